Context: an optimization exercise on an open-source flow, tuned for small area. The choices shown serve that exercise and are no tape-out recipe. The RTL was checked by simulation tests, not by an equivalence proof against the original design. The runs stand in the order in which they began. Some may have run side by side, so a run need not build on the results above it, and the first need not be the original design. Not every run is shown, and edits may drop behaviour that the tests do not exercise.

### design.v
module volume_scaler #(
    parameter int AUDIO_W = 16,
    parameter int GAIN_W  = 16,
    parameter int STEP    = 64
) (
    input  logic                       Clk,
    input  logic                       nReset,
    input  logic                       Strobe,
    input  logic [AUDIO_W-1:0]         Audio_L,
    input  logic [AUDIO_W-1:0]         Audio_R,
    input  logic [GAIN_W-1:0]          Gain_L,
    input  logic [GAIN_W-1:0]          Gain_R,
    input  logic                       Mute,
    output logic [AUDIO_W+GAIN_W-1:0]  Out_L,
    output logic [AUDIO_W+GAIN_W-1:0]  Out_R,
    output logic                       Out_Valid,
    output logic                       Muted,
    output logic [1:0]                 Dbg_State
);
    localparam int OUT_W = AUDIO_W + GAIN_W;
    localparam logic [GAIN_W-1:0] STEP_G = GAIN_W'(STEP);
    typedef enum logic [1:0] {
        UNMUTED   = 2'd0,
        RAMP_DOWN = 2'd1,
        MUTED     = 2'd2,
        RAMP_UP   = 2'd3
    } state_t;
    state_t            state, state_nxt;
    logic [GAIN_W-1:0] g_l, g_r, g_l_nxt, g_r_nxt, t_l, t_r;
    function automatic logic [GAIN_W-1:0] ramp(input logic [GAIN_W-1:0] g,
                                               input logic [GAIN_W-1:0] t);
        if (t >= g) ramp = ((t - g) <= STEP_G) ? t : g + STEP_G;
        else        ramp = ((g - t) <= STEP_G) ? t : g - STEP_G;
    endfunction
    always_comb begin
        state_nxt = state;
        t_l       = Mute ? '0 : Gain_L;
        t_r       = Mute ? '0 : Gain_R;
        g_l_nxt   = ramp(g_l, t_l);
        g_r_nxt   = ramp(g_r, t_r);
        case (state)
            UNMUTED:   if (Mute) state_nxt = RAMP_DOWN;
            RAMP_DOWN: begin
                if (!Mute)                                state_nxt = RAMP_UP;
                else if (g_l_nxt == '0 && g_r_nxt == '0)  state_nxt = MUTED;
            end
            MUTED:     if (!Mute) state_nxt = RAMP_UP;
            RAMP_UP: begin
                if (Mute)                                          state_nxt = RAMP_DOWN;
                else if (g_l_nxt == Gain_L && g_r_nxt == Gain_R)   state_nxt = UNMUTED;
            end
            default:   state_nxt = MUTED;
        endcase
    end
    always_ff @(posedge Clk or negedge nReset) begin
        if (!nReset) begin
            state <= MUTED;
            g_l   <= '0;
            g_r   <= '0;
        end else if (Strobe) begin
            state <= state_nxt;
            g_l   <= g_l_nxt;
            g_r   <= g_r_nxt;
        end
    end
    assign Muted     = (state == MUTED);
    assign Dbg_State = state;
    logic                s1_valid, s1_sign_l, s1_sign_r;
    logic [AUDIO_W-1:0]  s1_abs_l, s1_abs_r;
    logic [GAIN_W-1:0]   s1_g_l, s1_g_r;
    logic                s2_valid, s2_sign_l, s2_sign_r;
    logic [OUT_W-1:0]    s2_prod_l, s2_prod_r;
    always_ff @(posedge Clk or negedge nReset) begin
        if (!nReset) begin
            s1_valid  <= 1'b0;
            s1_sign_l <= 1'b0;
            s1_sign_r <= 1'b0;
            s1_abs_l  <= '0;
            s1_abs_r  <= '0;
            s1_g_l    <= '0;
            s1_g_r    <= '0;
            s2_valid  <= 1'b0;
            s2_sign_l <= 1'b0;
            s2_sign_r <= 1'b0;
            s2_prod_l <= '0;
            s2_prod_r <= '0;
            Out_L     <= '0;
            Out_R     <= '0;
            Out_Valid <= 1'b0;
        end else begin
            s1_valid  <= Strobe;
            if (Strobe) begin
                s1_sign_l <= Audio_L[AUDIO_W-1];
                s1_sign_r <= Audio_R[AUDIO_W-1];
                s1_abs_l  <= Audio_L[AUDIO_W-1] ? -Audio_L : Audio_L;
                s1_abs_r  <= Audio_R[AUDIO_W-1] ? -Audio_R : Audio_R;
                s1_g_l    <= g_l;
                s1_g_r    <= g_r;
            end
            s2_valid <= s1_valid;
            if (s1_valid) begin
                s2_sign_l <= s1_sign_l;
                s2_sign_r <= s1_sign_r;
                s2_prod_l <= OUT_W'(s1_abs_l) * OUT_W'(s1_g_l);
                s2_prod_r <= OUT_W'(s1_abs_r) * OUT_W'(s1_g_r);
            end
            Out_Valid <= s2_valid;
            if (s2_valid) begin
                Out_L <= s2_sign_l ? -s2_prod_l : s2_prod_l;
                Out_R <= s2_sign_r ? -s2_prod_r : s2_prod_r;
            end
        end
    end
endmodule
### run.sh
#!/bin/bash
# synth_recipe.tcl (not shown) runs the flow's synth.tcl, then flattens the netlist and writes it again
# the make line also repeats each setting of config.mk as NAME=value (left out here)
make -C /OpenROAD-flow-scripts/flow DESIGN_CONFIG=/design/flow/config.mk WORK_HOME=/design/flow/orfs CLKGATE_MAP_FILE= SYNTH_SCRIPT=/design/flow/synth_recipe.tcl finish
### config.mk
export PLATFORM = sky130hd
export DESIGN_NAME = volume_scaler
export DESIGN_NICKNAME = volume_scaler
export VERILOG_FILES = /design/flow/design.v
export SDC_FILE = /design/flow/constraint.sdc
export NUM_CORES = 4
export LEC_CHECK = 0
export CAP_MARGIN = 20
export CORE_MARGIN = 2
export CORE_UTILIZATION = 40
export SLEW_MARGIN = 20
### constraint.sdc
create_clock -name core_clock -period 7.5 [get_ports {Clk}]
set_input_delay 1.5000 -clock core_clock [delete_from_list [all_inputs] [get_ports {Clk}]]
set_output_delay 1.5000 -clock core_clock [all_outputs]
set_load 0.01 [all_outputs]
==> flow_summary_export.csv, run 1 <==
group,metric,value,unit
logic_synthesis,netlist_area,32800,um^2
global_route,grt_pass1_vias,26500,
floorplan,row_count,105,
routing,antenna_left,0,
routing,viasPerCell,5.28,
routing,top_layer_used,"met5",
sta,fmax,142,MHz
global_route,gr-usage-all-layers,0.219,
routing,met1Wirelength,44.6,mm
floorplan,fp.dieArea,84400,um^2
logic_synthesis,synth_cells,3712,
routing,wl_met2,40.2,mm
global_route,gr-total-overflow,0,
sta,hold_viol,0,
cts,cts_buffers,30,
cts,clkLatencyLatePin,0.58,ns
sta,relSlewSlack,0.378,
cts,htreeDepth,1,
routing,wl_per_cell,18.7,um
routing,wl,91.9,mm
critical_path,worstPathArrival,7.48,ns
cts,cts.sinks,233,
layout,ff_latch_area,5840,um^2
sta,rsz0062_at_grt,"no",
logic_synthesis,synth-edff-count,0,
logic_synthesis,yosys_register_bits,233,
layout,num-nets-final,4563,
cts,cts_buffer_depth,3,
critical_path,end_kind,"flop",
cts,clkTransAtPathRegs,0.07,ns
flow_run,max_cap_viol_count,0,
logic_synthesis,netlist_top_cells_area,"fa_1 24%, dfrtp_1 18%, ha_1 11%",
layout,area_growth,11.8,%
logic_synthesis,yosys.cell_types.count,101,
min_path,hold_path.class,"reg2reg",
logic_synthesis,synthSimpleGateAreaFrac,0.169,
routing,route.vias.total,25900,
placement,gp_congestion,0.951,
logic_synthesis,syn-num-nets,4458,
sta,fin_crit_sh,0.936,
logic_synthesis,synth_fa_ha_area_frac,0.347,
logic_synthesis,synth_comb_area_leader,"adder cells",
layout,diodes,0,
floorplan,die_width,291,um
cts,cts_root_buffer,"clkbuf_16",
cts,post-cts-setup-buffer-count,0,
logic_synthesis,avgSynthCellArea,8.85,um^2
logic_synthesis,yosys.area.top_type_share,0.236,
critical_path,cp.required,7.96,ns
critical_path,worstSetupPathType,"reg2reg",
logic_synthesis,synth_compound_area_frac,0.119,
logic_synthesis,synth_xor_xnor_area_share,0.0533,
global_route,grt_max_degree,153,
routing,drtPass1Iterations,7,
placement,port-buffer-count,135,
routing,drc,0,
logic_synthesis,muxShareOfSynthArea,0.0487,
critical_path,cp-start-kind,"flop",
cts,hold_buffers,0,
sta,maxSlewViolCount,0,
global_route,antenna_found_initial,6,
critical_path,worst-path-max-fanout,17,
logic_synthesis,ys_async_sr_fraction,1.00,
logic_synthesis,synth_warnings,1,
global_route,grt_pass1_wl,149,mm
placement,hpwlAfterDp,73.6,mm
sta,tightest_slew,0.933,ns
layout,filler_cell_count,7991,
routing,drtIter0Drc,1804,
logic_synthesis,ys.flop_type,"dfrtp_1",
routing,routed-wl-met3,5.28,mm
floorplan,ios,136,
sta,final.min_clock_period,7.02,ns
floorplan,initial_core_util,0.402,
floorplan,die_h,291,um
run_status,outcome,"finished clean",
layout,multiInputGateArea,24200,um^2
logic_synthesis,ys_seq_area_frac,0.178,
floorplan,core_area,81700,um^2
cts,cts_tree,"done",
cts,post_cts_resized,0,
sta,skew,0.0134,ns
logic_synthesis,synth_top_area_cell,"fa_1",
sta,finalSetupTns,0,ns
sta,setup_viol,0,
layout,drive_gt1_frac,0.0828,
[cell type report]
type,count,area share
flip-flops and latches,233,0.159
well taps,1070,0.0365
repair buffers,236,0.0579
multi-input cells,2739,0.659
clock buffers,41,0.0241
inverters,577,0.0590
clock inverters,13,0.00429
[worst paths after layout]
kind                                            start                   endpoint  slack (ns)  cells after the start
worst max-delay path            s1_g_r[6]$_DFFE_PN0P_  s2_prod_r[30]$_DFFE_PN0P_        0.48                     26
worst min-delay path            Out_L[31]$_DFFE_PN0P_      Out_L[31]$_DFFE_PN0P_        0.50                      1
worst max register to register  s1_g_r[6]$_DFFE_PN0P_  s2_prod_r[30]$_DFFE_PN0P_        0.48                     26
worst min register to register  Out_L[31]$_DFFE_PN0P_      Out_L[31]$_DFFE_PN0P_        0.50                      1
max in group asynchronous                      nReset      s1_g_l[1]$_DFFE_PN0P_        5.22                      2
min in group asynchronous                      nReset      Out_L[10]$_DFFE_PN0P_        0.92                      1
[flip-flops by register name, summed over array words and instances, names as in the netlist]
name	cells
s2_prod_r	32
s2_prod_l	32
Out_Valid	1
g_r	16
s1_sign_l	1
s1_g_l	16
s1_valid	1
Out_L	32
s2_valid	1
s2_sign_l	1
s1_abs_l	16
s1_abs_r	16
s1_sign_r	1
s1_g_r	16
Out_R	32
state	2
g_l	16
s2_sign_r	1
[critical path, cell delays in order, from the launching register on]
cell	delay [ns]
dfrtp_1	0.82
nand2_1	0.14
fa_1	0.52
inv_1	0.05
fa_1	0.41
fa_1	0.55
inv_1	0.06
fa_1	0.53
inv_1	0.05
fa_1	0.50
inv_1	0.06
fa_1	0.54
inv_1	0.07
ha_1	0.34
a21o_1	0.18
nand2_1	0.08
nand2b_1	0.09
a21oi_1	0.15
nor2b_1	0.06
o21ai_0	0.15
nand2b_1	0.09
a21oi_1	0.23
a41oi_1	0.18
or4_1	0.44
a31oi_1	0.21
xnor2_1	0.14
mux2_2	0.28
[layout by cell type, fill, tap and decap left out, types with 23 or more instances in the layout]
cell / synthesis / layout
buf_4: 1 / 101
mux2i_1: 23 / 23
nand3_1: 39 / 39
o21ai_0: 122 / 122
mux2_2: 117 / 117
dfrtp_1: 232 / 230
ha_1: 290 / 290
fa_1: 388 / 388
nor3_1: 31 / 31
inv_1: 577 / 577
a21oi_1: 189 / 189
xnor2_1: 102 / 102
a21o_1: 33 / 33
nor2_1: 161 / 161
nand2_1: 464 / 464
or3_1: 34 / 34
clkbuf_16: 0 / 31
and2_1: 248 / 248
xor2_1: 98 / 98
nand4_1: 24 / 24
or4_1: 24 / 24
clkdlybuf4s50_1: 0 / 133
[cell families after synthesis]
logic type                 count (synthesis)
AOI/OAI and AO/OA                        589
adders and majority gates                678
buffers and inverters                    740
xor gates and xnor gates                 200
DFF                                      233
and+or+nand+nor                         1129
muxes                                    143
[cells in the mapped netlist, types with 14 or more instances]
library cell,number
clkbuf_1,146
nand2_1,464
ha_1,290
nand3_1,39
o21a_1,15
mux2i_1,23
inv_1,577
nor4_1,14
or4_1,24
xnor2_1,102
fa_1,388
o21ai_0,122
xor2_1,98
nor3_1,31
nor2b_1,16
mux2_2,117
nor2_1,161
o21bai_1,16
dfrtp_1,232
nand4_1,24
o41ai_1,19
a211oi_1,22
o31ai_1,22
o211ai_1,19
and3_1,18
a31oi_1,15
and2_1,248
a21oi_1,189
or3_1,34
a21o_1,33
[through the flow]
| step | cells | instance area, um^2 | setup slack, ns | hold WS, ns | utilization |
|---|---|---|---|---|---|
| global route | 4909 | 36700 | 0.102 | 0.533 | 0.449 |
| floorplan | 3712 | 32800 | 0.284 | 0.352 | - |
| detailed placement | 4855 | 35700 | 0.347 | 0.496 | 0.437 |
| finish | 4909 | 36700 | 0.480 | 0.504 | 0.449 |
| global placement | 4855 | 35700 | 0.329 | 0.490 | 0.437 |
| CTS | 4909 | 36700 | 0.492 | 0.509 | 0.449 |
[layer usage]
| metal | vias to the layer above | GRT usage |
|---|---|---|
| met5 | - | 0 |
| met4 | 8 | 0.0435 |
| met3 | 102 | 0.0295 |
| met2 | 689 | 0.342 |
| met1 | 12800 | 0.325 |
| li1 | 12300 | - |
Power of run 1 is not shown: default switching activity piles up to over one toggle a cycle in this logic, so the estimate is an artifact.
==> run 2, diff against run 1 <==
==> design.v (replaced) <==
module volume_scaler #(
    parameter int AUDIO_W = 16,
    parameter int GAIN_W  = 16,
    parameter int STEP    = 64
) (
    input  logic                       Clk,
    input  logic                       nReset,
    input  logic                       Strobe,
    input  logic [AUDIO_W-1:0]         Audio_L,
    input  logic [AUDIO_W-1:0]         Audio_R,
    input  logic [GAIN_W-1:0]          Gain_L,
    input  logic [GAIN_W-1:0]          Gain_R,
    input  logic                       Mute,
    output logic [AUDIO_W+GAIN_W-1:0]  Out_L,
    output logic [AUDIO_W+GAIN_W-1:0]  Out_R,
    output logic                       Out_Valid,
    output logic                       Muted,
    output logic [1:0]                 Dbg_State
);
    localparam int OUT_W = AUDIO_W + GAIN_W;
    typedef enum logic [1:0] {
        UNMUTED   = 2'd0,
        RAMP_DOWN = 2'd1,
        MUTED     = 2'd2,
        RAMP_UP   = 2'd3
    } state_t;
    state_t            state, state_nxt;
    logic [GAIN_W-1:0] g_l, g_r, g_l_nxt, g_r_nxt;
    logic close_l, close_r;
    volume_scaler_ramp u_ramp_l (.g(g_l), .gain(Gain_L), .mute(Mute), .strobe(Strobe),
                                 .g_next(g_l_nxt), .close(close_l));
    volume_scaler_ramp u_ramp_r (.g(g_r), .gain(Gain_R), .mute(Mute), .strobe(Strobe),
                                 .g_next(g_r_nxt), .close(close_r));
    always_comb begin
        state_nxt = state;
        case (state)
            UNMUTED:   if (Mute) state_nxt = RAMP_DOWN;
            RAMP_DOWN: begin
                if (!Mute)                    state_nxt = RAMP_UP;
                else if (close_l && close_r)  state_nxt = MUTED;
            end
            MUTED:     if (!Mute) state_nxt = RAMP_UP;
            RAMP_UP: begin
                if (Mute)                     state_nxt = RAMP_DOWN;
                else if (close_l && close_r)  state_nxt = UNMUTED;
            end
            default:   state_nxt = MUTED;
        endcase
    end
    always_ff @(posedge Clk or negedge nReset) begin
        if (!nReset) begin
            state <= MUTED;
            g_l   <= '0;
            g_r   <= '0;
        end else begin
            if (Strobe) state <= state_nxt;
            g_l <= g_l_nxt;
            g_r <= g_r_nxt;
        end
    end
    assign Muted     = (state == MUTED);
    assign Dbg_State = state;
    logic                s1_valid, s2_valid;
    logic [AUDIO_W-1:0]  s1_a_l, s1_a_r;
    logic [GAIN_W-1:0]   s1_g_l, s1_g_r;
    logic [OUT_W-1:0]    p_l, p_r, s2_p_l, s2_p_r;
    always_ff @(posedge Clk or negedge nReset) begin
        if (!nReset) begin
            s1_valid  <= 1'b0;
            s2_valid  <= 1'b0;
            Out_Valid <= 1'b0;
        end else begin
            s1_valid  <= Strobe;
            s2_valid  <= s1_valid;
            Out_Valid <= s2_valid;
        end
    end
    volume_scaler_mul u_mul_l (.a(s1_a_l), .b(s1_g_l), .p(p_l));
    volume_scaler_mul u_mul_r (.a(s1_a_r), .b(s1_g_r), .p(p_r));
    always_ff @(posedge Clk) begin
        s1_a_l <= Audio_L;
        s1_a_r <= Audio_R;
        s1_g_l <= g_l;
        s1_g_r <= g_r;
        s2_p_l <= p_l;
        s2_p_r <= p_r;
        Out_L  <= s2_p_l;
        Out_R  <= s2_p_r;
    end
endmodule
module volume_scaler_ramp (
    input  logic [15:0] g,
    input  logic [15:0] gain,
    input  logic        mute,
    input  logic        strobe,
    output logic [15:0] g_next,
    output logic        close
);
    logic [15:0] t;
    logic [9:0]  th, gh, gh_p, gh_m;
    logic [5:0]  tl, gl;
    logic        ovf, unf, up;
    assign t  = mute ? 16'd0 : gain;
    assign th = t[15:6];
    assign tl = t[5:0];
    assign gh = g[15:6];
    assign gl = g[5:0];
    assign {ovf, gh_p} = {1'b0, gh} + 11'd1;
    assign {unf, gh_m} = {1'b0, gh} - 11'd1;
    assign close = (th == gh)
                 | (!ovf && th == gh_p && tl <= gl)
                 | (!unf && th == gh_m && tl >= gl);
    assign up    = th > gh;
    always_comb begin
        if (!strobe)    g_next = g;
        else if (close) g_next = t;
        else if (up)    g_next = {gh_p, gl};
        else            g_next = {gh_m, gl};
    end
endmodule
module volume_scaler_mul (
    input  logic [15:0] a,    
    input  logic [15:0] b,    
    output logic [31:0] p
);
    wire pp1 = ~(a[0] & b[0]);
    wire pp2 = ~(a[0] & b[1]);
    wire pp3 = ~(a[0] & b[2]);
    wire pp4 = ~(a[0] & b[3]);
    wire pp5 = ~(a[0] & b[4]);
    wire pp6 = ~(a[0] & b[5]);
    wire pp7 = ~(a[0] & b[6]);
    wire pp8 = ~(a[0] & b[7]);
    wire pp9 = ~(a[0] & b[8]);
    wire pp10 = ~(a[0] & b[9]);
    wire pp11 = ~(a[0] & b[10]);
    wire pp12 = ~(a[0] & b[11]);
    wire pp13 = ~(a[0] & b[12]);
    wire pp14 = ~(a[0] & b[13]);
    wire pp15 = ~(a[0] & b[14]);
    wire pp16 = ~(a[0] & b[15]);
    wire pp17 = ~(a[1] & b[0]);
    wire pp18 = ~(a[1] & b[1]);
    wire pp19 = ~(a[1] & b[2]);
    wire pp20 = ~(a[1] & b[3]);
    wire pp21 = ~(a[1] & b[4]);
    wire pp22 = ~(a[1] & b[5]);
    wire pp23 = ~(a[1] & b[6]);
    wire pp24 = ~(a[1] & b[7]);
    wire pp25 = ~(a[1] & b[8]);
    wire pp26 = ~(a[1] & b[9]);
    wire pp27 = ~(a[1] & b[10]);
    wire pp28 = ~(a[1] & b[11]);
    wire pp29 = ~(a[1] & b[12]);
    wire pp30 = ~(a[1] & b[13]);
    wire pp31 = ~(a[1] & b[14]);
    wire pp32 = ~(a[1] & b[15]);
    wire pp33 = ~(a[2] & b[0]);
    wire pp34 = ~(a[2] & b[1]);
    wire pp35 = ~(a[2] & b[2]);
    wire pp36 = ~(a[2] & b[3]);
    wire pp37 = ~(a[2] & b[4]);
    wire pp38 = ~(a[2] & b[5]);
    wire pp39 = ~(a[2] & b[6]);
    wire pp40 = ~(a[2] & b[7]);
    wire pp41 = ~(a[2] & b[8]);
    wire pp42 = ~(a[2] & b[9]);
    wire pp43 = ~(a[2] & b[10]);
    wire pp44 = ~(a[2] & b[11]);
    wire pp45 = ~(a[2] & b[12]);
    wire pp46 = ~(a[2] & b[13]);
    wire pp47 = ~(a[2] & b[14]);
    wire pp48 = ~(a[2] & b[15]);
    wire pp49 = ~(a[3] & b[0]);
    wire pp50 = ~(a[3] & b[1]);
    wire pp51 = ~(a[3] & b[2]);
    wire pp52 = ~(a[3] & b[3]);
    wire pp53 = ~(a[3] & b[4]);
    wire pp54 = ~(a[3] & b[5]);
    wire pp55 = ~(a[3] & b[6]);
    wire pp56 = ~(a[3] & b[7]);
    wire pp57 = ~(a[3] & b[8]);
    wire pp58 = ~(a[3] & b[9]);
    wire pp59 = ~(a[3] & b[10]);
    wire pp60 = ~(a[3] & b[11]);
    wire pp61 = ~(a[3] & b[12]);
    wire pp62 = ~(a[3] & b[13]);
    wire pp63 = ~(a[3] & b[14]);
    wire pp64 = ~(a[3] & b[15]);
    wire pp65 = ~(a[4] & b[0]);
    wire pp66 = ~(a[4] & b[1]);
    wire pp67 = ~(a[4] & b[2]);
    wire pp68 = ~(a[4] & b[3]);
    wire pp69 = ~(a[4] & b[4]);
    wire pp70 = ~(a[4] & b[5]);
    wire pp71 = ~(a[4] & b[6]);
    wire pp72 = ~(a[4] & b[7]);
    wire pp73 = ~(a[4] & b[8]);
    wire pp74 = ~(a[4] & b[9]);
    wire pp75 = ~(a[4] & b[10]);
    wire pp76 = ~(a[4] & b[11]);
    wire pp77 = ~(a[4] & b[12]);
    wire pp78 = ~(a[4] & b[13]);
    wire pp79 = ~(a[4] & b[14]);
    wire pp80 = ~(a[4] & b[15]);
    wire pp81 = ~(a[5] & b[0]);
    wire pp82 = ~(a[5] & b[1]);
    wire pp83 = ~(a[5] & b[2]);
    wire pp84 = ~(a[5] & b[3]);
    wire pp85 = ~(a[5] & b[4]);
    wire pp86 = ~(a[5] & b[5]);
    wire pp87 = ~(a[5] & b[6]);
    wire pp88 = ~(a[5] & b[7]);
    wire pp89 = ~(a[5] & b[8]);
    wire pp90 = ~(a[5] & b[9]);
    wire pp91 = ~(a[5] & b[10]);
    wire pp92 = ~(a[5] & b[11]);
    wire pp93 = ~(a[5] & b[12]);
    wire pp94 = ~(a[5] & b[13]);
    wire pp95 = ~(a[5] & b[14]);
    wire pp96 = ~(a[5] & b[15]);
    wire pp97 = ~(a[6] & b[0]);
    wire pp98 = ~(a[6] & b[1]);
    wire pp99 = ~(a[6] & b[2]);
    wire pp100 = ~(a[6] & b[3]);
    wire pp101 = ~(a[6] & b[4]);
    wire pp102 = ~(a[6] & b[5]);
    wire pp103 = ~(a[6] & b[6]);
    wire pp104 = ~(a[6] & b[7]);
    wire pp105 = ~(a[6] & b[8]);
    wire pp106 = ~(a[6] & b[9]);
    wire pp107 = ~(a[6] & b[10]);
    wire pp108 = ~(a[6] & b[11]);
    wire pp109 = ~(a[6] & b[12]);
    wire pp110 = ~(a[6] & b[13]);
    wire pp111 = ~(a[6] & b[14]);
    wire pp112 = ~(a[6] & b[15]);
    wire pp113 = ~(a[7] & b[0]);
    wire pp114 = ~(a[7] & b[1]);
    wire pp115 = ~(a[7] & b[2]);
    wire pp116 = ~(a[7] & b[3]);
    wire pp117 = ~(a[7] & b[4]);
    wire pp118 = ~(a[7] & b[5]);
    wire pp119 = ~(a[7] & b[6]);
    wire pp120 = ~(a[7] & b[7]);
    wire pp121 = ~(a[7] & b[8]);
    wire pp122 = ~(a[7] & b[9]);
    wire pp123 = ~(a[7] & b[10]);
    wire pp124 = ~(a[7] & b[11]);
    wire pp125 = ~(a[7] & b[12]);
    wire pp126 = ~(a[7] & b[13]);
    wire pp127 = ~(a[7] & b[14]);
    wire pp128 = ~(a[7] & b[15]);
    wire pp129 = ~(a[8] & b[0]);
    wire pp130 = ~(a[8] & b[1]);
    wire pp131 = ~(a[8] & b[2]);
    wire pp132 = ~(a[8] & b[3]);
    wire pp133 = ~(a[8] & b[4]);
    wire pp134 = ~(a[8] & b[5]);
    wire pp135 = ~(a[8] & b[6]);
    wire pp136 = ~(a[8] & b[7]);
    wire pp137 = ~(a[8] & b[8]);
    wire pp138 = ~(a[8] & b[9]);
    wire pp139 = ~(a[8] & b[10]);
    wire pp140 = ~(a[8] & b[11]);
    wire pp141 = ~(a[8] & b[12]);
    wire pp142 = ~(a[8] & b[13]);
    wire pp143 = ~(a[8] & b[14]);
    wire pp144 = ~(a[8] & b[15]);
    wire pp145 = ~(a[9] & b[0]);
    wire pp146 = ~(a[9] & b[1]);
    wire pp147 = ~(a[9] & b[2]);
    wire pp148 = ~(a[9] & b[3]);
    wire pp149 = ~(a[9] & b[4]);
    wire pp150 = ~(a[9] & b[5]);
    wire pp151 = ~(a[9] & b[6]);
    wire pp152 = ~(a[9] & b[7]);
    wire pp153 = ~(a[9] & b[8]);
    wire pp154 = ~(a[9] & b[9]);
    wire pp155 = ~(a[9] & b[10]);
    wire pp156 = ~(a[9] & b[11]);
    wire pp157 = ~(a[9] & b[12]);
    wire pp158 = ~(a[9] & b[13]);
    wire pp159 = ~(a[9] & b[14]);
    wire pp160 = ~(a[9] & b[15]);
    wire pp161 = ~(a[10] & b[0]);
    wire pp162 = ~(a[10] & b[1]);
    wire pp163 = ~(a[10] & b[2]);
    wire pp164 = ~(a[10] & b[3]);
    wire pp165 = ~(a[10] & b[4]);
    wire pp166 = ~(a[10] & b[5]);
    wire pp167 = ~(a[10] & b[6]);
    wire pp168 = ~(a[10] & b[7]);
    wire pp169 = ~(a[10] & b[8]);
    wire pp170 = ~(a[10] & b[9]);
    wire pp171 = ~(a[10] & b[10]);
    wire pp172 = ~(a[10] & b[11]);
    wire pp173 = ~(a[10] & b[12]);
    wire pp174 = ~(a[10] & b[13]);
    wire pp175 = ~(a[10] & b[14]);
    wire pp176 = ~(a[10] & b[15]);
    wire pp177 = ~(a[11] & b[0]);
    wire pp178 = ~(a[11] & b[1]);
    wire pp179 = ~(a[11] & b[2]);
    wire pp180 = ~(a[11] & b[3]);
    wire pp181 = ~(a[11] & b[4]);
    wire pp182 = ~(a[11] & b[5]);
    wire pp183 = ~(a[11] & b[6]);
    wire pp184 = ~(a[11] & b[7]);
    wire pp185 = ~(a[11] & b[8]);
    wire pp186 = ~(a[11] & b[9]);
    wire pp187 = ~(a[11] & b[10]);
    wire pp188 = ~(a[11] & b[11]);
    wire pp189 = ~(a[11] & b[12]);
    wire pp190 = ~(a[11] & b[13]);
    wire pp191 = ~(a[11] & b[14]);
    wire pp192 = ~(a[11] & b[15]);
    wire pp193 = ~(a[12] & b[0]);
    wire pp194 = ~(a[12] & b[1]);
    wire pp195 = ~(a[12] & b[2]);
    wire pp196 = ~(a[12] & b[3]);
    wire pp197 = ~(a[12] & b[4]);
    wire pp198 = ~(a[12] & b[5]);
    wire pp199 = ~(a[12] & b[6]);
    wire pp200 = ~(a[12] & b[7]);
    wire pp201 = ~(a[12] & b[8]);
    wire pp202 = ~(a[12] & b[9]);
    wire pp203 = ~(a[12] & b[10]);
    wire pp204 = ~(a[12] & b[11]);
    wire pp205 = ~(a[12] & b[12]);
    wire pp206 = ~(a[12] & b[13]);
    wire pp207 = ~(a[12] & b[14]);
    wire pp208 = ~(a[12] & b[15]);
    wire pp209 = ~(a[13] & b[0]);
    wire pp210 = ~(a[13] & b[1]);
    wire pp211 = ~(a[13] & b[2]);
    wire pp212 = ~(a[13] & b[3]);
    wire pp213 = ~(a[13] & b[4]);
    wire pp214 = ~(a[13] & b[5]);
    wire pp215 = ~(a[13] & b[6]);
    wire pp216 = ~(a[13] & b[7]);
    wire pp217 = ~(a[13] & b[8]);
    wire pp218 = ~(a[13] & b[9]);
    wire pp219 = ~(a[13] & b[10]);
    wire pp220 = ~(a[13] & b[11]);
    wire pp221 = ~(a[13] & b[12]);
    wire pp222 = ~(a[13] & b[13]);
    wire pp223 = ~(a[13] & b[14]);
    wire pp224 = ~(a[13] & b[15]);
    wire pp225 = ~(a[14] & b[0]);
    wire pp226 = ~(a[14] & b[1]);
    wire pp227 = ~(a[14] & b[2]);
    wire pp228 = ~(a[14] & b[3]);
    wire pp229 = ~(a[14] & b[4]);
    wire pp230 = ~(a[14] & b[5]);
    wire pp231 = ~(a[14] & b[6]);
    wire pp232 = ~(a[14] & b[7]);
    wire pp233 = ~(a[14] & b[8]);
    wire pp234 = ~(a[14] & b[9]);
    wire pp235 = ~(a[14] & b[10]);
    wire pp236 = ~(a[14] & b[11]);
    wire pp237 = ~(a[14] & b[12]);
    wire pp238 = ~(a[14] & b[13]);
    wire pp239 = ~(a[14] & b[14]);
    wire pp240 = ~(a[14] & b[15]);
    wire pp241 = (a[15] & b[0]);
    wire pp242 = (a[15] & b[1]);
    wire pp243 = (a[15] & b[2]);
    wire pp244 = (a[15] & b[3]);
    wire pp245 = (a[15] & b[4]);
    wire pp246 = (a[15] & b[5]);
    wire pp247 = (a[15] & b[6]);
    wire pp248 = (a[15] & b[7]);
    wire pp249 = (a[15] & b[8]);
    wire pp250 = (a[15] & b[9]);
    wire pp251 = (a[15] & b[10]);
    wire pp252 = (a[15] & b[11]);
    wire pp253 = (a[15] & b[12]);
    wire pp254 = (a[15] & b[13]);
    wire pp255 = (a[15] & b[14]);
    wire pp256 = (a[15] & b[15]);
    wire s257, c258;
    volume_scaler_fa u_s257 (.a(pp3), .b(pp18), .c(pp33), .s(s257), .co(c258));
    wire s259, c260;
    volume_scaler_fa u_s259 (.a(pp4), .b(pp19), .c(pp34), .s(s259), .co(c260));
    wire s261, c262;
    volume_scaler_fa u_s261 (.a(pp49), .b(c258), .c(s259), .s(s261), .co(c262));
    wire s263, c264;
    volume_scaler_fa u_s263 (.a(pp5), .b(pp20), .c(pp35), .s(s263), .co(c264));
    wire s265, c266;
    volume_scaler_fa u_s265 (.a(pp50), .b(pp65), .c(c260), .s(s265), .co(c266));
    wire s267, c268;
    volume_scaler_fa u_s267 (.a(s263), .b(c262), .c(s265), .s(s267), .co(c268));
    wire s269, c270;
    volume_scaler_fa u_s269 (.a(pp6), .b(pp21), .c(pp36), .s(s269), .co(c270));
    wire s271, c272;
    volume_scaler_fa u_s271 (.a(pp51), .b(pp66), .c(pp81), .s(s271), .co(c272));
    wire s273, c274;
    volume_scaler_fa u_s273 (.a(c264), .b(s269), .c(s271), .s(s273), .co(c274));
    wire s275, c276;
    volume_scaler_fa u_s275 (.a(c266), .b(s273), .c(c268), .s(s275), .co(c276));
    wire s277, c278;
    volume_scaler_fa u_s277 (.a(pp7), .b(pp22), .c(pp37), .s(s277), .co(c278));
    wire s279, c280;
    volume_scaler_fa u_s279 (.a(pp52), .b(pp67), .c(pp82), .s(s279), .co(c280));
    wire s281, c282;
    volume_scaler_fa u_s281 (.a(pp97), .b(c270), .c(c272), .s(s281), .co(c282));
    wire s283, c284;
    volume_scaler_fa u_s283 (.a(s277), .b(s279), .c(c274), .s(s283), .co(c284));
    wire s285, c286;
    volume_scaler_fa u_s285 (.a(s281), .b(s283), .c(c276), .s(s285), .co(c286));
    wire s287, c288;
    volume_scaler_fa u_s287 (.a(pp8), .b(pp23), .c(pp38), .s(s287), .co(c288));
    wire s289, c290;
    volume_scaler_fa u_s289 (.a(pp53), .b(pp68), .c(pp83), .s(s289), .co(c290));
    wire s291, c292;
    volume_scaler_fa u_s291 (.a(pp98), .b(pp113), .c(c278), .s(s291), .co(c292));
    wire s293, c294;
    volume_scaler_fa u_s293 (.a(c280), .b(s287), .c(s289), .s(s293), .co(c294));
    wire s295, c296;
    volume_scaler_fa u_s295 (.a(c282), .b(s291), .c(s293), .s(s295), .co(c296));
    wire s297, c298;
    volume_scaler_fa u_s297 (.a(c284), .b(s295), .c(c286), .s(s297), .co(c298));
    wire s299, c300;
    volume_scaler_fa u_s299 (.a(pp9), .b(pp24), .c(pp39), .s(s299), .co(c300));
    wire s301, c302;
    volume_scaler_fa u_s301 (.a(pp54), .b(pp69), .c(pp84), .s(s301), .co(c302));
    wire s303, c304;
    volume_scaler_fa u_s303 (.a(pp99), .b(pp114), .c(pp129), .s(s303), .co(c304));
    wire s305, c306;
    volume_scaler_fa u_s305 (.a(c288), .b(c290), .c(s299), .s(s305), .co(c306));
    wire s307, c308;
    volume_scaler_fa u_s307 (.a(s301), .b(s303), .c(c292), .s(s307), .co(c308));
    wire s309, c310;
    volume_scaler_fa u_s309 (.a(c294), .b(s305), .c(c296), .s(s309), .co(c310));
    wire s311, c312;
    volume_scaler_fa u_s311 (.a(s307), .b(s309), .c(c298), .s(s311), .co(c312));
    wire s313, c314;
    volume_scaler_fa u_s313 (.a(pp10), .b(pp25), .c(pp40), .s(s313), .co(c314));
    wire s315, c316;
    volume_scaler_fa u_s315 (.a(pp55), .b(pp70), .c(pp85), .s(s315), .co(c316));
    wire s317, c318;
    volume_scaler_fa u_s317 (.a(pp100), .b(pp115), .c(pp130), .s(s317), .co(c318));
    wire s319, c320;
    volume_scaler_fa u_s319 (.a(pp145), .b(c300), .c(c302), .s(s319), .co(c320));
    wire s321, c322;
    volume_scaler_fa u_s321 (.a(c304), .b(s313), .c(s315), .s(s321), .co(c322));
    wire s323, c324;
    volume_scaler_fa u_s323 (.a(s317), .b(c306), .c(s319), .s(s323), .co(c324));
    wire s325, c326;
    volume_scaler_fa u_s325 (.a(s321), .b(c308), .c(s323), .s(s325), .co(c326));
    wire s327, c328;
    volume_scaler_fa u_s327 (.a(c310), .b(s325), .c(c312), .s(s327), .co(c328));
    wire s329, c330;
    volume_scaler_fa u_s329 (.a(pp11), .b(pp26), .c(pp41), .s(s329), .co(c330));
    wire s331, c332;
    volume_scaler_fa u_s331 (.a(pp56), .b(pp71), .c(pp86), .s(s331), .co(c332));
    wire s333, c334;
    volume_scaler_fa u_s333 (.a(pp101), .b(pp116), .c(pp131), .s(s333), .co(c334));
    wire s335, c336;
    volume_scaler_fa u_s335 (.a(pp146), .b(pp161), .c(c314), .s(s335), .co(c336));
    wire s337, c338;
    volume_scaler_fa u_s337 (.a(c316), .b(c318), .c(s329), .s(s337), .co(c338));
    wire s339, c340;
    volume_scaler_fa u_s339 (.a(s331), .b(s333), .c(c320), .s(s339), .co(c340));
    wire s341, c342;
    volume_scaler_fa u_s341 (.a(c322), .b(s335), .c(s337), .s(s341), .co(c342));
    wire s343, c344;
    volume_scaler_fa u_s343 (.a(c324), .b(s339), .c(s341), .s(s343), .co(c344));
    wire s345, c346;
    volume_scaler_fa u_s345 (.a(c326), .b(s343), .c(c328), .s(s345), .co(c346));
    wire s347, c348;
    volume_scaler_fa u_s347 (.a(pp12), .b(pp27), .c(pp42), .s(s347), .co(c348));
    wire s349, c350;
    volume_scaler_fa u_s349 (.a(pp57), .b(pp72), .c(pp87), .s(s349), .co(c350));
    wire s351, c352;
    volume_scaler_fa u_s351 (.a(pp102), .b(pp117), .c(pp132), .s(s351), .co(c352));
    wire s353, c354;
    volume_scaler_fa u_s353 (.a(pp147), .b(pp162), .c(pp177), .s(s353), .co(c354));
    wire s355, c356;
    volume_scaler_fa u_s355 (.a(c330), .b(c332), .c(c334), .s(s355), .co(c356));
    wire s357, c358;
    volume_scaler_fa u_s357 (.a(s347), .b(s349), .c(s351), .s(s357), .co(c358));
    wire s359, c360;
    volume_scaler_fa u_s359 (.a(s353), .b(c336), .c(c338), .s(s359), .co(c360));
    wire s361, c362;
    volume_scaler_fa u_s361 (.a(s355), .b(s357), .c(c340), .s(s361), .co(c362));
    wire s363, c364;
    volume_scaler_fa u_s363 (.a(c342), .b(s359), .c(c344), .s(s363), .co(c364));
    wire s365, c366;
    volume_scaler_fa u_s365 (.a(s361), .b(s363), .c(c346), .s(s365), .co(c366));
    wire s367, c368;
    volume_scaler_fa u_s367 (.a(pp13), .b(pp28), .c(pp43), .s(s367), .co(c368));
    wire s369, c370;
    volume_scaler_fa u_s369 (.a(pp58), .b(pp73), .c(pp88), .s(s369), .co(c370));
    wire s371, c372;
    volume_scaler_fa u_s371 (.a(pp103), .b(pp118), .c(pp133), .s(s371), .co(c372));
    wire s373, c374;
    volume_scaler_fa u_s373 (.a(pp148), .b(pp163), .c(pp178), .s(s373), .co(c374));
    wire s375, c376;
    volume_scaler_fa u_s375 (.a(pp193), .b(c348), .c(c350), .s(s375), .co(c376));
    wire s377, c378;
    volume_scaler_fa u_s377 (.a(c352), .b(c354), .c(s367), .s(s377), .co(c378));
    wire s379, c380;
    volume_scaler_fa u_s379 (.a(s369), .b(s371), .c(s373), .s(s379), .co(c380));
    wire s381, c382;
    volume_scaler_fa u_s381 (.a(c356), .b(c358), .c(s375), .s(s381), .co(c382));
    wire s383, c384;
    volume_scaler_fa u_s383 (.a(s377), .b(s379), .c(c360), .s(s383), .co(c384));
    wire s385, c386;
    volume_scaler_fa u_s385 (.a(s381), .b(c362), .c(s383), .s(s385), .co(c386));
    wire s387, c388;
    volume_scaler_fa u_s387 (.a(c364), .b(s385), .c(c366), .s(s387), .co(c388));
    wire s389, c390;
    volume_scaler_fa u_s389 (.a(pp14), .b(pp29), .c(pp44), .s(s389), .co(c390));
    wire s391, c392;
    volume_scaler_fa u_s391 (.a(pp59), .b(pp74), .c(pp89), .s(s391), .co(c392));
    wire s393, c394;
    volume_scaler_fa u_s393 (.a(pp104), .b(pp119), .c(pp134), .s(s393), .co(c394));
    wire s395, c396;
    volume_scaler_fa u_s395 (.a(pp149), .b(pp164), .c(pp179), .s(s395), .co(c396));
    wire s397, c398;
    volume_scaler_fa u_s397 (.a(pp194), .b(pp209), .c(c368), .s(s397), .co(c398));
    wire s399, c400;
    volume_scaler_fa u_s399 (.a(c370), .b(c372), .c(c374), .s(s399), .co(c400));
    wire s401, c402;
    volume_scaler_fa u_s401 (.a(s389), .b(s391), .c(s393), .s(s401), .co(c402));
    wire s403, c404;
    volume_scaler_fa u_s403 (.a(s395), .b(c376), .c(c378), .s(s403), .co(c404));
    wire s405, c406;
    volume_scaler_fa u_s405 (.a(c380), .b(s397), .c(s399), .s(s405), .co(c406));
    wire s407, c408;
    volume_scaler_fa u_s407 (.a(s401), .b(c382), .c(s403), .s(s407), .co(c408));
    wire s409, c410;
    volume_scaler_fa u_s409 (.a(s405), .b(c384), .c(s407), .s(s409), .co(c410));
    wire s411, c412;
    volume_scaler_fa u_s411 (.a(c386), .b(s409), .c(c388), .s(s411), .co(c412));
    wire s413, c414;
    volume_scaler_fa u_s413 (.a(pp15), .b(pp30), .c(pp45), .s(s413), .co(c414));
    wire s415, c416;
    volume_scaler_fa u_s415 (.a(pp60), .b(pp75), .c(pp90), .s(s415), .co(c416));
    wire s417, c418;
    volume_scaler_fa u_s417 (.a(pp105), .b(pp120), .c(pp135), .s(s417), .co(c418));
    wire s419, c420;
    volume_scaler_fa u_s419 (.a(pp150), .b(pp165), .c(pp180), .s(s419), .co(c420));
    wire s421, c422;
    volume_scaler_fa u_s421 (.a(pp195), .b(pp210), .c(pp225), .s(s421), .co(c422));
    wire s423, c424;
    volume_scaler_fa u_s423 (.a(c390), .b(c392), .c(c394), .s(s423), .co(c424));
    wire s425, c426;
    volume_scaler_fa u_s425 (.a(c396), .b(s413), .c(s415), .s(s425), .co(c426));
    wire s427, c428;
    volume_scaler_fa u_s427 (.a(s417), .b(s419), .c(s421), .s(s427), .co(c428));
    wire s429, c430;
    volume_scaler_fa u_s429 (.a(c398), .b(c400), .c(c402), .s(s429), .co(c430));
    wire s431, c432;
    volume_scaler_fa u_s431 (.a(s423), .b(s425), .c(s427), .s(s431), .co(c432));
    wire s433, c434;
    volume_scaler_fa u_s433 (.a(c404), .b(c406), .c(s429), .s(s433), .co(c434));
    wire s435, c436;
    volume_scaler_fa u_s435 (.a(s431), .b(c408), .c(s433), .s(s435), .co(c436));
    wire s437, c438;
    volume_scaler_fa u_s437 (.a(c410), .b(s435), .c(c412), .s(s437), .co(c438));
    wire s439, c440;
    volume_scaler_ha u_s439 (.a(pp16), .b(pp31), .s(s439), .co(c440));
    wire s441, c442;
    volume_scaler_fa u_s441 (.a(pp46), .b(pp61), .c(pp76), .s(s441), .co(c442));
    wire s443, c444;
    volume_scaler_fa u_s443 (.a(pp91), .b(pp106), .c(pp121), .s(s443), .co(c444));
    wire s445, c446;
    volume_scaler_fa u_s445 (.a(pp136), .b(pp151), .c(pp166), .s(s445), .co(c446));
    wire s447, c448;
    volume_scaler_fa u_s447 (.a(pp181), .b(pp196), .c(pp211), .s(s447), .co(c448));
    wire s449, c450;
    volume_scaler_fa u_s449 (.a(pp226), .b(pp241), .c(s439), .s(s449), .co(c450));
    wire s451, c452;
    volume_scaler_fa u_s451 (.a(c414), .b(c416), .c(c418), .s(s451), .co(c452));
    wire s453, c454;
    volume_scaler_fa u_s453 (.a(c420), .b(c422), .c(s441), .s(s453), .co(c454));
    wire s455, c456;
    volume_scaler_fa u_s455 (.a(s443), .b(s445), .c(s447), .s(s455), .co(c456));
    wire s457, c458;
    volume_scaler_fa u_s457 (.a(s449), .b(c424), .c(c426), .s(s457), .co(c458));
    wire s459, c460;
    volume_scaler_fa u_s459 (.a(c428), .b(s451), .c(s453), .s(s459), .co(c460));
    wire s461, c462;
    volume_scaler_fa u_s461 (.a(s455), .b(c430), .c(c432), .s(s461), .co(c462));
    wire s463, c464;
    volume_scaler_fa u_s463 (.a(s457), .b(s459), .c(c434), .s(s463), .co(c464));
    wire s465, c466;
    volume_scaler_fa u_s465 (.a(s461), .b(c436), .c(s463), .s(s465), .co(c466));
    wire s467, c468;
    volume_scaler_fa u_s467 (.a(pp32), .b(pp47), .c(pp62), .s(s467), .co(c468));
    wire s469, c470;
    volume_scaler_fa u_s469 (.a(pp77), .b(pp92), .c(pp107), .s(s469), .co(c470));
    wire s471, c472;
    volume_scaler_fa u_s471 (.a(pp122), .b(pp137), .c(pp152), .s(s471), .co(c472));
    wire s473, c474;
    volume_scaler_fa u_s473 (.a(pp167), .b(pp182), .c(pp197), .s(s473), .co(c474));
    wire s475, c476;
    volume_scaler_fa u_s475 (.a(pp212), .b(pp227), .c(pp242), .s(s475), .co(c476));
    wire s477, c478;
    volume_scaler_fa u_s477 (.a(c440), .b(c442), .c(c444), .s(s477), .co(c478));
    wire s479, c480;
    volume_scaler_fa u_s479 (.a(c446), .b(c448), .c(s467), .s(s479), .co(c480));
    wire s481, c482;
    volume_scaler_fa u_s481 (.a(s469), .b(s471), .c(s473), .s(s481), .co(c482));
    wire s483, c484;
    volume_scaler_fa u_s483 (.a(s475), .b(c450), .c(c452), .s(s483), .co(c484));
    wire s485, c486;
    volume_scaler_fa u_s485 (.a(c454), .b(c456), .c(s477), .s(s485), .co(c486));
    wire s487, c488;
    volume_scaler_fa u_s487 (.a(s479), .b(s481), .c(c458), .s(s487), .co(c488));
    wire s489, c490;
    volume_scaler_fa u_s489 (.a(c460), .b(s483), .c(s485), .s(s489), .co(c490));
    wire s491, c492;
    volume_scaler_fa u_s491 (.a(c462), .b(s487), .c(s489), .s(s491), .co(c492));
    wire s493, c494;
    volume_scaler_fa u_s493 (.a(c464), .b(s491), .c(c466), .s(s493), .co(c494));
    wire s495, c496;
    volume_scaler_fa u_s495 (.a(pp48), .b(pp63), .c(pp78), .s(s495), .co(c496));
    wire s497, c498;
    volume_scaler_fa u_s497 (.a(pp93), .b(pp108), .c(pp123), .s(s497), .co(c498));
    wire s499, c500;
    volume_scaler_fa u_s499 (.a(pp138), .b(pp153), .c(pp168), .s(s499), .co(c500));
    wire s501, c502;
    volume_scaler_fa u_s501 (.a(pp183), .b(pp198), .c(pp213), .s(s501), .co(c502));
    wire s503, c504;
    volume_scaler_fa u_s503 (.a(pp228), .b(pp243), .c(c468), .s(s503), .co(c504));
    wire s505, c506;
    volume_scaler_fa u_s505 (.a(c470), .b(c472), .c(c474), .s(s505), .co(c506));
    wire s507, c508;
    volume_scaler_fa u_s507 (.a(c476), .b(s495), .c(s497), .s(s507), .co(c508));
    wire s509, c510;
    volume_scaler_fa u_s509 (.a(s499), .b(s501), .c(c478), .s(s509), .co(c510));
    wire s511, c512;
    volume_scaler_fa u_s511 (.a(c480), .b(c482), .c(s503), .s(s511), .co(c512));
    wire s513, c514;
    volume_scaler_fa u_s513 (.a(s505), .b(s507), .c(c484), .s(s513), .co(c514));
    wire s515, c516;
    volume_scaler_fa u_s515 (.a(c486), .b(s509), .c(s511), .s(s515), .co(c516));
    wire s517, c518;
    volume_scaler_fa u_s517 (.a(c488), .b(c490), .c(s513), .s(s517), .co(c518));
    wire s519, c520;
    volume_scaler_fa u_s519 (.a(s515), .b(c492), .c(s517), .s(s519), .co(c520));
    wire s521, c522;
    volume_scaler_fa u_s521 (.a(pp64), .b(pp79), .c(pp94), .s(s521), .co(c522));
    wire s523, c524;
    volume_scaler_fa u_s523 (.a(pp109), .b(pp124), .c(pp139), .s(s523), .co(c524));
    wire s525, c526;
    volume_scaler_fa u_s525 (.a(pp154), .b(pp169), .c(pp184), .s(s525), .co(c526));
    wire s527, c528;
    volume_scaler_fa u_s527 (.a(pp199), .b(pp214), .c(pp229), .s(s527), .co(c528));
    wire s529, c530;
    volume_scaler_fa u_s529 (.a(pp244), .b(c496), .c(c498), .s(s529), .co(c530));
    wire s531, c532;
    volume_scaler_fa u_s531 (.a(c500), .b(c502), .c(s521), .s(s531), .co(c532));
    wire s533, c534;
    volume_scaler_fa u_s533 (.a(s523), .b(s525), .c(s527), .s(s533), .co(c534));
    wire s535, c536;
    volume_scaler_fa u_s535 (.a(c504), .b(c506), .c(c508), .s(s535), .co(c536));
    wire s537, c538;
    volume_scaler_fa u_s537 (.a(s529), .b(s531), .c(s533), .s(s537), .co(c538));
    wire s539, c540;
    volume_scaler_fa u_s539 (.a(c510), .b(c512), .c(s535), .s(s539), .co(c540));
    wire s541, c542;
    volume_scaler_fa u_s541 (.a(s537), .b(c514), .c(c516), .s(s541), .co(c542));
    wire s543, c544;
    volume_scaler_fa u_s543 (.a(s539), .b(c518), .c(s541), .s(s543), .co(c544));
    wire s545, c546;
    volume_scaler_fa u_s545 (.a(pp80), .b(pp95), .c(pp110), .s(s545), .co(c546));
    wire s547, c548;
    volume_scaler_fa u_s547 (.a(pp125), .b(pp140), .c(pp155), .s(s547), .co(c548));
    wire s549, c550;
    volume_scaler_fa u_s549 (.a(pp170), .b(pp185), .c(pp200), .s(s549), .co(c550));
    wire s551, c552;
    volume_scaler_fa u_s551 (.a(pp215), .b(pp230), .c(pp245), .s(s551), .co(c552));
    wire s553, c554;
    volume_scaler_fa u_s553 (.a(c522), .b(c524), .c(c526), .s(s553), .co(c554));
    wire s555, c556;
    volume_scaler_fa u_s555 (.a(c528), .b(s545), .c(s547), .s(s555), .co(c556));
    wire s557, c558;
    volume_scaler_fa u_s557 (.a(s549), .b(s551), .c(c530), .s(s557), .co(c558));
    wire s559, c560;
    volume_scaler_fa u_s559 (.a(c532), .b(c534), .c(s553), .s(s559), .co(c560));
    wire s561, c562;
    volume_scaler_fa u_s561 (.a(s555), .b(c536), .c(c538), .s(s561), .co(c562));
    wire s563, c564;
    volume_scaler_fa u_s563 (.a(s557), .b(s559), .c(c540), .s(s563), .co(c564));
    wire s565, c566;
    volume_scaler_fa u_s565 (.a(s561), .b(c542), .c(s563), .s(s565), .co(c566));
    wire s567, c568;
    volume_scaler_fa u_s567 (.a(pp96), .b(pp111), .c(pp126), .s(s567), .co(c568));
    wire s569, c570;
    volume_scaler_fa u_s569 (.a(pp141), .b(pp156), .c(pp171), .s(s569), .co(c570));
    wire s571, c572;
    volume_scaler_fa u_s571 (.a(pp186), .b(pp201), .c(pp216), .s(s571), .co(c572));
    wire s573, c574;
    volume_scaler_fa u_s573 (.a(pp231), .b(pp246), .c(c546), .s(s573), .co(c574));
    wire s575, c576;
    volume_scaler_fa u_s575 (.a(c548), .b(c550), .c(c552), .s(s575), .co(c576));
    wire s577, c578;
    volume_scaler_fa u_s577 (.a(s567), .b(s569), .c(s571), .s(s577), .co(c578));
    wire s579, c580;
    volume_scaler_fa u_s579 (.a(c554), .b(c556), .c(s573), .s(s579), .co(c580));
    wire s581, c582;
    volume_scaler_fa u_s581 (.a(s575), .b(s577), .c(c558), .s(s581), .co(c582));
    wire s583, c584;
    volume_scaler_fa u_s583 (.a(c560), .b(s579), .c(c562), .s(s583), .co(c584));
    wire s585, c586;
    volume_scaler_fa u_s585 (.a(s581), .b(c564), .c(s583), .s(s585), .co(c586));
    wire s587, c588;
    volume_scaler_fa u_s587 (.a(pp112), .b(pp127), .c(pp142), .s(s587), .co(c588));
    wire s589, c590;
    volume_scaler_fa u_s589 (.a(pp157), .b(pp172), .c(pp187), .s(s589), .co(c590));
    wire s591, c592;
    volume_scaler_fa u_s591 (.a(pp202), .b(pp217), .c(pp232), .s(s591), .co(c592));
    wire s593, c594;
    volume_scaler_fa u_s593 (.a(pp247), .b(c568), .c(c570), .s(s593), .co(c594));
    wire s595, c596;
    volume_scaler_fa u_s595 (.a(c572), .b(s587), .c(s589), .s(s595), .co(c596));
    wire s597, c598;
    volume_scaler_fa u_s597 (.a(s591), .b(c574), .c(c576), .s(s597), .co(c598));
    wire s599, c600;
    volume_scaler_fa u_s599 (.a(c578), .b(s593), .c(s595), .s(s599), .co(c600));
    wire s601, c602;
    volume_scaler_fa u_s601 (.a(c580), .b(s597), .c(s599), .s(s601), .co(c602));
    wire s603, c604;
    volume_scaler_fa u_s603 (.a(c582), .b(s601), .c(c584), .s(s603), .co(c604));
    wire s605, c606;
    volume_scaler_fa u_s605 (.a(pp128), .b(pp143), .c(pp158), .s(s605), .co(c606));
    wire s607, c608;
    volume_scaler_fa u_s607 (.a(pp173), .b(pp188), .c(pp203), .s(s607), .co(c608));
    wire s609, c610;
    volume_scaler_fa u_s609 (.a(pp218), .b(pp233), .c(pp248), .s(s609), .co(c610));
    wire s611, c612;
    volume_scaler_fa u_s611 (.a(c588), .b(c590), .c(c592), .s(s611), .co(c612));
    wire s613, c614;
    volume_scaler_fa u_s613 (.a(s605), .b(s607), .c(s609), .s(s613), .co(c614));
    wire s615, c616;
    volume_scaler_fa u_s615 (.a(c594), .b(c596), .c(s611), .s(s615), .co(c616));
    wire s617, c618;
    volume_scaler_fa u_s617 (.a(s613), .b(c598), .c(c600), .s(s617), .co(c618));
    wire s619, c620;
    volume_scaler_fa u_s619 (.a(s615), .b(c602), .c(s617), .s(s619), .co(c620));
    wire s621, c622;
    volume_scaler_fa u_s621 (.a(pp144), .b(pp159), .c(pp174), .s(s621), .co(c622));
    wire s623, c624;
    volume_scaler_fa u_s623 (.a(pp189), .b(pp204), .c(pp219), .s(s623), .co(c624));
    wire s625, c626;
    volume_scaler_fa u_s625 (.a(pp234), .b(pp249), .c(c606), .s(s625), .co(c626));
    wire s627, c628;
    volume_scaler_fa u_s627 (.a(c608), .b(c610), .c(s621), .s(s627), .co(c628));
    wire s629, c630;
    volume_scaler_fa u_s629 (.a(s623), .b(c612), .c(c614), .s(s629), .co(c630));
    wire s631, c632;
    volume_scaler_fa u_s631 (.a(s625), .b(s627), .c(c616), .s(s631), .co(c632));
    wire s633, c634;
    volume_scaler_fa u_s633 (.a(s629), .b(c618), .c(s631), .s(s633), .co(c634));
    wire s635, c636;
    volume_scaler_fa u_s635 (.a(pp160), .b(pp175), .c(pp190), .s(s635), .co(c636));
    wire s637, c638;
    volume_scaler_fa u_s637 (.a(pp205), .b(pp220), .c(pp235), .s(s637), .co(c638));
    wire s639, c640;
    volume_scaler_fa u_s639 (.a(pp250), .b(c622), .c(c624), .s(s639), .co(c640));
    wire s641, c642;
    volume_scaler_fa u_s641 (.a(s635), .b(s637), .c(c626), .s(s641), .co(c642));
    wire s643, c644;
    volume_scaler_fa u_s643 (.a(c628), .b(s639), .c(c630), .s(s643), .co(c644));
    wire s645, c646;
    volume_scaler_fa u_s645 (.a(s641), .b(c632), .c(s643), .s(s645), .co(c646));
    wire s647, c648;
    volume_scaler_fa u_s647 (.a(pp176), .b(pp191), .c(pp206), .s(s647), .co(c648));
    wire s649, c650;
    volume_scaler_fa u_s649 (.a(pp221), .b(pp236), .c(pp251), .s(s649), .co(c650));
    wire s651, c652;
    volume_scaler_fa u_s651 (.a(c636), .b(c638), .c(s647), .s(s651), .co(c652));
    wire s653, c654;
    volume_scaler_fa u_s653 (.a(s649), .b(c640), .c(s651), .s(s653), .co(c654));
    wire s655, c656;
    volume_scaler_fa u_s655 (.a(c642), .b(s653), .c(c644), .s(s655), .co(c656));
    wire s657, c658;
    volume_scaler_fa u_s657 (.a(pp192), .b(pp207), .c(pp222), .s(s657), .co(c658));
    wire s659, c660;
    volume_scaler_fa u_s659 (.a(pp237), .b(pp252), .c(c648), .s(s659), .co(c660));
    wire s661, c662;
    volume_scaler_fa u_s661 (.a(c650), .b(s657), .c(c652), .s(s661), .co(c662));
    wire s663, c664;
    volume_scaler_fa u_s663 (.a(s659), .b(c654), .c(s661), .s(s663), .co(c664));
    wire s665, c666;
    volume_scaler_fa u_s665 (.a(pp208), .b(pp223), .c(pp238), .s(s665), .co(c666));
    wire s667, c668;
    volume_scaler_fa u_s667 (.a(pp253), .b(c658), .c(s665), .s(s667), .co(c668));
    wire s669, c670;
    volume_scaler_fa u_s669 (.a(c660), .b(s667), .c(c662), .s(s669), .co(c670));
    wire s671, c672;
    volume_scaler_fa u_s671 (.a(pp224), .b(pp239), .c(pp254), .s(s671), .co(c672));
    wire s673, c674;
    volume_scaler_fa u_s673 (.a(c666), .b(s671), .c(c668), .s(s673), .co(c674));
    wire s675, c676;
    volume_scaler_fa u_s675 (.a(pp240), .b(pp255), .c(c672), .s(s675), .co(c676));
    wire s677 = ~(pp2 ^ pp17);
    wire c678 = pp2 | pp17;
    wire s679 = ~(s257 ^ c678);
    wire c680 = s257 | c678;
    wire s681 = ~(s261 ^ c680);
    wire c682 = s261 | c680;
    wire s683 = ~(s267 ^ c682);
    wire c684 = s267 | c682;
    wire s685 = ~(s275 ^ c684);
    wire c686 = s275 | c684;
    wire rc687 = (~c686);
    wire pp_688 = (~s285);
    wire pp_689 = (~s297);
    wire pp_690 = (~s311);
    wire pp_691 = (~s327);
    wire pp_692 = (~s345);
    wire pp_693 = (~s365);
    wire pp_694 = (~s387);
    wire pp_695 = (~s411);
    wire pp_696 = (~s437);
    wire g697 = (~c438) & (~s465);
    wire p698 = (~c438) | (~s465);
    wire x699 = (~c438) ^ (~s465);
    wire pp_700 = (~s493);
    wire g701 = (~c494) & (~s519);
    wire p702 = (~c494) | (~s519);
    wire x703 = (~c494) ^ (~s519);
    wire g704 = (~c520) & (~s543);
    wire p705 = (~c520) | (~s543);
    wire x706 = (~c520) ^ (~s543);
    wire g707 = (~c544) & (~s565);
    wire p708 = (~c544) | (~s565);
    wire x709 = (~c544) ^ (~s565);
    wire g710 = (~c566) & (~s585);
    wire p711 = (~c566) | (~s585);
    wire x712 = (~c566) ^ (~s585);
    wire g713 = (~c586) & (~s603);
    wire p714 = (~c586) | (~s603);
    wire x715 = (~c586) ^ (~s603);
    wire g716 = (~c604) & (~s619);
    wire p717 = (~c604) | (~s619);
    wire x718 = (~c604) ^ (~s619);
    wire g719 = (~c620) & (~s633);
    wire p720 = (~c620) | (~s633);
    wire x721 = (~c620) ^ (~s633);
    wire g722 = (~c634) & (~s645);
    wire p723 = (~c634) | (~s645);
    wire x724 = (~c634) ^ (~s645);
    wire g725 = (~c646) & (~s655);
    wire p726 = (~c646) | (~s655);
    wire x727 = (~c646) ^ (~s655);
    wire g728 = (~c656) & (~s663);
    wire p729 = (~c656) | (~s663);
    wire x730 = (~c656) ^ (~s663);
    wire g731 = (~c664) & (~s669);
    wire p732 = (~c664) | (~s669);
    wire x733 = (~c664) ^ (~s669);
    wire g734 = (~c670) & (~s673);
    wire p735 = (~c670) | (~s673);
    wire x736 = (~c670) ^ (~s673);
    wire g737 = (~c674) & (~s675);
    wire p738 = (~c674) | (~s675);
    wire x739 = (~c674) ^ (~s675);
    wire g740 = (~pp256) & (~c676);
    wire p741 = (~pp256) | (~c676);
    wire x742 = (~pp256) ^ (~c676);
    wire pp_743 = 1'b1;
    wire g744 = 1'b0 | (pp_688 & rc687);
    wire G745 = 1'b0 | (pp_689 & g744);
    wire P746 = pp_689 & pp_688;
    wire G747 = 1'b0 | (pp_691 & 1'b0);
    wire P748 = pp_691 & pp_690;
    wire G749 = 1'b0 | (pp_693 & 1'b0);
    wire P750 = pp_693 & pp_692;
    wire G751 = 1'b0 | (pp_695 & 1'b0);
    wire P752 = pp_695 & pp_694;
    wire G753 = g697 | (p698 & 1'b0);
    wire P754 = p698 & pp_696;
    wire G755 = g701 | (p702 & 1'b0);
    wire P756 = p702 & pp_700;
    wire G757 = g707 | (p708 & g704);
    wire P758 = p708 & p705;
    wire G759 = g713 | (p714 & g710);
    wire P760 = p714 & p711;
    wire G761 = g719 | (p720 & g716);
    wire P762 = p720 & p717;
    wire G763 = g725 | (p726 & g722);
    wire P764 = p726 & p723;
    wire G765 = g731 | (p732 & g728);
    wire P766 = p732 & p729;
    wire G767 = g737 | (p738 & g734);
    wire P768 = p738 & p735;
    wire G769 = 1'b0 | (pp_743 & g740);
    wire P770 = pp_743 & p741;
    wire G771 = 1'b0 | (pp_690 & G745);
    wire P772 = pp_690 & P746;
    wire G773 = G747 | (P748 & G745);
    wire P774 = P748 & P746;
    wire G775 = 1'b0 | (pp_694 & G749);
    wire P776 = pp_694 & P750;
    wire G777 = G751 | (P752 & G749);
    wire P778 = P752 & P750;
    wire G779 = 1'b0 | (pp_700 & G753);
    wire P780 = pp_700 & P754;
    wire G781 = G755 | (P756 & G753);
    wire P782 = P756 & P754;
    wire G783 = g710 | (p711 & G757);
    wire P784 = p711 & P758;
    wire G785 = G759 | (P760 & G757);
    wire P786 = P760 & P758;
    wire G787 = g722 | (p723 & G761);
    wire P788 = p723 & P762;
    wire G789 = G763 | (P764 & G761);
    wire P790 = P764 & P762;
    wire G791 = g734 | (p735 & G765);
    wire P792 = p735 & P766;
    wire G793 = G767 | (P768 & G765);
    wire P794 = P768 & P766;
    wire G795 = 1'b0 | (pp_692 & G773);
    wire P796 = pp_692 & P774;
    wire G797 = G749 | (P750 & G773);
    wire P798 = P750 & P774;
    wire G799 = G775 | (P776 & G773);
    wire P800 = P776 & P774;
    wire G801 = G777 | (P778 & G773);
    wire P802 = P778 & P774;
    wire G803 = g704 | (p705 & G781);
    wire P804 = p705 & P782;
    wire G805 = G757 | (P758 & G781);
    wire P806 = P758 & P782;
    wire G807 = G783 | (P784 & G781);
    wire P808 = P784 & P782;
    wire G809 = G785 | (P786 & G781);
    wire P810 = P786 & P782;
    wire G811 = g728 | (p729 & G789);
    wire P812 = p729 & P790;
    wire G813 = G765 | (P766 & G789);
    wire P814 = P766 & P790;
    wire G815 = G791 | (P792 & G789);
    wire P816 = P792 & P790;
    wire G817 = G793 | (P794 & G789);
    wire P818 = P794 & P790;
    wire G819 = 1'b0 | (pp_696 & G801);
    wire P820 = pp_696 & P802;
    wire G821 = G753 | (P754 & G801);
    wire P822 = P754 & P802;
    wire G823 = G779 | (P780 & G801);
    wire P824 = P780 & P802;
    wire G825 = G781 | (P782 & G801);
    wire P826 = P782 & P802;
    wire G827 = G803 | (P804 & G801);
    wire P828 = P804 & P802;
    wire G829 = G805 | (P806 & G801);
    wire P830 = P806 & P802;
    wire G831 = G807 | (P808 & G801);
    wire P832 = P808 & P802;
    wire G833 = G809 | (P810 & G801);
    wire P834 = P810 & P802;
    wire G835 = g740 | (p741 & G817);
    wire P836 = p741 & P818;
    wire G837 = G769 | (P770 & G817);
    wire P838 = P770 & P818;
    wire G839 = g716 | (p717 & G833);
    wire P840 = p717 & P834;
    wire G841 = G761 | (P762 & G833);
    wire P842 = P762 & P834;
    wire G843 = G787 | (P788 & G833);
    wire P844 = P788 & P834;
    wire G845 = G789 | (P790 & G833);
    wire P846 = P790 & P834;
    wire G847 = G811 | (P812 & G833);
    wire P848 = P812 & P834;
    wire G849 = G813 | (P814 & G833);
    wire P850 = P814 & P834;
    wire G851 = G815 | (P816 & G833);
    wire P852 = P816 & P834;
    wire G853 = G817 | (P818 & G833);
    wire P854 = P818 & P834;
    wire G855 = G835 | (P836 & G833);
    wire P856 = P836 & P834;
    wire G857 = G837 | (P838 & G833);
    wire P858 = P838 & P834;
    wire o859 = pp_688 ^ rc687;
    wire o860 = pp_689 ^ g744;
    wire o861 = pp_690 ^ G745;
    wire o862 = pp_691 ^ G771;
    wire o863 = pp_692 ^ G773;
    wire o864 = pp_693 ^ G795;
    wire o865 = pp_694 ^ G797;
    wire o866 = pp_695 ^ G799;
    wire o867 = pp_696 ^ G801;
    wire o868 = x699 ^ G819;
    wire o869 = pp_700 ^ G821;
    wire o870 = x703 ^ G823;
    wire o871 = x706 ^ G825;
    wire o872 = x709 ^ G827;
    wire o873 = x712 ^ G829;
    wire o874 = x715 ^ G831;
    wire o875 = x718 ^ G833;
    wire o876 = x721 ^ G839;
    wire o877 = x724 ^ G841;
    wire o878 = x727 ^ G843;
    wire o879 = x730 ^ G845;
    wire o880 = x733 ^ G847;
    wire o881 = x736 ^ G849;
    wire o882 = x739 ^ G851;
    wire o883 = x742 ^ G853;
    wire o884 = pp_743 ^ G855;
    assign p = {o884, o883, o882, o881, o880, o879, o878, o877, o876, o875, o874, o873, o872, o871, o870, o869, o868, o867, o866, o865, o864, o863, o862, o861, o860, o859, (~s685), (~s683), (~s681), (~s679), (~s677), (~pp1)};
endmodule
module volume_scaler_fa (input logic a, b, c, output logic s, co);
    assign s  = a ^ b ^ c;
    assign co = (a & b) | (a & c) | (b & c);
endmodule
module volume_scaler_ha (input logic a, b, output logic s, co);
    assign s  = a ^ b;
    assign co = a & b;
endmodule
--- a/config.mk
+++ b/config.mk
@@ -11 +11,3 @@
 export SLEW_MARGIN = 20
+export SYNTH_HIERARCHICAL = 1
+export SYNTH_MINIMUM_KEEP_SIZE = 0
==> run 2 against run 1 <==
Effect of this change:
- sequential share of layout area rose by 3.0 points
- final cell count decreased by 38%
- flip-flop and latch count fell by 4
- global-route usage down 1.6 points
- register-to-register slack worse by 0.19 ns
- critical path depth decreased by 6
- design area fell by 31%
- synthesized area is 32% lower
- via count down 39%
==> flow_summary_export.csv, run 2 <==
group,metric,value,unit
run_status,outcome,"finished clean",
critical_path,worst-path-max-fanout,4,
routing,antenna_left,0,
cts,htreeDepth,1,
floorplan,ios,136,
logic_synthesis,synth_xor_xnor_area_share,0.0251,
sta,setup_viol,0,
sta,finalSetupTns,0,ns
layout,drive_gt1_frac,0.101,
global_route,grt_pass1_wl,91.3,mm
sta,hold_viol,0,
routing,viasPerCell,5.19,
logic_synthesis,synth_warnings,8,
placement,hpwlAfterDp,43.9,mm
floorplan,row_count,86,
cts,cts_buffer_depth,3,
critical_path,end_kind,"flop",
sta,holdWs,0.320,ns
global_route,antenna_found_initial,1,
critical_path,cp-start-kind,"flop",
critical_path,worstPathArrival,7.65,ns
floorplan,fp.dieArea,57700,um^2
logic_synthesis,synth_fa_ha_area_frac,0.446,
logic_synthesis,yosys.cell_types.count,73,
placement,gp_congestion,0.908,
floorplan,core_area,55100,um^2
sta,skew,0.0398,ns
layout,filler_cell_count,5214,
logic_synthesis,synth_compound_area_frac,0.0629,
routing,route.vias.total,15700,
cts,cts_tree,"done",
logic_synthesis,ys_async_sr_fraction,0.162,
logic_synthesis,yosys.area.top_type_share,0.377,
layout,final_cell_mix,"531 x nand2_1, 403 x fa_1, 185 x dfxtp_1",
global_route,gr-total-overflow,0,
min_path,hold_path.class,"reg2reg",
logic_synthesis,synth_cells,2189,
cts,cts_root_buffer,"clkbuf_16",
logic_synthesis,synth_top_area_cell,"fa_1",
layout,layout_commonest_cell,"nand2_1",
logic_synthesis,synth_common_cells,"531 x nand2_1, 420 x fa_1, 192 x dfxtp_1, 140 x inv_1, 123 x ha_1",
placement,port-buffer-count,135,
floorplan,initial_core_util,0.405,
logic_synthesis,synth_most_common_cell,"nand2_1",
cts,clkTransAtPathRegs,0.06,ns
sta,maxSlewViolCount,0,
logic_synthesis,yosys_register_bits,229,
routing,wl_met2,25.5,mm
sta,final.min_clock_period,7.21,ns
floorplan,die_h,240,um
sta,tightest_slew,0.922,ns
critical_path,cp.required,7.94,ns
logic_synthesis,synth_comb_area_leader,"adder cells",
flow_run,max_cap_viol_count,0,
layout,num-nets-final,2867,
logic_synthesis,netlist_area,22300,um^2
routing,drc,0,
placement,pre_cts_slack,-0.0501,ns
logic_synthesis,synthSimpleGateAreaFrac,0.162,
logic_synthesis,muxShareOfSynthArea,0.0238,
critical_path,worstSetupPathType,"reg2reg",
routing,wl,56.2,mm
logic_synthesis,syn-num-nets,2800,
logic_synthesis,avgSynthCellArea,10.2,um^2
floorplan,die_width,240,um
routing,drtIter0Drc,1234,
cts,cts_buffers,28,
routing,routed-wl-met3,4.19,mm
global_route,grt_max_degree,40,
routing,top_layer_used,"met4",
cts,hold_buffers,0,
global_route,gr-usage-all-layers,0.203,
sta,relSlewSlack,0.384,
layout,area_growth,13.7,%
logic_synthesis,netlist_top_cells_area,"fa_1 38%, dfxtp_1 17%, nand2_1 8.9%",
cts,cts.sinks,229,
cts,clkLatencyLatePin,0.60,ns
sta,fin_crit_sh,0.962,
logic_synthesis,synth-edff-count,0,
sta,fmax,139,MHz
routing,met1Wirelength,24.9,mm
global_route,grt_pass1_vias,16900,
logic_synthesis,ys_seq_area_frac,0.214,
routing,drtPass1Iterations,5,
routing,wl_per_cell,18.6,um
sta,layout_setup_ws,0.288,ns
logic_synthesis,ys.flop_type,"dfxtp_1",
## run 2: cell count changes in the layout (fill, tap and decap cells not counted), moves of 97 or more
cell     before  now
dfxtp_1       0  185
ha_1        290  123
mux2_2      117   20
a21oi_1     189   38
nor2_1      161   46
and2_1      248   38
inv_1       577  140
dfrtp_1     230   36
## run 2: cell families after synthesis
family / after synthesis
xor gates and xnor gates: 64
and+or+nand+nor: 789
AOI/OAI and AO/OA: 190
DFF: 229
buffers and inverters: 324
adders and majority gates: 543
muxes: 50
## run 2: final timing paths
path,startpoint,endpoint,slack [ns],cells after the start
max reg2reg,s1_a_r[0]$_DFF_P_,s2_p_r[22]$_DFF_P_,0.29,20
max,s1_a_r[0]$_DFF_P_,s2_p_r[22]$_DFF_P_,0.29,20
max in group asynchronous,nReset,g_r[14]$_DFF_PN0_,6.15,1
min,s2_p_r[19]$_DFF_P_,Out_R[19]$_DFF_P_,0.32,0
min reg2reg,s2_p_r[19]$_DFF_P_,Out_R[19]$_DFF_P_,0.32,0
min in group asynchronous,nReset,g_l[11]$_DFF_PN0_,0.90,1
## run 2: cell type report
type	count	area (um^2)	share of cell area
Sequential cell	229	4780	0.188
Clock buffer	37	787	0.0310
Antenna cell	1	2.50	0.0000987
Inverter	140	526	0.0207
Timing Repair Buffer	221	2020	0.0798
Tap cell	748	936	0.0369
Multi-Input combinational cell	1636	16100	0.636
Clock inverter	15	179	0.00706
## run 2: metrics by stage
step | util | instance area (um^2) | std cells
final | 0.460 | 25400 | 3027
after global routing | 0.460 | 25400 | 3026
after detailed placement | 0.440 | 24300 | 2969
after global placement | 0.440 | 24300 | 2969
after CTS | 0.459 | 25300 | 3024
after floorplan | - | 22400 | 2189
## run 2: worst max-delay path, stage by stage (launching register included)
cell and delay [ns]:
dfxtp_2 0.35, nand2_1 0.09, fa_2 0.40, fa_1 0.47
fa_2 0.37, fa_2 0.37, fa_1 0.39, fa_1 0.40
fa_1 0.40, fa_2 0.37, fa_1 0.39, fa_1 0.38
fa_1 0.39, fa_1 0.39, fa_2 0.35, ha_1 0.21
nor3_2 0.21, nand4_2 0.19, a2111oi_4 0.38, or2_4 0.19
fa_1 0.41
## run 2: layer usage
| layer | track usage | vias up |
|---|---|---|
| met5 | 0 | - |
| met4 | 0.0593 | 0 |
| met3 | 0.0374 | 92 |
| met2 | 0.321 | 590 |
| met1 | 0.284 | 7956 |
| li1 | - | 7069 |
## run 2: repair_timing
item	CTS	global route
setup buffers	3	2
endpoints found under the setup margin	3	23
hold endpoints to repair	0	0
pin swaps	4	7
resized for setup	4	26
## run 2: modules after synthesis (local to each module, per instance)
| module | cell area, um^2 | cells | flops+latches |
|---|---|---|---|
| volume_scaler_ramp | 1740 | 253 | 0 |
| volume_scaler_ha | 12.5 | 1 | 0 |
| volume_scaler | 4930 | 245 | 229 |
| volume_scaler_mul | 2750 | 509 | 0 |
| volume_scaler_fa | 20.0 | 1 | 0 |
Power of run 2 is left out for the same reason.
==> run 3, diff against run 2 <==
==> flow/run.sh (new file) <==
#!/bin/bash
# The standard layout, with three changes that only affect how cells are chosen:
# ports get the smallest buffer (buf_1) instead of clkdlybuf4s50_1, CTS does not
# add dummy loads, and cells off the critical paths are downsized after global
# routing (ORFS's power recovery).
set -euo pipefail
export BUFFER_PORTS_ARGS="-buffer_cell sky130_fd_sc_hd__buf_1"
export CTS_ARGS="-sink_clustering_enable -repair_clock_nets -dont_use_dummy_load"
export RECOVER_POWER=100
bash standard.sh > standard.log 2>&1
==> standard.sh (new file) <==
#!/bin/bash
# synth_recipe.tcl (not shown) runs the flow's synth.tcl, then flattens the netlist and writes it again
# the make line also repeats each setting of config.mk as NAME=value (left out here)
make -C /OpenROAD-flow-scripts/flow DESIGN_CONFIG=/design/flow/config.mk WORK_HOME=/design/flow/orfs CLKGATE_MAP_FILE= SYNTH_SCRIPT=/design/flow/synth_recipe.tcl "${@:-finish}"
removed: run.sh
==> run 3 against run 2 <==
Effect of this change:
- first-iteration DRC count increased by 0.32%
- worst setup slack improved by 0.026 ns
- critical path type unchanged
- the layout now fails its checks (capacitance limit, slew limit)
- die area unchanged
- final cell count decreased by 0.83%
- clock skew decreased by 0.014 ns
- synthesized cell count unchanged
==> flow_summary_export.csv, run 3 <==
group,metric,value,unit
global_route,antenna_found_initial,2,
cts,cts_buffers,28,
layout,num-nets-final,2866,
floorplan,ios,136,
sta,maxSlewViolCount,38,
layout,final_cell_mix,"531 x nand2_1, 407 x fa_1, 186 x dfxtp_1",
sta,final.min_clock_period,7.19,ns
routing,route.vias.total,15700,
critical_path,crit_chain,"nand2_1 > fa_2 > fa_1 > fa_1 > fa_1 > fa_2 > fa_1 > fa_1 > fa_2 > fa_1 > fa_2 > fa_2 > fa_1 > fa_1 > ha_1 > nor3_2 > nand4_2 > a2111oi_4 > or2_2 > fa_1",
logic_synthesis,synth_most_common_cell,"nand2_1",
cts,hold_buffers,0,
critical_path,cp.required,7.93,ns
routing,viasPerCell,5.22,
logic_synthesis,yosys_register_bits,229,
logic_synthesis,synth_top_area_cell,"fa_1",
critical_path,worstSetupPathType,"reg2reg",
sta,skew,0.0255,ns
cts,cts_buffer_depth,3,
logic_synthesis,synth_common_cells,"531 x nand2_1, 420 x fa_1, 192 x dfxtp_1, 140 x inv_1, 123 x ha_1",
placement,port-buffer-count,135,
cts,htreeDepth,1,
routing,drtPass1Iterations,5,
global_route,grt_pass1_wl,91.9,mm
routing,wl_per_cell,18.9,um
flow_run,max_cap_viol_count,1,
critical_path,cp_slowest_stage_delay,0.46,ns
critical_path,critPathSlowestCell,"fa_1",
run_status,outcome,"finished with violations",
floorplan,core_area,55100,um^2
logic_synthesis,yosys.area.top_type_share,0.377,
critical_path,cp-start-kind,"flop",
global_route,gr-usage-all-layers,0.204,
sta,relSlewSlack,-0.617,
layout,layout_commonest_cell,"nand2_1",
logic_synthesis,ys_async_sr_fraction,0.162,
routing,drtIter0Drc,1238,
placement,hpwlAfterDp,43.9,mm
floorplan,fp.dieArea,57700,um^2
layout,post-route-util,0.438,
layout,area_growth,8.30,%
cts,cts_root_buffer,"clkbuf_16",
cts,cts.sinks,229,
sta,hold_viol,0,
global_route,grt_max_degree,38,
critical_path,worst-path-max-fanout,4,
critical_path,critPathTopFamily,"adder cells",
floorplan,row_count,86,
logic_synthesis,ys.flop_type,"dfxtp_1",
logic_synthesis,synth_warnings,8,
critical_path,cp_num_buf_inv,0,
cts,clkLatencyLatePin,0.58,ns
global_route,gr-total-overflow,0,
floorplan,die_h,240,um
logic_synthesis,synth-edff-count,0,
run_status,so.violations,"capacitance limit, slew limit",
logic_synthesis,avgSynthCellArea,10.2,um^2
sta,tightest_slew,2.43,ns
cts,cts_tree,"done",
sta,fmax,139,MHz
sta,layout_setup_ws,0.313,ns
floorplan,die_width,240,um
sta,finalSetupTns,0,ns
placement,gp_congestion,0.910,
sta,setup_viol,0,
layout,drive_gt1_frac,0.0817,
routing,antenna_left,0,
floorplan,initial_core_util,0.405,
logic_synthesis,syn-num-nets,2800,
logic_synthesis,ys_seq_area_frac,0.214,
logic_synthesis,netlist_area,22300,um^2
sta,rsz0062_at_grt,"no",
logic_synthesis,synth_cells,2189,
cts,clkTransAtPathRegs,0.06,ns
placement,pre_cts_slack,-0.0298,ns
logic_synthesis,yosys.cell_types.count,73,
sta,fin_crit_sh,0.958,
routing,drc,0,
critical_path,crit_top_cell,"fa_1",
routing,wl,56.9,mm
logic_synthesis,netlist_top_cells_area,"fa_1 38%, dfxtp_1 17%, nand2_1 8.9%",
critical_path,worstPathArrival,7.62,ns
min_path,hold_path.class,"reg2reg",
global_route,grt_pass1_vias,17100,
critical_path,end_kind,"flop",
==> run 3: changes by cell type in the layout (fill, tap and decap cells not counted), sizes merged <==
cell and delta:
clkdlybuf4s50 -134, buf +116, clkbuf +8, clkinv -8, inv -3, bufinv -2, clkinvlp -2
==> run 3: routing by layer <==
layer	GRT usage	wire, um	up-vias	part of all wire
li1	-	-	7042	-
met1	0.280	24900	7926	0.44
met2	0.318	25400	586	0.45
met3	0.0439	4600	106	0.081
met4	0.0743	1950	0	0.034
met5	0	0	-	0
==> run 3: worst reg2reg max path, stage by stage (launching register included) <==
cell       delay (ns)
dfxtp_2          0.35
nand2_1          0.08
fa_2             0.41
fa_1             0.46
fa_1             0.41
fa_1             0.41
fa_2             0.37
fa_1             0.39
fa_1             0.40
fa_2             0.37
fa_1             0.39
fa_2             0.35
fa_2             0.34
fa_1             0.38
fa_1             0.39
ha_1             0.22
nor3_2           0.22
nand4_2          0.17
a2111oi_4        0.35
or2_2            0.19
fa_1             0.41
==> run 3: repair_timing <==
item,4_1_cts,5_1_grt
pin swaps,6,7
endpoints found under the setup margin,2,19
cloned,0,0
setup buffers,1,1
resized for setup,7,13
==> run 3: cells by family after synthesis <==
logic type,count (synthesis),share of synthesized area
fa+ha+maj,543,0.446
buf+inv,324,0.0664
simple gates,789,0.162
xor+xnor,64,0.0251
compound gates,190,0.0629
flops,229,0.214
mux,50,0.0238
==> run 3: worst paths after layout <==
| kind | start | endpoint | slack [ns] | cells after the start |
|---|---|---|---|---|
| worst min register to register | s2_p_r[19]$_DFF_P_ | Out_R[19]$_DFF_P_ | 0.31 | 0 |
| worst max-delay path | s1_a_r[0]$_DFF_P_ | s2_p_r[22]$_DFF_P_ | 0.31 | 20 |
| worst min-delay path | s2_p_r[19]$_DFF_P_ | Out_R[19]$_DFF_P_ | 0.31 | 0 |
| min in group asynchronous | nReset | g_l[9]$_DFF_PN0_ | 1.76 | 2 |
| max in group asynchronous | nReset | g_r[0]$_DFF_PN0_ | 4.33 | 2 |
| worst max register to register | s1_a_r[0]$_DFF_P_ | s2_p_r[22]$_DFF_P_ | 0.31 | 20 |
==> run 3: final cells by class <==
class                   instances  area [um^2]
fillers                      5381        30900
multi-input cells            1636        16100
flip-flops and latches        229         4780
repair buffers                220         1130
well taps                     748          936
clock buffers                  28          701
inverters                     140          526
diodes                          1         2.50
==> run 3: Yosys stat by module, one instance, submodules excluded <==
module	cell area [um^2]	times used	cells inside
volume_scaler_ramp	1740	2	253
volume_scaler	4930	1	245
volume_scaler_mul	2750	2	509
volume_scaler_fa	20.0	418	1
volume_scaler_ha	12.5	2	1
==> run 3: metrics by stage <==
stage / hold slack, ns / cell area (um^2) / instances
after global routing: 0.312 / 24200 / 3001
after floorplan: 0.310 / 22400 / 2189
after global placement: 0.310 / 23400 / 2971
after CTS: 0.310 / 24200 / 3000
final: 0.309 / 24200 / 3002
after detailed placement: 0.312 / 23400 / 2971
Power of run 3 is left out for the same reason.
==> run 4, diff against run 3 <==
==> flow/run.sh (replaced) <==
#!/bin/bash
# The standard layout, with two changes that only affect which cells are used:
# every port still gets its own buffer, but the smallest one (buf_1, which
# repair_design then sizes as needed) instead of clkdlybuf4s50_1, and CTS does
# not add dummy loads. Tool output goes to standard.log and ORFS's own logs.
set -euo pipefail
export BUFFER_PORTS_ARGS="-buffer_cell sky130_fd_sc_hd__buf_1"
export CTS_ARGS="-sink_clustering_enable -repair_clock_nets -dont_use_dummy_load"
bash standard.sh > standard.log 2>&1
==> run 4 against run 3 <==
Effect of this change:
- now clean on timing, DRC and antenna
- flip-flop and latch count unchanged
- synthesized cell count unchanged
- critical path type unchanged
- clock skew increased by 0.0042 ns
==> flow_summary_export.csv, run 4 <==
group,metric,value,unit
cts,cts_tree,"done",
logic_synthesis,ys_async_sr_fraction,0.162,
placement,gp_congestion,0.910,
floorplan,fp.dieArea,57700,um^2
sta,relSlewSlack,0.353,
global_route,grt_max_degree,38,
sta,fmax,139,MHz
sta,skew,0.0297,ns
routing,antenna_left,0,
global_route,antenna_found_initial,2,
layout,final_cell_mix,"531 x nand2_1, 407 x fa_1, 186 x dfxtp_1",
logic_synthesis,yosys.cell_types.count,73,
global_route,use_met3,0.0439,
global_route,gr-usage-all-layers,0.204,
layout,drive_gt1_frac,0.0914,
logic_synthesis,ys_seq_area_frac,0.214,
logic_synthesis,synth_cells,2189,
cts,cts_buffer_depth,3,
routing,route.vias.total,15700,
routing,drtPass1Iterations,7,
logic_synthesis,avgSynthCellArea,10.2,um^2
global_route,grt_busiest_layer,"met2",
routing,wl,56.8,mm
layout,post-route-util,0.440,
floorplan,ios,136,
cts,clkTransAtPathRegs,0.06,ns
sta,fin_crit_sh,0.960,
sta,setup_viol,0,
cts,cts_buffers,28,
critical_path,cp_slowest_stage_delay,0.46,ns
layout,area_growth,8.58,%
layout,num-nets-final,2866,
placement,hpwlAfterDp,43.9,mm
logic_synthesis,synth-edff-count,0,
cts,clkLatencyLatePin,0.58,ns
sta,tightest_slew,0.969,ns
placement,port-buffer-count,135,
sta,rsz0062_at_grt,"no",
global_route,met2_usage,0.318,
cts,cts_root_buffer,"clkbuf_16",
critical_path,worst-path-max-fanout,4,
logic_synthesis,netlist_area,22300,um^2
critical_path,critPathSlowestCell,"fa_1",
floorplan,core_area,55100,um^2
global_route,grt_pass1_wl,91.9,mm
global_route,gr-total-overflow,0,
routing,drtIter0Drc,1249,
critical_path,cp.required,7.93,ns
critical_path,end_kind,"flop",
layout,layout_commonest_cell,"nand2_1",
sta,holdWs,0.308,ns
critical_path,cp_num_buf_inv,0,
logic_synthesis,yosys_register_bits,229,
critical_path,worstPathArrival,7.63,ns
critical_path,crit_top_cell,"fa_1",
floorplan,row_count,86,
critical_path,crit_chain,"nand2_1 > fa_2 > fa_1 > fa_1 > fa_1 > fa_2 > fa_1 > fa_1 > fa_2 > fa_1 > fa_2 > fa_2 > fa_1 > fa_1 > ha_1 > nor3_2 > nand4_2 > a2111oi_4 > or2_4 > fa_1",
routing,viasPerCell,5.22,
global_route,use_met1,0.280,
min_path,hold_path.class,"reg2reg",
logic_synthesis,synth_warnings,8,
critical_path,critPathTopFamily,"adder cells",
flow_run,max_cap_viol_count,0,
logic_synthesis,yosys.area.top_type_share,0.377,
cts,htreeDepth,1,
logic_synthesis,synth_most_common_cell,"nand2_1",
cts,cts.sinks,229,
sta,maxSlewViolCount,0,
routing,wl_per_cell,18.9,um
run_status,outcome,"finished clean",
logic_synthesis,synth_common_cells,"531 x nand2_1, 420 x fa_1, 192 x dfxtp_1, 140 x inv_1, 123 x ha_1",
logic_synthesis,syn-num-nets,2800,
routing,drc,0,
logic_synthesis,synth_top_area_cell,"fa_1",
sta,final.min_clock_period,7.20,ns
global_route,grt_pass1_vias,17100,
floorplan,die_h,240,um
logic_synthesis,ys.flop_type,"dfxtp_1",
sta,hold_viol,0,
floorplan,initial_core_util,0.405,
critical_path,worstSetupPathType,"reg2reg",
logic_synthesis,netlist_top_cells_area,"fa_1 38%, dfxtp_1 17%, nand2_1 8.9%",
floorplan,die_width,240,um
critical_path,cp-start-kind,"flop",
cts,hold_buffers,0,
run 4: changes by cell type in the layout (fill, tap and decap cells not counted), moves of 5 or more:
cell / previous run / this run
buf_1: 127 / 133
buf_4: 73 / 82
clkbuf_1: 15 / 0
mux2_1: 5 / 0
mux2_2: 15 / 20
run 4: kinds of logic after synthesis:
group / after synthesis / synth area share
fa+ha+maj: 543 / 0.446
compound gates: 190 / 0.0629
xor+xnor: 64 / 0.0251
mux: 50 / 0.0238
flops: 229 / 0.214
buf+inv: 324 / 0.0664
simple gates: 789 / 0.162
run 4: final cells by class:
| cell class | count | area [um^2] |
|---|---|---|
| fillers | 5360 | 30900 |
| multi-input cells | 1636 | 16100 |
| flip-flops and latches | 229 | 4780 |
| repair buffers | 220 | 1160 |
| well taps | 748 | 936 |
| clock buffers | 28 | 701 |
| inverters | 140 | 526 |
| diodes | 1 | 2.50 |
run 4: Yosys stat by module (local to each module, per instance):
module | times used | area (um^2) | flops+latches | cells
volume_scaler | 1 | 4930 | 229 | 245
volume_scaler_mul | 2 | 2750 | 0 | 509
volume_scaler_ramp | 2 | 1740 | 0 | 253
volume_scaler_fa | 418 | 20.0 | 0 | 1
volume_scaler_ha | 2 | 12.5 | 0 | 1
run 4: layer usage:
metal  part of all wire  vias to the layer above  routed length [um]
met3              0.084                      103                4800
met2               0.45                      611               25400
met1               0.44                     7902               24800
met4              0.033                        0                1890
met5                  0                        -                   0
li1                   -                     7045                   -
run 4: path summary, 6_finish.rpt:
| check | start | end | slack (ns) | cells after the start |
|---|---|---|---|---|
| worst min-delay path | s2_p_r[19]$_DFF_P_ | Out_R[19]$_DFF_P_ | 0.31 | 0 |
| worst max-delay path | s1_a_r[0]$_DFF_P_ | s2_p_r[22]$_DFF_P_ | 0.30 | 20 |
| max in group asynchronous | nReset | g_r[0]$_DFF_PN0_ | 6.08 | 2 |
| worst min register to register | s2_p_r[19]$_DFF_P_ | Out_R[19]$_DFF_P_ | 0.31 | 0 |
| min in group asynchronous | nReset | g_l[9]$_DFF_PN0_ | 1.00 | 2 |
| worst max register to register | s1_a_r[0]$_DFF_P_ | s2_p_r[22]$_DFF_P_ | 0.30 | 20 |
run 4: stage by stage:
step | std cells | cell area (um^2) | setup TNS, ns | setup slack [ns]
after CTS | 3000 | 24200 | 0 | 0.00458
final | 3002 | 24200 | 0 | 0.299
after floorplan | 2189 | 22400 | 0 | 0.00490
after detailed placement | 2971 | 23400 | -0.0298 | -0.0298
after global placement | 2971 | 23400 | 0 | 0.0346
after global routing | 3001 | 24200 | 0 | 0.00909
run 4: repair_timing:
action,4_1_cts,5_1_grt
endpoints found under the setup margin,2,19
gates cloned,0,0
pin swaps,6,7
resized for setup,7,13
setup buffers,1,1
run 4: worst register-to-register path, delay by kind of cell (launching register included):
family | cells | cell delay [ns]
AO/OA/AOI/OAI | 1 | 0.37
adder cells (fa/ha/maj) | 15 | 5.69
AND/OR/NAND/NOR | 4 | 0.66
flip-flops | 1 | 0.35
Power of run 4 is left out for the same reason.

[static timing again, ports no longer ideal]
The flow's constraints put no driver on any port. The routed layouts listed below were extracted and timed again, unchanged, in two steps.
Step 1: set_driving_cell puts a clkbuf_16 on Clk and a buf_2 on each other input, an assumption about the parent block.
Step 2 moves the port delays by t, midway between the first and last clock arrival at a register: inputs arrive t later, outputs are due t later. That takes back most of the time a late clock gives input paths.
a / b / c = ideal ports / drivers / drivers and shift; a / b = the first two.
run	shift t [ns]	setup slack, ns	worst hold slack (ns)	latest minus earliest clock arrival (ns)	worst register clock-pin slew, ns
run 1	0.636	0.480 / 0.480 / 0.313	0.504 / 0.504 / 0.504	0.018 / 0.018	0.07 / 0.07
run 2	0.629	0.288 / 0.288 / 0.288	0.320 / 0.320 / 0.320	0.043 / 0.043	0.06 / 0.06
run 3	0.613	0.313 / 0.313 / 0.313	0.309 / 0.309 / 0.309	0.036 / 0.037	0.06 / 0.06
run 4	0.615	0.299 / 0.299 / 0.299	0.308 / 0.308 / 0.308	0.040 / 0.041	0.06 / 0.06
The setup slack of run 1, which loses most, moves by 0.000 ns with the drivers and by -0.167 ns with both steps.
